From an optimization exercise on the open Yosys and OpenROAD flow, aimed at small area, a short achievable clock period and few clock cycles; shortcuts taken in it are not production practice.
Only simulation tests tie the RTL to the original design; equivalence was not proved.
Order is by start time. A run may have started before the one above it ended, and the first run may already hold edits.
Some runs may be left out. An edit can pass the tests and still lose a function that they never use.
Power figures rest on the tool's default switching activity, not on a simulated workload.

### flow/design.v
package mipsPkg;
  typedef logic [31:0] wordT;      
  typedef logic [4:0]  regAddrT;   
  typedef logic [31:0] addrT;      
  localparam regAddrT zeroReg = 5'd0;   
  localparam int dmemWords = 64;        
  localparam logic [5:0] opRtype = 6'h00;
  localparam logic [5:0] opLw    = 6'h23;
  localparam logic [5:0] opSw    = 6'h2b;
  localparam logic [5:0] opBeq   = 6'h04;
  localparam logic [5:0] opAddiu = 6'h09;
  localparam logic [5:0] fnAddu = 6'h21;
  localparam logic [5:0] fnSubu = 6'h23;
  localparam logic [5:0] fnAnd  = 6'h24;
  localparam logic [5:0] fnOr   = 6'h25;
  localparam logic [5:0] fnSlt  = 6'h2a;
  typedef enum logic [2:0] {ADD, SUB, AND, OR, SLT} aluOpT;   
  typedef enum logic [1:0] {fwdNone, fwdWb, fwdMem} fwdSelT;  
  typedef struct packed {
    logic  regWrite;   
    logic  memToReg;   
    logic  memWrite;
    logic  aluSrc;     
    logic  regDst;     
    logic  branch;
    aluOpT aluOp;
  } ctrlT;
  typedef struct packed {
    ctrlT    ctrl;
    regAddrT rs;
    regAddrT rt;
    regAddrT rd;
    wordT    srcA;   
    wordT    srcB;
    wordT    imm;    
  } deStageT;
  typedef struct packed {
    ctrlT    ctrl;
    regAddrT rs;
    regAddrT writeReg;    
    wordT    aluOut;      
    wordT    writeData;   
  } emStageT;
  typedef struct packed {
    logic    regWrite;
    logic    memToReg;
    regAddrT writeReg;
    wordT    aluOut;
    wordT    readData;
  } mwStageT;
endpackage
`timescale 1ns/1ps
module regFile (
  input  logic             clk,
  input  logic             arstN,
  input  mipsPkg::regAddrT ra1,
  input  mipsPkg::regAddrT ra2,
  output mipsPkg::wordT    rd1,
  output mipsPkg::wordT    rd2,
  input  logic             we,
  input  mipsPkg::regAddrT wa,
  input  mipsPkg::wordT    wd
);
  mipsPkg::wordT regs [32];
  always_ff @(negedge clk or negedge arstN) begin
    if (!arstN) begin
      for (int i = 0; i < 32; i++) begin
        regs[i] <= '0;
      end
    end else if (we && (wa != mipsPkg::zeroReg)) begin
      regs[wa] <= wd;
    end
  end
  assign rd1 = (ra1 == mipsPkg::zeroReg) ? '0 : regs[ra1];   
  assign rd2 = (ra2 == mipsPkg::zeroReg) ? '0 : regs[ra2];
endmodule
`timescale 1ns/1ps
module hazardUnit (
  input  logic             branchD,
  input  mipsPkg::regAddrT rsD,
  input  mipsPkg::regAddrT rtD,
  input  mipsPkg::regAddrT rsE,
  input  mipsPkg::regAddrT rtE,
  input  mipsPkg::regAddrT rtM,
  input  logic             memToRegE,
  input  logic             regWriteE,
  input  mipsPkg::regAddrT writeRegE,
  input  mipsPkg::regAddrT writeRegM,
  input  mipsPkg::regAddrT writeRegW,
  input  logic             memToRegM,
  input  logic             regWriteM,
  input  logic             regWriteW,
  input  logic             memWriteM,
  output logic             stallF,
  output logic             stallD,
  output logic             flushE,
  output logic             forwardAD,
  output logic             forwardBD,
  output logic             forwardMM,
  output mipsPkg::fwdSelT  forwardAE,
  output mipsPkg::fwdSelT  forwardBE
);
  logic lwStall;
  logic branchStall;
  logic stall;
  function automatic logic hits(input mipsPkg::regAddrT src, input mipsPkg::regAddrT dst,
                                input logic wr);
    hits = wr && (src != mipsPkg::zeroReg) && (src == dst);
  endfunction
  assign forwardAE = hits(rsE, writeRegM, regWriteM) ? mipsPkg::fwdMem :
                     hits(rsE, writeRegW, regWriteW) ? mipsPkg::fwdWb : mipsPkg::fwdNone;
  assign forwardBE = hits(rtE, writeRegM, regWriteM) ? mipsPkg::fwdMem :
                     hits(rtE, writeRegW, regWriteW) ? mipsPkg::fwdWb : mipsPkg::fwdNone;
  assign forwardAD = hits(rsD, writeRegM, regWriteM);   
  assign forwardBD = hits(rtD, writeRegM, regWriteM);
  assign forwardMM = memWriteM && hits(rtM, writeRegW, regWriteW);
  assign lwStall = memToRegE && ((rtE == rsD) || (rtE == rtD));   
  assign branchStall = branchD &&
                       ((regWriteE && ((writeRegE == rsD) || (writeRegE == rtD))) ||
                        (memToRegM && ((writeRegM == rsD) || (writeRegM == rtD))));
  assign stall  = lwStall || branchStall;
  assign stallF = stall;
  assign stallD = stall;
  assign flushE = stall;   
endmodule
`timescale 1ns/1ps
module decodeStage (
  input  mipsPkg::wordT    instr,
  input  mipsPkg::addrT    pcPlus4,
  input  mipsPkg::wordT    rd1,
  input  mipsPkg::wordT    rd2,
  input  mipsPkg::wordT    aluOutM,
  input  logic             forwardAD,
  input  logic             forwardBD,
  output mipsPkg::ctrlT    ctrl,
  output mipsPkg::regAddrT rs,
  output mipsPkg::regAddrT rt,
  output mipsPkg::regAddrT rd,
  output mipsPkg::wordT    srcA,
  output mipsPkg::wordT    srcB,
  output mipsPkg::wordT    imm,
  output logic             pcSrc,
  output mipsPkg::addrT    pcBranch
);
  assign rs  = instr[25:21];
  assign rt  = instr[20:16];
  assign rd  = instr[15:11];
  assign imm = {{16{instr[15]}}, instr[15:0]};
  always_comb begin
    ctrl = '0;   
    case (instr[31:26])
      mipsPkg::opRtype: begin
        ctrl.regWrite = 1'b1;
        ctrl.regDst   = 1'b1;
        case (instr[5:0])
          mipsPkg::fnAddu: ctrl.aluOp = mipsPkg::ADD;
          mipsPkg::fnSubu: ctrl.aluOp = mipsPkg::SUB;
          mipsPkg::fnAnd:  ctrl.aluOp = mipsPkg::AND;
          mipsPkg::fnOr:   ctrl.aluOp = mipsPkg::OR;
          mipsPkg::fnSlt:  ctrl.aluOp = mipsPkg::SLT;
          default:         ctrl       = '0;   
        endcase
      end
      mipsPkg::opLw: begin
        ctrl.regWrite = 1'b1;
        ctrl.memToReg = 1'b1;
        ctrl.aluSrc   = 1'b1;   
      end
      mipsPkg::opSw: begin
        ctrl.memWrite = 1'b1;
        ctrl.aluSrc   = 1'b1;
      end
      mipsPkg::opBeq: begin
        ctrl.branch = 1'b1;
        ctrl.aluOp  = mipsPkg::SUB;   
      end
      mipsPkg::opAddiu: begin
        ctrl.regWrite = 1'b1;
        ctrl.aluSrc   = 1'b1;
      end
      default: ctrl = '0;
    endcase
  end
  assign srcA = forwardAD ? aluOutM : rd1;
  assign srcB = forwardBD ? aluOutM : rd2;
  assign pcSrc    = ctrl.branch && (srcA == srcB);   
  assign pcBranch = pcPlus4 + {imm[29:0], 2'b00};    
endmodule
`timescale 1ns/1ps
module executeStage (
  input  mipsPkg::deStageT  de,
  input  mipsPkg::wordT     aluOutM,
  input  mipsPkg::wordT     resultW,
  input  mipsPkg::fwdSelT   forwardAE,
  input  mipsPkg::fwdSelT   forwardBE,
  output mipsPkg::emStageT  em,
  output mipsPkg::regAddrT  writeRegE
);
  mipsPkg::wordT srcA;
  mipsPkg::wordT srcBReg;   
  mipsPkg::wordT srcB;
  mipsPkg::wordT aluOut;
  function automatic mipsPkg::wordT pickSrc(input mipsPkg::fwdSelT sel,
                                            input mipsPkg::wordT regVal,
                                            input mipsPkg::wordT memVal,
                                            input mipsPkg::wordT wbVal);
    case (sel)
      mipsPkg::fwdMem: pickSrc = memVal;
      mipsPkg::fwdWb:  pickSrc = wbVal;
      default:         pickSrc = regVal;
    endcase
  endfunction
  assign srcA    = pickSrc(forwardAE, de.srcA, aluOutM, resultW);
  assign srcBReg = pickSrc(forwardBE, de.srcB, aluOutM, resultW);
  assign srcB    = de.ctrl.aluSrc ? de.imm : srcBReg;   
  always_comb begin
    case (de.ctrl.aluOp)
      mipsPkg::ADD: aluOut = srcA + srcB;
      mipsPkg::SUB: aluOut = srcA - srcB;
      mipsPkg::AND: aluOut = srcA & srcB;
      mipsPkg::OR:  aluOut = srcA | srcB;
      mipsPkg::SLT: aluOut = {31'b0, $signed(srcA) < $signed(srcB)};   
      default:      aluOut = '0;
    endcase
  end
  assign writeRegE = de.ctrl.regDst ? de.rd : de.rt;   
  always_comb begin
    em.ctrl      = de.ctrl;
    em.rs        = de.rs;
    em.writeReg  = writeRegE;
    em.aluOut    = aluOut;
    em.writeData = srcBReg;
  end
endmodule
`timescale 1ns/1ps
module memoryStage (
  input  logic              clk,
  input  logic              arstN,
  input  mipsPkg::emStageT  em,
  input  mipsPkg::wordT     resultW,
  input  logic              forwardMM,
  output mipsPkg::mwStageT  mw
);
  mipsPkg::wordT dmem [mipsPkg::dmemWords];
  logic [$clog2(mipsPkg::dmemWords)-1:0] wordIdx;
  mipsPkg::wordT storeData;
  assign wordIdx   = em.aluOut[$clog2(mipsPkg::dmemWords)+1:2];   
  assign storeData = forwardMM ? resultW : em.writeData;         
  logic [mipsPkg::dmemWords-1:0] written;
  always_ff @(posedge clk or negedge arstN) begin
    if (!arstN) begin
      written <= '0;
    end else if (em.ctrl.memWrite) begin
      written[wordIdx] <= 1'b1;
    end
  end
  always_ff @(posedge clk) begin
    if (em.ctrl.memWrite) begin
      dmem[wordIdx] <= storeData;
    end
  end
  always_comb begin
    mw.regWrite = em.ctrl.regWrite;
    mw.memToReg = em.ctrl.memToReg;
    mw.writeReg = em.writeReg;
    mw.aluOut   = em.aluOut;
    mw.readData = written[wordIdx] ? dmem[wordIdx] : '0;   
  end
endmodule
`timescale 1ns/1ps
module mipsCore (
  input  logic             clk,
  input  logic             arstN,
  output mipsPkg::addrT    imemAddr,
  input  mipsPkg::wordT    imemData,
  output logic             wbValid,
  output mipsPkg::regAddrT wbReg,
  output mipsPkg::wordT    wbData
);
  typedef struct packed {
    mipsPkg::wordT instr;
    mipsPkg::addrT pcPlus4;
  } fdStageT;   
  mipsPkg::addrT    pc;
  mipsPkg::addrT    pcPlus4F;
  fdStageT          fd;
  mipsPkg::deStageT de;
  mipsPkg::deStageT deNext;
  mipsPkg::emStageT em;
  mipsPkg::emStageT emNext;
  mipsPkg::mwStageT mw;
  mipsPkg::mwStageT mwNext;
  mipsPkg::ctrlT    ctrlD;
  mipsPkg::regAddrT rsD;
  mipsPkg::regAddrT rtD;
  mipsPkg::regAddrT rdD;
  mipsPkg::wordT    rd1D;
  mipsPkg::wordT    rd2D;
  mipsPkg::wordT    srcAD;
  mipsPkg::wordT    srcBD;
  mipsPkg::wordT    immD;
  logic             pcSrcD;
  mipsPkg::addrT    pcBranchD;
  mipsPkg::regAddrT writeRegE;
  mipsPkg::wordT    resultW;
  logic             stallF;
  logic             stallD;
  logic             flushD;
  logic             flushE;
  logic             forwardAD;
  logic             forwardBD;
  logic             forwardMM;
  mipsPkg::fwdSelT  forwardAE;
  mipsPkg::fwdSelT  forwardBE;
  assign imemAddr = pc;
  assign pcPlus4F = pc + 32'd4;
  assign flushD   = pcSrcD;   
  always_ff @(posedge clk or negedge arstN) begin
    if (!arstN) begin
      pc <= '0;
    end else if (!stallF) begin
      pc <= pcSrcD ? pcBranchD : pcPlus4F;
    end
  end
  always_ff @(posedge clk or negedge arstN) begin
    if (!arstN) begin
      fd <= '0;
      de <= '0;
      em <= '0;
      mw <= '0;
    end else begin
      if (!stallD) begin
        fd <= flushD ? '0 : {imemData, pcPlus4F};
      end
      de <= flushE ? '0 : deNext;   
      em <= emNext;
      mw <= mwNext;
    end
  end
  regFile uRegFile (
    .clk(clk), .arstN(arstN),
    .ra1(rsD), .ra2(rtD), .rd1(rd1D), .rd2(rd2D),
    .we(mw.regWrite), .wa(mw.writeReg), .wd(resultW)
  );
  decodeStage uDecode (
    .instr(fd.instr), .pcPlus4(fd.pcPlus4),
    .rd1(rd1D), .rd2(rd2D), .aluOutM(em.aluOut),
    .forwardAD(forwardAD), .forwardBD(forwardBD),
    .ctrl(ctrlD), .rs(rsD), .rt(rtD), .rd(rdD),
    .srcA(srcAD), .srcB(srcBD), .imm(immD),
    .pcSrc(pcSrcD), .pcBranch(pcBranchD)
  );
  assign deNext = {ctrlD, rsD, rtD, rdD, srcAD, srcBD, immD};   
  hazardUnit uHazard (
    .branchD(ctrlD.branch), .rsD(rsD), .rtD(rtD),
    .rsE(de.rs), .rtE(de.rt), .rtM(em.writeReg),   
    .memToRegE(de.ctrl.memToReg), .regWriteE(de.ctrl.regWrite),
    .writeRegE(writeRegE), .writeRegM(em.writeReg), .writeRegW(mw.writeReg),
    .memToRegM(em.ctrl.memToReg), .regWriteM(em.ctrl.regWrite),
    .regWriteW(mw.regWrite), .memWriteM(em.ctrl.memWrite),
    .stallF(stallF), .stallD(stallD), .flushE(flushE),
    .forwardAD(forwardAD), .forwardBD(forwardBD), .forwardMM(forwardMM),
    .forwardAE(forwardAE), .forwardBE(forwardBE)
  );
  executeStage uExecute (
    .de(de), .aluOutM(em.aluOut), .resultW(resultW),
    .forwardAE(forwardAE), .forwardBE(forwardBE),
    .em(emNext), .writeRegE(writeRegE)
  );
  memoryStage uMemory (
    .clk(clk), .arstN(arstN),
    .em(em), .resultW(resultW), .forwardMM(forwardMM), .mw(mwNext)
  );
  assign resultW = mw.memToReg ? mw.readData : mw.aluOut;
  assign wbValid = mw.regWrite && (mw.writeReg != mipsPkg::zeroReg);   
  assign wbReg   = mw.writeReg;
  assign wbData  = resultW;
endmodule
### flow/run.sh
#!/bin/bash
# synth_recipe.tcl (not shown) runs the flow's synth.tcl, then flattens the netlist and writes it again
# the make line also repeats each setting of config.mk as NAME=value (left out here)
make -C /OpenROAD-flow-scripts/flow DESIGN_CONFIG=/design/flow/config.mk WORK_HOME=/design/flow/orfs CLKGATE_MAP_FILE= SYNTH_SCRIPT=/design/flow/synth_recipe.tcl finish
### flow/config.mk
export PLATFORM = sky130hd
export DESIGN_NAME = mipsCore
export DESIGN_NICKNAME = mipsCore
export VERILOG_FILES = /design/flow/design.v
export SDC_FILE = /design/flow/constraint.sdc
export NUM_CORES = 4
export LEC_CHECK = 0
export CAP_MARGIN = 20
export CELL_PAD_IN_SITES_DETAIL_PLACEMENT = 2
export CELL_PAD_IN_SITES_GLOBAL_PLACEMENT = 3
export CORE_MARGIN = 2
export CORE_UTILIZATION = 30
export PLACE_DENSITY = 0.5
export SLEW_MARGIN = 20
### flow/constraint.sdc
create_clock -name core_clock -period 10.0 [get_ports {clk}]
set_input_delay 2.0000 -clock core_clock [delete_from_list [all_inputs] [get_ports {clk}]]
set_output_delay 2.0000 -clock core_clock [all_outputs]
set_load 0.01 [all_outputs]
==> results_dict.tcl, run 1 <==
set metrics [dict create \
    grt_pass1_vias 119000 \
    start_util 0.301 \
    fin_skew_ns 0.146 \
    synth_top_cell_area_share 0.421 \
    start_kind "flop" \
    layout-area-overhead-vs-synth_pct 17.9 \
    synth_area_leaders "edfxtp_1, dfrtn_1, dfrtp_1" \
    min_path_type "reg -> reg" \
    ys.flop_type "edfxtp_1" \
    synth_edf_count 2048 \
    via_per_inst 6.05 \
    htreeDepth 5 \
    drtIter0Drc 11600 \
    slew_violations 0 \
    final_common_cell "edfxtp_1" \
    drt_wl_total_um 812000 \
    gp_congestion 0.857 \
    rsz0062_at_grt "no" \
    postRouteAntennaNets 0 \
    dp_cells 18100 \
    crit_path_cell_trace "and3_1 > a2111oi_0 > nand4_1 > nor4_1 > buf_4 > o21ai_0 > xnor2_1 > nand4_1 > nor4_4 > and3_4 > buf_12 > buf_12 > o32ai_1 > a211o_1" \
    hold_violations 0 \
    relSlewSlack 0.134 \
    layout.nets 12200 \
    drv_cap 0 \
    cts_buffers 408 \
    fin_cells 18900 \
    antenna_found_initial 103 \
    overflow 0 \
    io_buffers 103 \
    clkTransAtPathRegs_ns 0.06 \
    ios 104 \
    leakage_nw 63.4 \
    final_util 0.355 \
    slowest_stage "a2111oi_0" \
    grt_max_degree 157 \
    hpwl_um 495000 \
    cts_resized 0 \
    totalPowerFinal_mw 34.4 \
    critical_path_required_ns 10.87 \
    ys.warnings.count 7 \
    clk_latency_ns 1.05 \
    dieWidth_um 702 \
    post-cts-setup-buffer-count 0 \
    ys_ff_latch 3441 \
    via_count 114000 \
    avgSynthCellArea_um2 12.2 \
    powerDensity_mw_per_mm2 200 \
    cpPeakStageDelay_ns 0.67 \
    postCtsHoldBufs 0 \
    seq_area_frac_synth 0.660 \
    cts_sinks 3441 \
    ys_async_sr_fraction 0.405 \
    status "finished clean" \
    setup_slack_ns 0.322 \
    holdWs_ns 0.353 \
    critPathKind "reg -> reg" \
    pre_cts_ws_ns -0.0316 \
    netlist_instances 12000 \
    cts_tree "done" \
    grtUsageTotal 0.324 \
    clockBufferDepth 4 \
    setup_viol 0 \
    cp.arrival_ns 10.55 \
    first_pass_iters 6 \
    worstMarginPinSlew_ns 1.30 \
    fp.dieH_um 702 \
    yosys.area.top_type "edfxtp_1" \
    netlist-cell-type-count 100 \
    drc 0 \
    row_count 256 \
    syn_area_mm2 0.146 \
    drive_above_1_share 0.123 \
    core_mm2 0.486 \
    layout_common_cells "edfxtp_1, a22oi_1, dfrtn_1, nand2_1, nor2_1" \
    wire_per_inst_um 43.0 \
    end_kind "flop" \
    grt_pass1_wl_um 1100000 \
    ir_worst_vdd_mv 0.168 \
    cp_max_fo 31 \
    dieArea_mm2 0.492 \
    cts-root-buf "clkbuf_16" \
]
-- cell type report --
cell class / count / area [um2]
Sequential cell: 3441 / 96400
Multi-Input combinational cell: 7397 / 47500
Tap cell: 6450 / 8070
Fill cell: 50000 / 313000
Timing Repair Buffer: 666 / 6200
Inverter: 154 / 578
Clock buffer: 560 / 11400
Clock inverter: 182 / 1990
Antenna cell: 43 / 108
-- cell families (layout without fill, tap and decap cells) --
group,count (synthesis),count (layout),synth area share
AND/OR/NAND/NOR,3035,3035,0.0983
adder cells (fa/ha/maj),133,133,0.0115
other,0,43,0
multiplexers,85,85,0.00607
AO/OA/AOI/OAI,3997,3997,0.184
XOR/XNOR,147,147,0.00882
flip-flops,3441,3441,0.660
buffers and inverters,1152,1562,0.0312
-- final timing paths --
| kind | cells after the start | slack (ns) | to | startpoint |
|---|---|---|---|---|
| max | 14 | 0.32 | pc[24] | uRegFile.regs[18][0] |
| min | 0 | 0.35 | em[80] | de[117] |
| max reg2reg | 14 | 0.32 | pc[24] | uRegFile.regs[18][0] |
| min reg2reg | 0 | 0.35 | em[80] | de[117] |
| max in group asynchronous | 2 | 2.78 | uRegFile.regs[22][18] | arstN |
| min in group asynchronous | 2 | 1.60 | de[51] | arstN |
-- routing by layer --
| metal | share of wire | up-vias | global-route usage |
|---|---|---|---|
| met1 | 0.43 | 62800 | 0.430 |
| met5 | 0.00020 | - | 0 |
| met3 | 0.050 | 1293 | 0.0364 |
| met2 | 0.47 | 4077 | 0.537 |
| li1 | - | 46100 | - |
| met4 | 0.050 | 20 | 0.136 |
-- cell usage after synthesis, drive strengths merged (14+ instances only) --
master	instances
a2111oi	103
a211o	24
a211oi	32
a21o	21
a21oi	756
a221oi	221
a22o	205
a22oi	1293
a2bb2oi	23
a31o	14
a31oi	188
a41oi	59
and2	79
and3	348
buf	205
clkbuf	793
dfrtn	992
dfrtp	401
edfxtp	2048
ha	130
inv	154
mux2	19
mux2i	65
nand2	989
nand2b	31
nand3	149
nand3b	34
nand4	197
nor2	895
nor2b	27
nor3	60
nor3b	14
nor4	131
o21a	31
o21ai	772
o21bai	76
o22ai	24
o31ai	64
or3	21
or4	14
xnor2	86
xor2	61
-- flip-flops by register name (all words and copies together) (netlist names) --
name	cells
uMemory.written	64
de	98
pc	32
em	72
uMemory.dmem	2048
mw	71
uRegFile.regs	992
fd	64
-- stage by stage --
stage	TNS [ns]	instance area [um2]
3_5_place_dp	-0.129	159000
5_1_grt	0	172000
6_report	0	172000
2_1_floorplan	0	146000
3_3_place_gp	-1.80	159000
4_1_cts	0	172000
-- power by group --
group | total [mW] | internal [mW] | leakage [nW] | switching, mW
clock | 15.2 | 8.69 | 6.54 | 6.56
combinational | 3.50 | 0.933 | 18.9 | 2.57
sequential | 15.7 | 15.4 | 38.0 | 0.332
-- critical path, delay by kind of cell (launching register included) --
family	cells	cell delay, ns
AO/OA/AOI/OAI	4	1.31
XOR/XNOR	1	0.56
buffers and inverters	3	0.58
flip-flops	1	0.36
AND/OR/NAND/NOR	6	1.79
Testbench counts, summed over its fixed seeds: cycles 24,929.
==> inputs of run 2 (changes only) <==
==> flow/design.v (replaced) <==
package mipsPkg;
  typedef logic [31:0] wordT;      
  typedef logic [4:0]  regAddrT;   
  typedef logic [31:0] addrT;      
  localparam int dmemWords = 64;   
  localparam logic [5:0] opRtype = 6'h00;
  localparam logic [5:0] opLw    = 6'h23;
  localparam logic [5:0] opSw    = 6'h2b;
  localparam logic [5:0] opBeq   = 6'h04;
  localparam logic [5:0] opAddiu = 6'h09;
  localparam logic [5:0] fnAddu = 6'h21;
  localparam logic [5:0] fnSubu = 6'h23;
  localparam logic [5:0] fnAnd  = 6'h24;
  localparam logic [5:0] fnOr   = 6'h25;
  localparam logic [5:0] fnSlt  = 6'h2a;
endpackage
`timescale 1ns/1ps
module regFile (
  input  logic             clk,
  input  logic             arstN,
  input  mipsPkg::regAddrT ra1,
  input  mipsPkg::regAddrT ra2,
  output mipsPkg::wordT    rd1,
  output mipsPkg::wordT    rd2,
  input  logic             we,
  input  mipsPkg::regAddrT wa,
  input  mipsPkg::wordT    wd
);
  mipsPkg::wordT regs [1:31];
  logic [31:1]   valid;
  always_ff @(posedge clk) begin
    for (int i = 1; i < 32; i++) begin
      if (we && (wa == 5'(i))) regs[i] <= wd;
    end
  end
  always_ff @(posedge clk or negedge arstN) begin
    if (!arstN) begin
      valid <= '0;
    end else begin
      for (int i = 1; i < 32; i++) begin
        if (we && (wa == 5'(i))) valid[i] <= 1'b1;
      end
    end
  end
  always_comb begin
    rd1 = '0;
    rd2 = '0;
    for (int i = 1; i < 32; i++) begin
      rd1 = rd1 | ({32{(ra1 == 5'(i)) && valid[i]}} & regs[i]);
      rd2 = rd2 | ({32{(ra2 == 5'(i)) && valid[i]}} & regs[i]);
    end
  end
endmodule
`timescale 1ns/1ps
module memoryStage (
  input  logic          clk,
  input  logic          arstN,
  input  logic [5:0]    idx,
  input  logic          we,
  input  mipsPkg::wordT wd,
  output mipsPkg::wordT rd
);
  mipsPkg::wordT              dmem [mipsPkg::dmemWords];
  logic [mipsPkg::dmemWords-1:0] written;
  always_ff @(posedge clk) begin
    for (int i = 0; i < mipsPkg::dmemWords; i++) begin
      if (we && (idx == 6'(i))) dmem[i] <= wd;
    end
  end
  always_ff @(posedge clk or negedge arstN) begin
    if (!arstN) begin
      written <= '0;
    end else begin
      for (int i = 0; i < mipsPkg::dmemWords; i++) begin
        if (we && (idx == 6'(i))) written[i] <= 1'b1;
      end
    end
  end
  always_comb begin
    rd = '0;
    for (int i = 0; i < mipsPkg::dmemWords; i++) begin
      rd = rd | ({32{(idx == 6'(i)) && written[i]}} & dmem[i]);
    end
  end
endmodule
`timescale 1ns/1ps
module mipsCore (
  input  logic             clk,
  input  logic             arstN,
  output mipsPkg::addrT    imemAddr,
  input  mipsPkg::wordT    imemData,
  output logic             wbValid,
  output mipsPkg::regAddrT wbReg,
  output mipsPkg::wordT    wbData
);
  logic [29:0] pcF;         
  logic [29:0] pcPlus1F;
  logic [29:0] targetF;     
  logic [16:0] loSumF;
  logic [13:0] hiF;
  logic [13:0] hiP1F;
  logic [13:0] hiM1F;
  logic        uncF;        
  logic        redirectE;
  logic [29:0] targetE;
  assign imemAddr = {pcF, 2'b00};
  assign pcPlus1F = pcF + 30'd1;
  assign loSumF = {1'b0, pcPlus1F[15:0]} + {1'b0, imemData[15:0]};
  assign hiF    = pcPlus1F[29:16];
  assign hiP1F  = hiF + 14'd1;
  assign hiM1F  = hiF - 14'd1;
  assign targetF[15:0]  = loSumF[15:0];
  assign targetF[29:16] = imemData[15] ? (loSumF[16] ? hiF : hiM1F)
                                       : (loSumF[16] ? hiP1F : hiF);
  assign uncF = (imemData[31:26] == mipsPkg::opBeq) && (imemData[25:21] == imemData[20:16]);
  always_ff @(posedge clk or negedge arstN) begin
    if (!arstN) begin
      pcF <= '0;
    end else begin
      pcF <= redirectE ? targetE : (uncF ? targetF : pcPlus1F);
    end
  end
  logic        fdValid;
  mipsPkg::wordT fdInstr;
  logic [29:0] fdTarget;
  always_ff @(posedge clk or negedge arstN) begin
    if (!arstN) begin
      fdValid <= 1'b0;
    end else begin
      fdValid <= !redirectE;
    end
  end
  always_ff @(posedge clk) begin
    fdInstr  <= imemData;
    fdTarget <= targetF;
  end
  logic [5:0] opD;
  logic [5:0] fnD;
  mipsPkg::regAddrT rsD;
  mipsPkg::regAddrT rtD;
  mipsPkg::regAddrT rdD;
  mipsPkg::regAddrT dstD;
  logic       isRD;
  logic       isAddiuD;
  logic       isLwD;
  logic       isSwD;
  logic       isBrD;
  logic       regWrD;
  logic       liveD;
  mipsPkg::wordT rf1D;
  mipsPkg::wordT rf2D;
  mipsPkg::wordT aD;
  mipsPkg::wordT bD;
  logic        deRegWr;
  logic        deLoad;
  logic        deStore;
  logic        deBranch;
  logic        deSub;      
  logic        deSelSum;   
  logic        deSelAnd;
  logic        deSelOr;
  logic        deSelSlt;
  logic        deUseImm;
  logic        deFwdA;
  logic        deFwdB;
  mipsPkg::regAddrT deDst;
  mipsPkg::wordT deA;
  mipsPkg::wordT deB;
  logic [15:0] deImm;
  logic [29:0] deTarget;
  logic        wValid;
  mipsPkg::regAddrT wDst;
  mipsPkg::wordT wData;
  assign opD = fdInstr[31:26];
  assign fnD = fdInstr[5:0];
  assign rsD = fdInstr[25:21];
  assign rtD = fdInstr[20:16];
  assign rdD = fdInstr[15:11];
  assign isRD     = (opD == mipsPkg::opRtype) &&
                    ((fnD == mipsPkg::fnAddu) || (fnD == mipsPkg::fnSubu) || (fnD == mipsPkg::fnAnd) ||
                     (fnD == mipsPkg::fnOr) || (fnD == mipsPkg::fnSlt));
  assign isAddiuD = (opD == mipsPkg::opAddiu);
  assign isLwD    = (opD == mipsPkg::opLw);
  assign isSwD    = (opD == mipsPkg::opSw);
  assign isBrD    = (opD == mipsPkg::opBeq) && (rsD != rtD);   
  assign dstD     = isRD ? rdD : rtD;
  assign regWrD   = (isRD || isAddiuD || isLwD) && (dstD != 5'd0);   
  assign liveD    = fdValid && !redirectE;
  regFile uRegFile (
    .clk(clk), .arstN(arstN),
    .ra1(rsD), .ra2(rtD), .rd1(rf1D), .rd2(rf2D),
    .we(wValid), .wa(wDst), .wd(wData)
  );
  assign aD = (wValid && (wDst == rsD)) ? wData : rf1D;
  assign bD = (wValid && (wDst == rtD)) ? wData : rf2D;
  always_ff @(posedge clk or negedge arstN) begin
    if (!arstN) begin
      deRegWr  <= 1'b0;
      deLoad   <= 1'b0;
      deStore  <= 1'b0;
      deBranch <= 1'b0;
    end else begin
      deRegWr  <= liveD && regWrD;
      deLoad   <= liveD && isLwD;
      deStore  <= liveD && isSwD;
      deBranch <= liveD && isBrD;
    end
  end
  always_ff @(posedge clk) begin
    deSub    <= isRD && ((fnD == mipsPkg::fnSubu) || (fnD == mipsPkg::fnSlt));
    deSelSum <= isAddiuD || (isRD && ((fnD == mipsPkg::fnAddu) || (fnD == mipsPkg::fnSubu)));
    deSelAnd <= isRD && (fnD == mipsPkg::fnAnd);
    deSelOr  <= isRD && (fnD == mipsPkg::fnOr);
    deSelSlt <= isRD && (fnD == mipsPkg::fnSlt);
    deUseImm <= isAddiuD;
    deFwdA   <= deRegWr && (deDst == rsD);
    deFwdB   <= deRegWr && (deDst == rtD);
    deDst    <= dstD;
    deA      <= aD;
    deB      <= bD;
    deImm    <= fdInstr[15:0];
    deTarget <= fdTarget;
  end
  mipsPkg::wordT aE;
  mipsPkg::wordT bE;
  mipsPkg::wordT immE;
  mipsPkg::wordT opBE;
  mipsPkg::wordT sumE;
  logic       sltE;
  logic [7:0] addrE;
  mipsPkg::wordT loadE;
  mipsPkg::wordT resultE;
  assign aE   = deFwdA ? wData : deA;
  assign bE   = deFwdB ? wData : deB;
  assign immE = {{16{deImm[15]}}, deImm};
  assign opBE = deUseImm ? immE : bE;
  assign sumE = aE + (deSub ? ~opBE : opBE) + {31'd0, deSub};
  assign sltE = (aE[31] != bE[31]) ? aE[31] : sumE[31];
  assign addrE = aE[7:0] + deImm[7:0];
  memoryStage uMemory (
    .clk(clk), .arstN(arstN),
    .idx(addrE[7:2]), .we(deStore), .wd(bE), .rd(loadE)
  );
  assign resultE = ({32{deSelSum}} & sumE) |
                   ({32{deSelAnd}} & (aE & bE)) |
                   ({32{deSelOr}}  & (aE | bE)) |
                   {31'd0, deSelSlt & sltE} |
                   ({32{deLoad}}   & loadE);
  assign redirectE = deBranch && (aE == bE);
  assign targetE   = deTarget;
  always_ff @(posedge clk or negedge arstN) begin
    if (!arstN) begin
      wValid <= 1'b0;
    end else begin
      wValid <= deRegWr;
    end
  end
  always_ff @(posedge clk) begin
    wDst  <= deDst;
    wData <= resultE;
  end
  assign wbValid = wValid;
  assign wbReg   = wDst;
  assign wbData  = wData;
endmodule
==> run 2 against run 1 <==
Core utilization up 0.21 points; worst hold slack worse by 0.052 ns; combinational power shrank 63%; flip-flop and latch count decreased by 48; first-iteration DRC count up 38%; still clean on timing, DRC and antenna; worst setup slack improved by 1.8 ns; clock power hardly changed; sequential power is essentially flat; critical endpoint is now wData[21].
==> results_dict.tcl, run 2 <==
set metrics [dict create \
    yosys.area.top_type "edfxtp_1" \
    postCtsHoldBufs 0 \
    hold_violations 0 \
    grt_pass1_vias 94600 \
    gp_congestion 0.873 \
    cts_sinks 3393 \
    holdWs_ns 0.301 \
    post-route-period-util 0.786 \
    fin_skew_ns 0.0817 \
    grtUsageTotal 0.336 \
    ios 104 \
    cts_tree "done" \
    layout_common_cells "edfxtp_1, a22oi_1, buf_4, a22o_1, a221oi_1" \
    min_path_type "reg -> reg" \
    syn_area_mm2 0.133 \
    fin_setup_tns_ns 0 \
    yosysMostFrequentCell "edfxtp_1" \
    via_per_inst 6.35 \
    cts_buffers 401 \
    ys_async_sr_fraction 0.0386 \
    wire_per_inst_um 51.0 \
    setup_viol 0 \
    relSlewSlack 0.134 \
    clockBufferDepth 4 \
    critical_path_required_ns 10.80 \
    largest_reg_flops 2048 \
    filler_cell_count 43600 \
    via_count 96200 \
    ys.warnings.count 5 \
    hpwl_um 472000 \
    drive_above_1_share 0.160 \
    first_pass_iters 9 \
    avgSynthCellArea_um2 15.7 \
    end_kind "flop" \
    io_buffers 101 \
    synth_common_cells "edfxtp_1, a22oi_1, clkbuf_1" \
    max_freq_mhz 127 \
    htreeDepth 5 \
    ir_worst_vdd_mv 0.184 \
    registers.top_by_ff_count "uMemory.dmem" \
    synth_area_leaders "edfxtp_1, a22oi_1, dfxtp_1" \
    cp.depth 15 \
    grt_max_degree 67 \
    fin_area_mm2 0.157 \
    netlist_instances 8444 \
    critPathKind "reg -> reg" \
    status "finished clean" \
    row_count 244 \
    layout_min_cycle_time_ns 7.86 \
    cp.arrival_ns 8.66 \
    rsz0062_at_grt "no" \
    cts-root-buf "clkbuf_16" \
    grt_pass1_wl_um 992000 \
    fin_cells 15100 \
    cp_max_fo 36 \
    cpPeakStageDelay_ns 1.02 \
    overflow 0 \
    layout.nets 9013 \
    antenna_found_initial 112 \
    netlist-cell-type-count 80 \
    clk_latency_ns 1.05 \
    dieArea_mm2 0.448 \
    slowest_stage "nor4_1" \
    synth_edf_count 3040 \
    place_area_mm2 0.144 \
    fp.dieH_um 669 \
    start_util 0.301 \
    hold_path_depth 0 \
    drc 0 \
    ys_ff_latch 3393 \
    seq_area_frac_synth 0.746 \
    crit_path_cell_trace "mux2i_1 > inv_1 > ha_1 > xnor2_2 > nor2_1 > mux2_2 > and3_1 > buf_4 > and2_1 > buf_4 > a2111oi_0 > o2111a_1 > nand4_1 > nor4_1 > o21ai_0" \
    clkTransAtPathRegs_ns 0.06 \
    post-cts-setup-buffer-count 0 \
    drv_cap 0 \
    path_buf_inv 3 \
    cts_resized 0 \
    start_kind "flop" \
    crit_family "simple AND/OR/NAND/NOR gates" \
    reg.largest.list "uMemory.dmem x2048, uRegFile.regs x992, uMemory.written x64" \
    setup_slack_ns 2.14 \
    final_common_cell "edfxtp_1" \
    path_common_cell "buf_4" \
    powerDensity_mw_per_mm2 203 \
    leakage_nw 52.4 \
    layout-area-overhead-vs-synth_pct 18.6 \
    dieWidth_um 669 \
    core_mm2 0.441 \
    drtIter0Drc 16100 \
    ys.flop_type "edfxtp_1" \
    slew_violations 0 \
    drt_wl_total_um 772000 \
    final_util 0.357 \
    totalPowerFinal_mw 31.9 \
    pre_cts_ws_ns 2.32 \
    synth_top_cell_area_share 0.688 \
    postRouteAntennaNets 0 \
    dp_cells 14400 \
    reg2reg_depth 15 \
    worstMarginPinSlew_ns 1.29 \
]
==> run 2: layout make-up <==
class                           count  area, um2  area share
Sequential cell                  3393      99000       0.629
Tap cell                         5904       7390      0.0469
Clock inverter                    199       2100      0.0133
Timing Repair Buffer              592       4950      0.0315
Multi-Input combinational cell   4359      32400       0.206
Inverter                          111        417     0.00265
Clock buffer                      531      10900      0.0694
Antenna cell                       51        128    0.000811
==> run 2: cells by family (layout without fill, tap and decap cells) <==
kind of cell / Yosys count / after routing / share of synthesized area
flops: 3393 / 3393 / 0.746
buf+inv: 693 / 1433 / 0.0198
compound gates: 2422 / 2422 / 0.142
xor+xnor: 168 / 168 / 0.0111
mux: 112 / 112 / 0.00893
simple gates: 1534 / 1534 / 0.0609
other cells: 1 / 53 / 0.0000283
fa+ha+maj: 121 / 121 / 0.0115
==> run 2: layer usage <==
metal  vias up  track usage  share of wire
met3      1119       0.0646          0.087
met4        28        0.112          0.037
li1      35700            -              -
met2      5742        0.508           0.44
met1     53600        0.482           0.44
met5         -            0        0.00023
==> run 2: worst paths after layout <==
path,start,end,slack [ns]
setup / recovery,wData[5],wData[21],2.14
hold / removal,fdTarget[4],deTarget[4],0.30
setup reg to reg,wData[5],wData[21],2.14
hold reg to reg,fdTarget[4],deTarget[4],0.30
max in group asynchronous,arstN,pcF[12],7.09
min in group asynchronous,arstN,uMemory.written[16],1.04
==> run 2: power breakdown <==
part	switching, mW	internal (mW)
logic	0.892	0.411
clock network	6.38	8.58
registers	0.149	15.5
Testbench counts for the RTL of run 2, summed over its fixed seeds: cycles 21,859.
==> inputs of run 3 (changes only) <==
--- a/flow/design.v
+++ b/flow/design.v
@@ -120,18 +120,4 @@
       pcF <= redirectE ? targetE : (uncF ? targetF : pcPlus1F);
     end
-  end
-  logic        fdValid;
-  mipsPkg::wordT fdInstr;
-  logic [29:0] fdTarget;
-  always_ff @(posedge clk or negedge arstN) begin
-    if (!arstN) begin
-      fdValid <= 1'b0;
-    end else begin
-      fdValid <= !redirectE;
-    end
-  end
-  always_ff @(posedge clk) begin
-    fdInstr  <= imemData;
-    fdTarget <= targetF;
   end
   logic [5:0] opD;
@@ -172,9 +158,9 @@
   mipsPkg::regAddrT wDst;
   mipsPkg::wordT wData;
-  assign opD = fdInstr[31:26];
-  assign fnD = fdInstr[5:0];
-  assign rsD = fdInstr[25:21];
-  assign rtD = fdInstr[20:16];
-  assign rdD = fdInstr[15:11];
+  assign opD = imemData[31:26];
+  assign fnD = imemData[5:0];
+  assign rsD = imemData[25:21];
+  assign rtD = imemData[20:16];
+  assign rdD = imemData[15:11];
   assign isRD     = (opD == mipsPkg::opRtype) &&
                     ((fnD == mipsPkg::fnAddu) || (fnD == mipsPkg::fnSubu) || (fnD == mipsPkg::fnAnd) ||
@@ -183,8 +169,8 @@
   assign isLwD    = (opD == mipsPkg::opLw);
   assign isSwD    = (opD == mipsPkg::opSw);
-  assign isBrD    = (opD == mipsPkg::opBeq) && (rsD != rtD);   
+  assign isBrD    = (opD == mipsPkg::opBeq) && !uncF;   
   assign dstD     = isRD ? rdD : rtD;
   assign regWrD   = (isRD || isAddiuD || isLwD) && (dstD != 5'd0);   
-  assign liveD    = fdValid && !redirectE;
+  assign liveD    = !redirectE;   
   regFile uRegFile (
     .clk(clk), .arstN(arstN),
@@ -219,6 +205,6 @@
     deA      <= aD;
     deB      <= bD;
-    deImm    <= fdInstr[15:0];
-    deTarget <= fdTarget;
+    deImm    <= imemData[15:0];
+    deTarget <= targetF;
   end
   mipsPkg::wordT aE;
--- a/flow/config.mk
+++ b/flow/config.mk
@@ -12,3 +12,4 @@
 export CORE_UTILIZATION = 30
 export PLACE_DENSITY = 0.5
+export SETUP_SLACK_MARGIN = 5
 export SLEW_MARGIN = 20
==> run 3 against run 2 <==
Count of clock-buffer cells in the layout decreased by 20; clock skew increased by 0.018 ns; wire length increased by 9.6%; total power fell by 1.3%; clock power shrank 3%.
==> results_dict.tcl, run 3 <==
set metrics [dict create \
    gp_congestion 0.884 \
    cp_max_fo 10 \
    grtUsageTotal 0.370 \
    cts-root-buf "clkbuf_16" \
    drt_wl_total_um 846000 \
    end_kind "flop" \
    rsz0062_at_grt "yes" \
    critical_path_required_ns 10.83 \
    netlist_instances 8348 \
    ys_async_sr_fraction 0.0390 \
    pre_cts_ws_ns 2.84 \
    reg2reg_depth 16 \
    critPathKind "reg -> reg" \
    relSlewSlack 0.121 \
    wire_per_inst_um 55.5 \
    cpPeakStageDelay_ns 0.85 \
    start_util 0.301 \
    crit_path_cell_trace "buf_12 > mux2i_1 > buf_4 > inv_4 > ha_4 > nand4_1 > o2111a_2 > a21o_4 > mux2i_4 > buf_4 > nor3_4 > buf_8 > a222oi_1 > nand4_1 > nor4_2 > a31oi_1" \
    fin_setup_tns_ns 0 \
    via_per_inst 6.68 \
    start_kind "flop" \
    leakage_nw 54.7 \
    layout_common_cells "edfxtp_1, a22oi_1, buf_4, clkbuf_16, a22o_1" \
    postCtsHoldBufs 0 \
    netlist-cell-type-count 95 \
    seq_area_frac_synth 0.744 \
    via_count 102000 \
    syn_area_mm2 0.131 \
    registers.top_by_ff_count "uMemory.dmem" \
    hold_start "deDst[3]" \
    yosys.area.top_type "edfxtp_1" \
    slew_violations 0 \
    drive_above_1_share 0.226 \
    layout_min_cycle_time_ns 5.36 \
    powerDensity_mw_per_mm2 194 \
    grt_pass1_wl_um 1070000 \
    dieArea_mm2 0.443 \
    r2r-start "wData[1]" \
    dieWidth_um 666 \
    fin_skew_ns 0.0999 \
    startpoint "wData[1]" \
    setup_slack_ns 4.64 \
    regToRegEndpoint "wData[8]" \
    io_buffers 101 \
    rrSetupSlack_ns 4.64 \
    ys_ff_latch 3330 \
    grt_pass1_vias 96900 \
    layout.nets 9266 \
    clockBufferDepth 4 \
    synth_top_cell_area_share 0.695 \
    synth_area_leaders "edfxtp_1, a22oi_1, dfrtp_1" \
    cts_sinks 3330 \
    cp.arrival_ns 6.18 \
    grt_max_degree 68 \
    cts_buffers 394 \
    synth_edf_count 3040 \
    slowest_stage "nand4_1" \
    antenna_found_initial 119 \
    cts_tree "done" \
    worstMarginPinSlew_ns 1.31 \
    hold_path_end "wDst[3]" \
    ys.flop_type "edfxtp_1" \
    row_count 243 \
    hold_violations 0 \
    clk_latency_ns 1.06 \
    status "finished clean" \
    drv_cap 0 \
    hold_path_depth 0 \
    overflow 0 \
    largest_reg_flops 2048 \
    avgSynthCellArea_um2 15.7 \
    ios 104 \
    core_mm2 0.437 \
    max_freq_mhz 187 \
    post-route-period-util 0.536 \
    final_common_cell "edfxtp_1" \
    fp.dieH_um 666 \
    synth_common_cells "edfxtp_1, a22oi_1, clkbuf_1" \
    yosysMostFrequentCell "edfxtp_1" \
    ys.warnings.count 5 \
    ir_worst_vdd_mv 0.147 \
    htreeDepth 5 \
    first_pass_iters 9 \
    drc 0 \
    min_path_type "reg -> reg" \
    final_util 0.371 \
    reg.largest.list "uMemory.dmem x2048, uRegFile.regs x992, uMemory.written x64" \
    hpwl_um 524000 \
    layout-area-overhead-vs-synth_pct 23.5 \
    postRouteAntennaNets 0 \
    setup_viol 0 \
    drtIter0Drc 20800 \
    clkTransAtPathRegs_ns 0.06 \
]
-- run 3: layout make-up --
cell class / count / area (um2)
flip-flops and latches: 3330 / 97800
inverters: 100 / 392
clock buffers: 511 / 10700
fillers: 42700 / 275000
repair inverters: 1 / 5.00
well taps: 5757 / 7200
repair buffers: 946 / 9470
multi-input cells: 4338 / 34600
diodes: 35 / 87.6
clock inverters: 217 / 1960
-- run 3: report_power, final --
group	switching [mW]	internal [mW]
Sequential	0.129	15.2
Combinational	1.08	0.498
Clock	6.31	8.27
-- run 3: layer usage --
layer,up-vias,part of all wire,wire length [um],track usage
li1,36100,-,-,-
met1,56600,0.42,359000,0.540
met3,1381,0.12,99900,0.0941
met2,7749,0.42,352000,0.527
met4,28,0.042,35100,0.131
met5,-,0.00021,177,0
-- run 3: worst max-delay path: cells and delay by family (launching register included) --
| kind | cells | cell delay (ns) |
|---|---|---|
| mux | 2 | 0.45 |
| simple gates | 4 | 1.58 |
| buf+inv | 5 | 0.70 |
| flops | 1 | 0.39 |
| fa+ha+maj | 1 | 0.28 |
| compound gates | 4 | 1.69 |
-- run 3: metrics by stage --
step	instance area [um2]	hold WS [ns]	std cells	power, mW
finish	162000	0.408	15200	31.5
global placement	143000	0.396	14200	17.0
CTS	160000	0.407	15100	31.6
detailed placement	143000	0.397	14200	17.1
global route	162000	0.418	15200	32.2
floorplan	132000	0.359	8349	16.3
-- run 3: timing repair --
item,in CTS,in global routing
endpoints found under the hold margin,0,0
resized for setup,539,192
gates cloned,11,5
setup buffers,208,79
endpoints found under the setup margin,2141,161
pin swaps,130,96
-- run 3: how the worst max path moves through the flow --
stage	endpoint	slack, ns	cells past startpoint
after floorplan	uMemory.dmem[34][0]	4.70	17
after global placement	wData[20]	0.78	14
after detailed placement	wData[10]	2.84	13
after CTS	wData[21]	4.80	16
after global routing	wData[8]	4.73	17
final	wData[8]	4.64	16
-- run 3: cell families after synthesis --
logic type,after synthesis,share of synthesized area
adder cells (fa/ha/maj),121,0.0116
AO/OA/AOI/OAI,2410,0.143
multiplexers,119,0.00973
other,1,0.0000285
buffers and inverters,684,0.0201
flip-flops,3330,0.744
XOR/XNOR,159,0.0107
AND/OR/NAND/NOR,1524,0.0612
Testbench counts for the RTL of run 3, summed over its fixed seeds: cycles 21,075.
==> inputs of run 4 (changes only) <==
--- a/flow/design.v
+++ b/flow/design.v
@@ -61,5 +61,5 @@
   output mipsPkg::wordT rd
 );
-  mipsPkg::wordT              dmem [mipsPkg::dmemWords];
+  mipsPkg::wordT                 dmem [mipsPkg::dmemWords];
   logic [mipsPkg::dmemWords-1:0] written;
   always_ff @(posedge clk) begin
@@ -104,4 +104,5 @@
   logic        redirectE;
   logic [29:0] targetE;
+  logic        stallD;
   assign imemAddr = {pcF, 2'b00};
   assign pcPlus1F = pcF + 30'd1;
@@ -117,45 +118,57 @@
     if (!arstN) begin
       pcF <= '0;
-    end else begin
-      pcF <= redirectE ? targetE : (uncF ? targetF : pcPlus1F);
-    end
-  end
-  logic [5:0] opD;
-  logic [5:0] fnD;
+    end else if (redirectE) begin
+      pcF <= targetE;
+    end else if (!stallD) begin
+      pcF <= uncF ? targetF : pcPlus1F;
+    end
+  end
+  logic [5:0]       opD;
+  logic [5:0]       fnD;
   mipsPkg::regAddrT rsD;
   mipsPkg::regAddrT rtD;
   mipsPkg::regAddrT rdD;
   mipsPkg::regAddrT dstD;
-  logic       isRD;
-  logic       isAddiuD;
-  logic       isLwD;
-  logic       isSwD;
-  logic       isBrD;
-  logic       regWrD;
-  logic       liveD;
-  mipsPkg::wordT rf1D;
-  mipsPkg::wordT rf2D;
-  mipsPkg::wordT aD;
-  mipsPkg::wordT bD;
-  logic        deRegWr;
-  logic        deLoad;
-  logic        deStore;
-  logic        deBranch;
-  logic        deSub;      
-  logic        deSelSum;   
-  logic        deSelAnd;
-  logic        deSelOr;
-  logic        deSelSlt;
-  logic        deUseImm;
-  logic        deFwdA;
-  logic        deFwdB;
+  logic             isRD;
+  logic             isAddiuD;
+  logic             isLwD;
+  logic             isSwD;
+  logic             isBrD;
+  logic             regWrD;
+  logic             usesRsD;
+  logic             usesRtD;
+  logic             liveD;
+  mipsPkg::wordT    rf1D;
+  mipsPkg::wordT    rf2D;
+  mipsPkg::wordT    aD;
+  mipsPkg::wordT    bD;
+  logic             deRegWr;
+  logic             deLoad;
+  logic             deStore;
+  logic             deBranch;
+  logic             deSub;      
+  logic             deSelSum;   
+  logic             deSelAnd;
+  logic             deSelOr;
+  logic             deSelSlt;
+  logic             deUseImm;
+  logic             deFwdA;
+  logic             deFwdB;
   mipsPkg::regAddrT deDst;
-  mipsPkg::wordT deA;
-  mipsPkg::wordT deB;
-  logic [15:0] deImm;
-  logic [29:0] deTarget;
-  logic        wValid;
+  mipsPkg::wordT    deA;
+  mipsPkg::wordT    deB;
+  logic [15:0]      deImm;
+  logic [29:0]      deTarget;
+  logic             wRegWr;
+  logic             wLoad;
+  logic             wStore;
   mipsPkg::regAddrT wDst;
-  mipsPkg::wordT wData;
+  mipsPkg::wordT    wData;     
+  logic [5:0]       wIdx;      
+  mipsPkg::wordT    loadW;
+  mipsPkg::wordT    resultW;
+  logic             oValid;
+  mipsPkg::regAddrT oDst;
+  mipsPkg::wordT    oData;
   assign opD = imemData[31:26];
   assign fnD = imemData[5:0];
@@ -172,12 +185,16 @@
   assign dstD     = isRD ? rdD : rtD;
   assign regWrD   = (isRD || isAddiuD || isLwD) && (dstD != 5'd0);   
-  assign liveD    = !redirectE;   
+  assign usesRsD  = isRD || isAddiuD || isLwD || isSwD || isBrD;
+  assign usesRtD  = isRD || isSwD || isBrD;
+  assign stallD = deLoad && deRegWr &&
+                  ((usesRsD && (deDst == rsD)) || (usesRtD && (deDst == rtD)));
+  assign liveD  = !redirectE && !stallD;   
   regFile uRegFile (
     .clk(clk), .arstN(arstN),
     .ra1(rsD), .ra2(rtD), .rd1(rf1D), .rd2(rf2D),
-    .we(wValid), .wa(wDst), .wd(wData)
+    .we(wRegWr), .wa(wDst), .wd(resultW)
   );
-  assign aD = (wValid && (wDst == rsD)) ? wData : rf1D;
-  assign bD = (wValid && (wDst == rtD)) ? wData : rf2D;
+  assign aD = (wRegWr && (wDst == rsD)) ? resultW : rf1D;
+  assign bD = (wRegWr && (wDst == rtD)) ? resultW : rf2D;
   always_ff @(posedge clk or negedge arstN) begin
     if (!arstN) begin
@@ -213,7 +230,6 @@
   mipsPkg::wordT opBE;
   mipsPkg::wordT sumE;
-  logic       sltE;
-  logic [7:0] addrE;
-  mipsPkg::wordT loadE;
+  logic          sltE;
+  logic [7:0]    addrE;
   mipsPkg::wordT resultE;
   assign aE   = deFwdA ? wData : deA;
@@ -224,20 +240,20 @@
   assign sltE = (aE[31] != bE[31]) ? aE[31] : sumE[31];
   assign addrE = aE[7:0] + deImm[7:0];
-  memoryStage uMemory (
-    .clk(clk), .arstN(arstN),
-    .idx(addrE[7:2]), .we(deStore), .wd(bE), .rd(loadE)
-  );
   assign resultE = ({32{deSelSum}} & sumE) |
                    ({32{deSelAnd}} & (aE & bE)) |
                    ({32{deSelOr}}  & (aE | bE)) |
                    {31'd0, deSelSlt & sltE} |
-                   ({32{deLoad}}   & loadE);
+                   ({32{deStore}}  & bE);
   assign redirectE = deBranch && (aE == bE);
   assign targetE   = deTarget;
   always_ff @(posedge clk or negedge arstN) begin
     if (!arstN) begin
-      wValid <= 1'b0;
-    end else begin
-      wValid <= deRegWr;
+      wRegWr <= 1'b0;
+      wLoad  <= 1'b0;
+      wStore <= 1'b0;
+    end else begin
+      wRegWr <= deRegWr;
+      wLoad  <= deLoad;
+      wStore <= deStore;
     end
   end
@@ -245,7 +261,24 @@
     wDst  <= deDst;
     wData <= resultE;
-  end
-  assign wbValid = wValid;
-  assign wbReg   = wDst;
-  assign wbData  = wData;
+    wIdx  <= addrE[7:2];
+  end
+  memoryStage uMemory (
+    .clk(clk), .arstN(arstN),
+    .idx(wIdx), .we(wStore), .wd(wData), .rd(loadW)
+  );
+  assign resultW = wLoad ? loadW : wData;
+  always_ff @(posedge clk or negedge arstN) begin
+    if (!arstN) begin
+      oValid <= 1'b0;
+    end else begin
+      oValid <= wRegWr;
+    end
+  end
+  always_ff @(posedge clk) begin
+    oDst  <= wDst;
+    oData <= resultW;
+  end
+  assign wbValid = oValid;
+  assign wbReg   = oDst;
+  assign wbData  = oData;
 endmodule
==> flow/flow/run.sh (new file) <==
#!/bin/bash
# Standard ORFS layout, with repair_timing asked for a larger setup margin than the
# 10 ns constraint needs, so that it keeps improving the critical paths, and plain
# buffers (not delay cells) on the ports.
set -euo pipefail
bash standard.sh SETUP_SLACK_MARGIN=6.4 TNS_END_PERCENT=100 \
  'BUFFER_PORTS_ARGS=-buffer_cell sky130_fd_sc_hd__buf_4' finish > standard_flow.log 2>&1
==> flow/standard.sh (new file) <==
#!/bin/bash
# synth_recipe.tcl (not shown) runs the flow's synth.tcl, then flattens the netlist and writes it again
# the make line also repeats each setting of config.mk as NAME=value (left out here)
make -C /OpenROAD-flow-scripts/flow DESIGN_CONFIG=/design/flow/config.mk WORK_HOME=/design/flow/orfs CLKGATE_MAP_FILE= SYNTH_SCRIPT=/design/flow/synth_recipe.tcl "${@:-finish}"
--- a/flow/config.mk
+++ b/flow/config.mk
@@ -12,4 +12,3 @@
 export CORE_UTILIZATION = 30
 export PLACE_DENSITY = 0.5
-export SETUP_SLACK_MARGIN = 5
 export SLEW_MARGIN = 20
removed: flow/run.sh
==> run 4 against run 3 <==
Total power up 3.1%; sequential power about the same; synthesized cell count down 1.7%; die area up 0.49%; sequential share of layout area down 3.5 points; worst hold slack worse by 0.0060 ns; via count down 0.45%; highest routed layer unchanged; flip-flop and latch count up 46; maximum frequency up 28%; final cell count up 3.5%; area after synthesis up 0.49%.
==> results_dict.tcl, run 4 <==
set metrics [dict create \
    netlist_instances 8204 \
    antenna_found_initial 51 \
    synth_compound_area_frac 0.148 \
    end_kind "flop" \
    synth_edf_count 3040 \
    synth-simple-area-share 0.0545 \
    critical_path_required_ns 10.72 \
    netlist-cell-type-count 82 \
    ys.flop_type "edfxtp_1" \
    setup_slack_ns 5.83 \
    synth_top_cell_area_share 0.692 \
    dieArea_mm2 0.445 \
    io_buffers 101 \
    ios 104 \
    grt_pass1_wl_um 1090000 \
    cp.arrival_ns 4.89 \
    ys_async_sr_fraction 0.0394 \
    min_path_type "reg -> reg" \
    rsz0062_at_grt "yes" \
    gp_congestion 0.863 \
    cpPeakStageDelay_ns 0.55 \
    cts_tree "done" \
    layout_common_cells "edfxtp_1, buf_4, a22o_1, a221oi_1, clkbuf_16" \
    largest_reg_flops 2048 \
    crit_path_cell_trace "buf_12 > buf_6 > buf_12 > nor2_4 > buf_12 > and2_4 > buf_6 > buf_6 > buf_6 > buf_6 > buf_6 > a32oi_4 > nor2_4 > a221oi_2 > o2111ai_2 > or4_4 > o32ai_4 > buf_12 > clkinvlp_4 > clkbuf_16" \
    grt_pass1_vias 100000 \
    cts-root-buf "clkbuf_16" \
    seq_area_frac_synth 0.748 \
    totalPowerFinal_mw 32.5 \
    fin_setup_tns_ns 0 \
    overflow 0 \
    start_kind "flop" \
    fin_skew_ns 0.0567 \
    fin_cells 15800 \
    pre_cts_ws_ns 4.11 \
    fp.dieH_um 667 \
    drv_cap 0 \
    yosysMostFrequentCell "edfxtp_1" \
    cp_max_fo 8 \
    drt_wl_total_um 859000 \
    ys.warnings.count 5 \
    cts_buffers 396 \
    filler_cell_count 41800 \
    synth_mux_area_frac 0.00831 \
    max_freq_mhz 240 \
    row_count 243 \
    status "finished clean" \
    leakage_nw 61.2 \
    yosys.area.top_type "edfxtp_1" \
    hold_violations 0 \
    synth_area_leaders "edfxtp_1, a221oi_1, a22o_1" \
    clk_latency_ns 1.02 \
    postRouteAntennaNets 0 \
    relSlewSlack 0.140 \
    drtIter0Drc 15300 \
    wire_per_inst_um 54.5 \
    synth_comb_area_leader "compound AO/OA/AOI/OAI gates" \
    dp_cells 14100 \
    hpwl_um 480000 \
    path_common_cell "buf_6" \
    first_pass_iters 10 \
    final_common_cell "edfxtp_1" \
    drc 0 \
    worstMarginPinSlew_ns 1.29 \
    postCtsHoldBufs 0 \
    synth_fa_ha_area_frac 0.0116 \
    multiInputGateArea_mm2 0.0376 \
    post-route-period-util 0.417 \
    synth_common_cells "edfxtp_1, a221oi_1, a22o_1" \
    synth_xor_area_frac 0.0101 \
    layout_min_cycle_time_ns 4.17 \
    core_mm2 0.438 \
    dieWidth_um 667 \
    powerDensity_mw_per_mm2 187 \
    layout.nets 9616 \
    clkTransAtPathRegs_ns 0.06 \
    clockBufferDepth 4 \
    registers.top_by_ff_count "uMemory.dmem" \
    grt_max_degree 68 \
    via_per_inst 6.43 \
    ys_ff_latch 3376 \
    critPathKind "reg -> reg" \
    via_count 101000 \
    htreeDepth 5 \
    slew_violations 0 \
    start_util 0.301 \
    setup_viol 0 \
    layout-area-overhead-vs-synth_pct 32.0 \
    drive_above_1_share 0.340 \
    slowest_stage "or4_4" \
    syn_area_mm2 0.132 \
    seqCellArea_mm2 0.0989 \
    cts_sinks 3376 \
    reg.largest.list "uMemory.dmem x2048, uRegFile.regs x992, uMemory.written x64" \
    holdWs_ns 0.402 \
    avgSynthCellArea_um2 16.1 \
    ir_worst_vdd_mv 0.134 \
    grtUsageTotal 0.374 \
]
==> run 4: cell count changes after synthesis, moves of 27 or more <==
cell      before  now
a222oi_1     119   90
a221oi_1     325  690
nor2_1       279  190
a22oi_1     1081  443
a32oi_1       11   45
and2_1        64   19
a22o_1       368  662
and3_1       157  130
nand4_1      197  285
dfxtp_1      160  203
nand2_1      249  204
a21oi_1      189  159
nand3_1      187  118
==> run 4: critical path: cells and delay by family (launching register included) <==
kind	cells	cell delay (ns)
buf+inv	12	1.60
compound gates	4	1.04
simple gates	4	0.83
flops	1	0.36
==> run 4: final cells by class <==
class / instances / area share
Antenna cell: 88 / 0.00126
Clock buffer: 527 / 0.0628
Timing Repair inverter: 37 / 0.00159
Tap cell: 5880 / 0.0422
Inverter: 123 / 0.00334
Multi-Input combinational cell: 4125 / 0.216
Timing Repair Buffer: 1402 / 0.0939
Sequential cell: 3376 / 0.568
Clock inverter: 203 / 0.0114
==> run 4: where the power goes <==
group | leakage [nW] | total [mW] | switching (mW) | internal (mW)
combinational | 20.7 | 2.10 | 1.15 | 0.951
sequential | 34.2 | 15.5 | 0.183 | 15.3
clock | 6.35 | 14.9 | 6.35 | 8.57
total | 61.2 | 32.5 | 7.68 | 24.8
==> run 4: final timing paths <==
| kind | start | endpoint | slack [ns] | depth (start not counted) |
|---|---|---|---|---|
| max in group asynchronous | arstN | pcF[10] | 6.96 | 3 |
| worst max-delay path | wIdx[5] | uRegFile.regs[16][18] | 5.83 | 20 |
| worst min register to register | deDst[2] | wDst[2] | 0.40 | 0 |
| min in group asynchronous | arstN | uMemory.written[25] | 1.04 | 1 |
| worst min-delay path | deDst[2] | wDst[2] | 0.40 | 0 |
| worst max register to register | wIdx[5] | uRegFile.regs[16][18] | 5.83 | 20 |
==> run 4: cells by family (layout without fill, tap and decap cells) <==
kind of cell               after synthesis  count (layout)
muxes                                  104             104
other                                    1              90
xor gates and xnor gates               152             152
DFF                                   3376            3376
AOI/OAI and AO/OA                     2413            2413
adders and majority gates              121             121
and+or+nand+nor                       1331            1333
buffers and inverters                  706            2292
==> run 4: stage by stage <==
stage	util	instance area, um2
6_report	0.398	174000
4_1_cts	0.390	171000
3_3_place_gp	0.329	144000
2_1_floorplan	-	134000
5_1_grt	0.397	174000
3_5_place_dp	0.329	144000
==> run 4: repair_timing <==
action,4_1_cts,5_1_grt
pin swaps,297,209
setup buffers,663,129
cloned,76,11
resized for setup,1429,389
endpoints found under the setup margin,2091,1220
==> run 4: metal layers <==
layer,wire [um],global-route usage,vias to the layer above
met5,91,0,-
met4,69800,0.247,14
met3,67800,0.0644,1887
met2,397000,0.605,6278
met1,324000,0.462,56100
li1,-,-,37100
Testbench counts for the RTL of run 4, summed over its fixed seeds: cycles 21,294.
==> inputs of run 5 (changes only) <==
--- a/flow/design.v
+++ b/flow/design.v
@@ -53,11 +53,36 @@
 endmodule
 `timescale 1ns/1ps
+module executeStage (
+  input  logic [7:0]                    base,
+  input  logic [7:0]                    off,
+  output logic [mipsPkg::dmemWords-1:0] sel
+);
+  logic [7:0] p;
+  logic [7:0] g;
+  logic       c2;   
+  assign p  = base ^ off;
+  assign g  = base & off;
+  assign c2 = g[1] | (p[1] & g[0]);
+  always_comb begin
+    for (int k = 0; k < mipsPkg::dmemWords; k++) begin
+      logic [7:2] kb;
+      logic       m;
+      kb = 6'(k);
+      m  = (p[2] ^ c2) == kb[2];
+      for (int i = 3; i < 8; i++) begin
+        m = m & ((p[i] ^ (g[i-1] | (p[i-1] & !kb[i-1]))) == kb[i]);
+      end
+      sel[k] = m;
+    end
+  end
+endmodule
+`timescale 1ns/1ps
 module memoryStage (
-  input  logic          clk,
-  input  logic          arstN,
-  input  logic [5:0]    idx,
-  input  logic          we,
-  input  mipsPkg::wordT wd,
-  output mipsPkg::wordT rd
+  input  logic                          clk,
+  input  logic                          arstN,
+  input  logic [mipsPkg::dmemWords-1:0] sel,
+  input  logic                          we,
+  input  mipsPkg::wordT                 wd,
+  output mipsPkg::wordT                 rd
 );
   mipsPkg::wordT                 dmem [mipsPkg::dmemWords];
@@ -65,5 +90,5 @@
   always_ff @(posedge clk) begin
     for (int i = 0; i < mipsPkg::dmemWords; i++) begin
-      if (we && (idx == 6'(i))) dmem[i] <= wd;
+      if (we && sel[i]) dmem[i] <= wd;
     end
   end
@@ -73,5 +98,5 @@
     end else begin
       for (int i = 0; i < mipsPkg::dmemWords; i++) begin
-        if (we && (idx == 6'(i))) written[i] <= 1'b1;
+        if (we && sel[i]) written[i] <= 1'b1;
       end
     end
@@ -80,5 +105,5 @@
     rd = '0;
     for (int i = 0; i < mipsPkg::dmemWords; i++) begin
-      rd = rd | ({32{(idx == 6'(i)) && written[i]}} & dmem[i]);
+      rd = rd | ({32{sel[i] && written[i]}} & dmem[i]);
     end
   end
@@ -165,5 +190,5 @@
   mipsPkg::regAddrT wDst;
   mipsPkg::wordT    wData;     
-  logic [5:0]       wIdx;      
+  logic [63:0]      wSel;      
   mipsPkg::wordT    loadW;
   mipsPkg::wordT    resultW;
@@ -193,8 +218,10 @@
     .clk(clk), .arstN(arstN),
     .ra1(rsD), .ra2(rtD), .rd1(rf1D), .rd2(rf2D),
-    .we(wRegWr), .wa(wDst), .wd(resultW)
+    .we(oValid), .wa(oDst), .wd(oData)
   );
-  assign aD = (wRegWr && (wDst == rsD)) ? resultW : rf1D;
-  assign bD = (wRegWr && (wDst == rtD)) ? resultW : rf2D;
+  assign aD = (wRegWr && (wDst == rsD)) ? resultW :
+              (oValid && (oDst == rsD)) ? oData : rf1D;
+  assign bD = (wRegWr && (wDst == rtD)) ? resultW :
+              (oValid && (oDst == rtD)) ? oData : rf2D;
   always_ff @(posedge clk or negedge arstN) begin
     if (!arstN) begin
@@ -231,5 +258,5 @@
   mipsPkg::wordT sumE;
   logic          sltE;
-  logic [7:0]    addrE;
+  logic [63:0]   selE;
   mipsPkg::wordT resultE;
   assign aE   = deFwdA ? wData : deA;
@@ -239,5 +266,5 @@
   assign sumE = aE + (deSub ? ~opBE : opBE) + {31'd0, deSub};
   assign sltE = (aE[31] != bE[31]) ? aE[31] : sumE[31];
-  assign addrE = aE[7:0] + deImm[7:0];
+  executeStage uAddr (.base(aE[7:0]), .off(deImm[7:0]), .sel(selE));
   assign resultE = ({32{deSelSum}} & sumE) |
                    ({32{deSelAnd}} & (aE & bE)) |
@@ -261,9 +288,9 @@
     wDst  <= deDst;
     wData <= resultE;
-    wIdx  <= addrE[7:2];
+    wSel  <= selE;
   end
   memoryStage uMemory (
     .clk(clk), .arstN(arstN),
-    .idx(wIdx), .we(wStore), .wd(wData), .rd(loadW)
+    .sel(wSel), .we(wStore), .wd(wData), .rd(loadW)
   );
   assign resultW = wLoad ? loadW : wData;
--- a/flow/flow/run.sh
+++ b/flow/flow/run.sh
@@ -4,4 +4,4 @@
 # buffers (not delay cells) on the ports.
 set -euo pipefail
-bash standard.sh SETUP_SLACK_MARGIN=6.4 TNS_END_PERCENT=100 \
+bash standard.sh SETUP_SLACK_MARGIN=6.3 TNS_END_PERCENT=100 \
   'BUFFER_PORTS_ARGS=-buffer_cell sky130_fd_sc_hd__buf_4' finish > standard_flow.log 2>&1
==> run 5 against run 4 <==
Still clean on timing, DRC and antenna; worst hold slack improved by 0.00094 ns; final cell count down 1.6%; wire length down 5.9%; critical endpoint is now wData[0].
==> results_dict.tcl, run 5 <==
set metrics [dict create \
    regToRegEndpoint "wData[0]" \
    path_buf_inv 0 \
    ys.warnings.count 6 \
    slew_violations 0 \
    io_buffers 101 \
    ys_ff_latch 3434 \
    drc 0 \
    setup_slack_ns 5.92 \
    grt_pass1_wl_um 1030000 \
    r2r-start "deB[10]" \
    drt_wl_total_um 808000 \
    synth_edf_count 3040 \
    yosysMostFrequentCell "edfxtp_1" \
    clkTransAtPathRegs_ns 0.06 \
    totalPowerFinal_mw 32.6 \
    yosys.area.top_type "edfxtp_1" \
    hold_start "deDst[3]" \
    wire_per_inst_um 52.1 \
    drive_above_1_share 0.229 \
    place_area_mm2 0.145 \
    registers.top_by_ff_count "uMemory.dmem" \
    synth_area_leaders "edfxtp_1, a22oi_1, dfxtp_1" \
    ir_worst_vdd_mv 0.142 \
    crit_family "compound AO/OA/AOI/OAI gates" \
    hold_violations 0 \
    filler_cell_count 43800 \
    via_count 98400 \
    layout_common_cells "edfxtp_1, a22oi_1, buf_4, clkbuf_16, nand4_1" \
    cts_tree "done" \
    gp_congestion 0.834 \
    drtIter0Drc 14700 \
    clockBufferDepth 4 \
    start_kind "flop" \
    leakage_nw 53.6 \
    largest_reg_flops 2048 \
    start_util 0.301 \
    cts_sinks 3434 \
    layout-area-overhead-vs-synth_pct 22.5 \
    critPathKind "reg -> reg" \
    via_per_inst 6.34 \
    clk_latency_ns 1.02 \
    cp.arrival_ns 4.88 \
    antenna_found_initial 68 \
    fin_area_mm2 0.164 \
    synth_top_cell_area_share 0.681 \
    row_count 245 \
    ios 104 \
    grt_pass1_vias 98700 \
    rsz0062_at_grt "yes" \
    seq_area_frac_synth 0.745 \
    cts-root-buf "clkbuf_16" \
    postRouteAntennaNets 0 \
    hpwl_um 453000 \
    post-route-period-util 0.408 \
    rrSetupSlack_ns 5.92 \
    fin_skew_ns 0.0730 \
    syn_area_mm2 0.134 \
    reg2reg_depth 11 \
    final_common_cell "edfxtp_1" \
    final_util 0.369 \
    crit_path_cell_trace "mux2_2 > mux2i_1 > xnor2_1 > ha_1 > a21o_1 > or4_4 > o21ai_4 > o41ai_4 > or4_1 > o211ai_1 > o2111ai_1" \
    core_mm2 0.445 \
    slowest_stage "dfxtp_1" \
    critical_path_required_ns 10.80 \
    ys_async_sr_fraction 0.0387 \
    fin_cells 15500 \
    powerDensity_mw_per_mm2 199 \
    cts_buffers 406 \
    cp_max_fo 4 \
    holdWs_ns 0.403 \
    layout.nets 9375 \
    netlist_instances 8651 \
    dp_cells 14500 \
    ys.flop_type "edfxtp_1" \
    synth_common_cells "edfxtp_1, a22oi_1, clkbuf_1" \
    cp.depth 11 \
    max_freq_mhz 245 \
    netlist-cell-type-count 85 \
    grt_max_degree 68 \
    dieArea_mm2 0.452 \
    pre_cts_ws_ns 4.59 \
    layout_min_cycle_time_ns 4.08 \
    drv_cap 0 \
    first_pass_iters 7 \
    hold_path_end "wDst[3]" \
    status "finished clean" \
    fp.dieH_um 672 \
    reg.largest.list "uMemory.dmem x2048, uRegFile.regs x992" \
    hold_path_depth 0 \
    fin_setup_tns_ns 0 \
    dieWidth_um 672 \
    relSlewSlack 0.183 \
    grtUsageTotal 0.345 \
    min_path_type "reg -> reg" \
    setup_viol 0 \
    end_kind "flop" \
    htreeDepth 5 \
    overflow 0 \
    cpPeakStageDelay_ns 0.77 \
    worstMarginPinSlew_ns 1.22 \
    avgSynthCellArea_um2 15.5 \
]
## run 5: kinds of logic after synthesis
logic type,after synthesis,synth area share
flops,3434,0.745
compound gates,2442,0.139
simple gates,1633,0.0642
buf+inv,744,0.0211
xor+xnor,176,0.0115
fa+ha+maj,126,0.0119
mux,95,0.00749
other cells,1,0.0000280
## run 5: report_power, final
| part | internal (mW) | switching [mW] | total (mW) |
|---|---|---|---|
| Clock | 8.75 | 6.43 | 15.2 |
| Sequential | 15.5 | 0.168 | 15.7 |
| Combinational | 0.757 | 0.977 | 1.73 |
| Total | 25.1 | 7.57 | 32.6 |
## run 5: worst max path at each step
stage / startpoint / end
5_1_grt: deFwdB / wData[0]
4_1_cts: deFwdB / wData[0]
2_1_floorplan: imemData[0] / pcF[26]
3_3_place_gp: imemData[25] / pcF[29]
6_report: deB[10] / wData[0]
3_5_place_dp: imemData[27] / pcF[14]
## run 5: layout make-up
type | count | area, um2 | share of cell area
Clock inverter | 217 | 2130 | 0.0130
Timing Repair Buffer | 775 | 8410 | 0.0512
Sequential cell | 3434 | 100000 | 0.609
Multi-Input combinational cell | 4477 | 34500 | 0.210
Antenna cell | 22 | 55.1 | 0.000335
Tap cell | 5928 | 7420 | 0.0452
Inverter | 121 | 470 | 0.00287
Clock buffer | 536 | 11100 | 0.0677
## run 5: timing repair
item	CTS	global route
gates resized for setup	543	278
pin swaps	75	108
gates cloned	37	4
setup buffers	138	100
setup endpoints to repair	211	122
hold buffers	0	0
## run 5: routing by layer
metal  share of wire  GRT usage  routed length, um
met5        0.000069          0                 56
met4           0.051      0.145              41400
met3           0.075     0.0513              60200
met2            0.47      0.575             383000
met1            0.40      0.450             323000
Testbench counts for the RTL of run 5, summed over its fixed seeds: cycles 21,294.
==> inputs of run 6 (changes only) <==
--- a/flow/design.v
+++ b/flow/design.v
@@ -130,5 +130,7 @@
   logic [29:0] targetE;
   logic        stallD;
-  assign imemAddr = {pcF, 2'b00};
+  logic [29:0] pcNextF;
+  logic [29:0] pcOut;       
+  assign imemAddr = {pcOut, 2'b00};
   assign pcPlus1F = pcF + 30'd1;
   assign loSumF = {1'b0, pcPlus1F[15:0]} + {1'b0, imemData[15:0]};
@@ -140,13 +142,15 @@
                                        : (loSumF[16] ? hiP1F : hiF);
   assign uncF = (imemData[31:26] == mipsPkg::opBeq) && (imemData[25:21] == imemData[20:16]);
+  assign pcNextF = redirectE ? targetE : stallD ? pcF : uncF ? targetF : pcPlus1F;
   always_ff @(posedge clk or negedge arstN) begin
     if (!arstN) begin
       pcF <= '0;
-    end else if (redirectE) begin
-      pcF <= targetE;
-    end else if (!stallD) begin
-      pcF <= uncF ? targetF : pcPlus1F;
+    end else begin
+      pcF <= pcNextF;
     end
   end
+  always_ff @(posedge clk) begin
+    pcOut <= arstN ? pcNextF : '0;
+  end
   logic [5:0]       opD;
   logic [5:0]       fnD;
@@ -177,11 +181,12 @@
   logic             deSelOr;
   logic             deSelSlt;
-  logic             deUseImm;
   logic             deFwdA;
   logic             deFwdB;
+  logic             deFwdBAlu;   
   mipsPkg::regAddrT deDst;
   mipsPkg::wordT    deA;
   mipsPkg::wordT    deB;
-  logic [15:0]      deImm;
+  mipsPkg::wordT    deBAlu;      
+  logic [7:0]       deImm;     
   logic [29:0]      deTarget;
   logic             wRegWr;
@@ -193,7 +198,7 @@
   mipsPkg::wordT    loadW;
   mipsPkg::wordT    resultW;
-  logic             oValid;
-  mipsPkg::regAddrT oDst;
-  mipsPkg::wordT    oData;
+  logic             oValidOut;   
+  mipsPkg::regAddrT oDstOut;
+  mipsPkg::wordT    oDataOut;
   assign opD = imemData[31:26];
   assign fnD = imemData[5:0];
@@ -218,10 +223,8 @@
     .clk(clk), .arstN(arstN),
     .ra1(rsD), .ra2(rtD), .rd1(rf1D), .rd2(rf2D),
-    .we(oValid), .wa(oDst), .wd(oData)
+    .we(wRegWr), .wa(wDst), .wd(resultW)
   );
-  assign aD = (wRegWr && (wDst == rsD)) ? resultW :
-              (oValid && (oDst == rsD)) ? oData : rf1D;
-  assign bD = (wRegWr && (wDst == rtD)) ? resultW :
-              (oValid && (oDst == rtD)) ? oData : rf2D;
+  assign aD = (wRegWr && (wDst == rsD)) ? resultW : rf1D;
+  assign bD = (wRegWr && (wDst == rtD)) ? resultW : rf2D;
   always_ff @(posedge clk or negedge arstN) begin
     if (!arstN) begin
@@ -243,5 +246,4 @@
     deSelOr  <= isRD && (fnD == mipsPkg::fnOr);
     deSelSlt <= isRD && (fnD == mipsPkg::fnSlt);
-    deUseImm <= isAddiuD;
     deFwdA   <= deRegWr && (deDst == rsD);
     deFwdB   <= deRegWr && (deDst == rtD);
@@ -249,12 +251,15 @@
     deA      <= aD;
     deB      <= bD;
-    deImm    <= imemData[15:0];
+    deBAlu   <= isAddiuD ? {{16{imemData[15]}}, imemData[15:0]} :
+                (isRD && ((fnD == mipsPkg::fnSubu) || (fnD == mipsPkg::fnSlt))) ? ~bD : bD;
+    deFwdBAlu <= deRegWr && (deDst == rtD) && !isAddiuD;
+    deImm    <= imemData[7:0];
     deTarget <= targetF;
   end
   mipsPkg::wordT aE;
   mipsPkg::wordT bE;
-  mipsPkg::wordT immE;
-  mipsPkg::wordT opBE;
+  mipsPkg::wordT opBE;   
   mipsPkg::wordT sumE;
+  logic          sumLsbE;   
   logic          sltE;
   logic [63:0]   selE;
@@ -262,7 +267,6 @@
   assign aE   = deFwdA ? wData : deA;
   assign bE   = deFwdB ? wData : deB;
-  assign immE = {{16{deImm[15]}}, deImm};
-  assign opBE = deUseImm ? immE : bE;
-  assign sumE = aE + (deSub ? ~opBE : opBE) + {31'd0, deSub};
+  assign opBE = deFwdBAlu ? (wData ^ {32{deSub}}) : deBAlu;
+  assign {sumE, sumLsbE} = {aE, 1'b1} + {opBE, deSub};   
   assign sltE = (aE[31] != bE[31]) ? aE[31] : sumE[31];
   executeStage uAddr (.base(aE[7:0]), .off(deImm[7:0]), .sel(selE));
@@ -295,17 +299,11 @@
   );
   assign resultW = wLoad ? loadW : wData;
-  always_ff @(posedge clk or negedge arstN) begin
-    if (!arstN) begin
-      oValid <= 1'b0;
-    end else begin
-      oValid <= wRegWr;
-    end
-  end
   always_ff @(posedge clk) begin
-    oDst  <= wDst;
-    oData <= resultW;
-  end
-  assign wbValid = oValid;
-  assign wbReg   = oDst;
-  assign wbData  = oData;
+    oValidOut <= arstN && wRegWr;
+    oDstOut   <= wDst;
+    oDataOut  <= resultW;
+  end
+  assign wbValid = oValidOut;
+  assign wbReg   = oDstOut;
+  assign wbData  = oDataOut;
 endmodule
--- a/flow/flow/run.sh
+++ b/flow/flow/run.sh
@@ -4,4 +4,4 @@
 # buffers (not delay cells) on the ports.
 set -euo pipefail
-bash standard.sh SETUP_SLACK_MARGIN=6.3 TNS_END_PERCENT=100 \
+bash standard.sh SETUP_SLACK_MARGIN=6.4 TNS_END_PERCENT=100 \
   'BUFFER_PORTS_ARGS=-buffer_cell sky130_fd_sc_hd__buf_4' finish > standard_flow.log 2>&1
--- a/flow/config.mk
+++ b/flow/config.mk
@@ -11,4 +11,6 @@
 export CORE_MARGIN = 2
 export CORE_UTILIZATION = 30
+export CTS_CLUSTER_DIAMETER = 120
+export CTS_CLUSTER_SIZE = 20
 export PLACE_DENSITY = 0.5
 export SLEW_MARGIN = 20
==> run 6 against run 5 <==
Still clean; clock skew is 0.014 ns higher; final cell count shrank 2.6%; combinational power fell by 21%; worst setup slack worse by 0.14 ns; first-iteration DRC count down 1.2%; clock power fell by about 40%; critical path depth grew 3; maximum frequency is 3.3% lower; sequential share of layout area up 2.0 points; design area is 2.2% lower; count of clock-buffer cells in the layout is 241 lower; largest power group unchanged; highest routed layer unchanged.
==> results_dict.tcl, run 6 <==
set metrics [dict create \
    status "finished clean" \
    crit_path_cell_trace "buf_12 > ha_4 > fa_2 > a211o_1 > a211o_1 > nand4_1 > nand4_1 > buf_6 > and2_4 > mux2_4 > o31a_1 > o21ai_2 > xor2_2 > a211oi_2" \
    slew_violations 0 \
    drc 0 \
    dieArea_mm2 0.456 \
    r2r-start "pcF[1]" \
    seq_area_frac_synth 0.747 \
    synth_edf_count 3040 \
    hold_start "deDst[0]" \
    worstMarginPinSlew_ns 1.14 \
    ios 104 \
    start_util 0.301 \
    post-route-period-util 0.422 \
    layout-area-overhead-vs-synth_pct 18.9 \
    path_buf_inv 2 \
    cpPeakStageDelay_ns 0.38 \
    critPathKind "in -> reg" \
    min_path_type "reg -> reg" \
    cp.arrival_ns 5.01 \
    postRouteAntennaNets 0 \
    cts_tree "done" \
    crit_family "compound AO/OA/AOI/OAI gates" \
    max_freq_mhz 237 \
    reg.largest.list "uMemory.dmem x2048, uRegFile.regs x992" \
    gp_congestion 0.871 \
    start_kind "input port" \
    wire_per_inst_um 53.9 \
    ys.flop_type "edfxtp_1" \
    cts_sinks 3488 \
    setup_viol 0 \
    first_pass_iters 8 \
    htreeDepth 4 \
    synth_top_cell_area_share 0.676 \
    place_area_mm2 0.146 \
    leakage_nw 58.6 \
    via_count 97300 \
    ys_async_sr_fraction 0.0378 \
    dieWidth_um 675 \
    slowest_stage "fa_2" \
    hpwl_um 470000 \
    layout_min_cycle_time_ns 4.22 \
    row_count 246 \
    grt_max_degree 69 \
    registers.top_by_ff_count "uMemory.dmem" \
    fin_area_mm2 0.161 \
    hold_violations 0 \
    synth_xor_area_frac 0.0126 \
    cp_max_fo 5 \
    synth_area_leaders "edfxtp_1, dfxtp_1, a22oi_1" \
    yosysMostFrequentCell "edfxtp_1" \
    grtUsageTotal 0.346 \
    grt_pass1_wl_um 1030000 \
    overflow 0 \
    drv_cap 0 \
    via_per_inst 6.44 \
    drt_wl_total_um 814000 \
    ys.warnings.count 6 \
    layout_common_cells "edfxtp_1, a22oi_1, buf_4, a22o_1, a221oi_1" \
    relSlewSlack 0.235 \
    ys_ff_latch 3488 \
    synth-simple-area-share 0.0590 \
    clkTransAtPathRegs_ns 0.09 \
    rrSetupSlack_ns 5.84 \
    rsz0062_at_grt "yes" \
    end_kind "flop" \
    drive_above_1_share 0.243 \
    antenna_found_initial 69 \
    synth_common_cells "edfxtp_1, a22oi_1, a221oi_1" \
    drtIter0Drc 14600 \
    layout.nets 9170 \
    fp.dieH_um 675 \
    io_buffers 101 \
    yosys.area.top_type "edfxtp_1" \
    synth_mux_area_frac 0.00676 \
    hold_path_end "wDst[0]" \
    synth_fa_ha_area_frac 0.0119 \
    powerDensity_mw_per_mm2 164 \
    cts_buffers 199 \
    hold_path_depth 0 \
    syn_area_mm2 0.135 \
    netlist_instances 8513 \
    clockBufferDepth 4 \
    core_mm2 0.449 \
    clk_latency_ns 1.02 \
    synth_compound_area_frac 0.142 \
    cts-root-buf "clkbuf_16" \
    netlist-cell-type-count 81 \
    synth_comb_area_leader "compound AO/OA/AOI/OAI gates" \
    final_util 0.358 \
    final_common_cell "edfxtp_1" \
    reg2reg_depth 18 \
    critical_path_required_ns 10.79 \
    ir_worst_vdd_mv 0.138 \
    largest_reg_flops 2048 \
    totalPowerFinal_mw 26.3 \
    fin_setup_tns_ns 0 \
    grt_pass1_vias 96500 \
    avgSynthCellArea_um2 15.9 \
    regToRegEndpoint "pcOut[24]" \
    fin_skew_ns 0.0866 \
]
run 6: cell count changes in the layout (fill, tap and decap cells not counted), sizes merged, moves of 34 or more:
cell	previous run	this run
clkinvlp	15	49
a221oi	302	590
bufinv	37	0
buf	736	870
clkinv	154	5
clkbuf	541	310
dfxtp	261	316
o21ai	134	76
a22o	271	568
nand2	239	164
nand3	197	111
a22oi	1289	703
run 6: worst reg2reg max path, cell delays in order (launching register included):
cell and delay, ns:
dfrtp_2 0.41, buf_4 0.13, and4_4 0.21, nand3_1 0.08, buf_4 0.22, nor2_1 0.13
xor2_1 0.24, ha_2 0.36, a21o_1 0.20, a21o_1 0.20, a21oi_1 0.20, o21ai_1 0.10
buf_4 0.19, and2_4 0.17, mux2_4 0.36, o31a_1 0.32, o21ai_2 0.19, xor2_2 0.19
a211oi_2 0.09
run 6: cell families (layout without fill, tap and decap cells):
| logic type | after synthesis | after routing |
|---|---|---|
| flops | 3488 | 3488 |
| compound gates | 2407 | 2407 |
| simple gates | 1467 | 1469 |
| buf+inv | 743 | 1344 |
| xor+xnor | 194 | 194 |
| fa+ha+maj | 127 | 127 |
| mux | 86 | 86 |
| other cells | 1 | 44 |
run 6: worst max path at each step:
stage	from	end	cells past startpoint
after global routing	pcF[12]	pcOut[26]	17
after global placement	imemData[0]	pcOut[26]	13
after floorplan	imemData[0]	pcOut[24]	13
after CTS	pcF[7]	pcOut[24]	15
final	imemData[0]	pcOut[24]	14
after detailed placement	imemData[19]	deBAlu[11]	10
run 6: per-stage QoR:
| step | setup WS [ns] | std cells | hold WS [ns] |
|---|---|---|---|
| floorplan | 5.09 | 8514 | 0.329 |
| global placement | 4.04 | 14300 | 0.404 |
| detailed placement | 4.09 | 14300 | 0.408 |
| CTS | 5.80 | 14900 | 0.426 |
| global route | 5.60 | 15100 | 0.430 |
| finish | 5.78 | 15100 | 0.419 |
run 6: what timing repair did:
action	4_1_cts	5_1_grt
pin swaps	111	131
endpoints found under the hold margin	0	0
resized for setup	658	308
setup endpoints to repair	1195	791
hold buffers	0	0
gates cloned	35	15
setup buffers	199	190
run 6: routing by layer:
layer	vias to the layer above	GRT usage	part of all wire
li1	35900	-	-
met1	54200	0.452	0.40
met2	5703	0.572	0.47
met3	1425	0.0513	0.072
met4	10	0.152	0.054
met5	-	0	0.00025
run 6: report_power, final:
group	switching [mW]	internal (mW)	total, mW
Clock	5.25	3.80	9.05
Combinational	0.765	0.606	1.37
Sequential	0.154	15.7	15.9
run 6: final cells by class:
type / count / area [um2]
fillers: 44200 / 288000
flip-flops and latches: 3488 / 101000
multi-input cells: 4285 / 36500
repair buffers: 892 / 9150
well taps: 5952 / 7450
clock buffers: 295 / 5470
inverters: 119 / 548
repair inverters: 24 / 173
clock inverters: 14 / 124
diodes: 42 / 105
Testbench counts for the RTL of run 6, summed over its fixed seeds: cycles 21,294.
==> inputs of run 7 (changes only) <==
--- a/flow/design.v
+++ b/flow/design.v
@@ -123,7 +123,10 @@
   logic [29:0] targetF;     
   logic [16:0] loSumF;
-  logic [13:0] hiF;
-  logic [13:0] hiP1F;
-  logic [13:0] hiM1F;
+  logic [15:0] loPlus1F;    
+  logic        c16F;        
+  logic [13:0] upF;         
+  logic [13:0] upP1F;
+  logic [13:0] upP2F;
+  logic [13:0] upM1F;
   logic        uncF;        
   logic        redirectE;
@@ -133,12 +136,25 @@
   logic [29:0] pcOut;       
   assign imemAddr = {pcOut, 2'b00};
-  assign pcPlus1F = pcF + 30'd1;
-  assign loSumF = {1'b0, pcPlus1F[15:0]} + {1'b0, imemData[15:0]};
-  assign hiF    = pcPlus1F[29:16];
-  assign hiP1F  = hiF + 14'd1;
-  assign hiM1F  = hiF - 14'd1;
-  assign targetF[15:0]  = loSumF[15:0];
-  assign targetF[29:16] = imemData[15] ? (loSumF[16] ? hiF : hiM1F)
-                                       : (loSumF[16] ? hiP1F : hiF);
+  assign loPlus1F = pcF[15:0] + 16'd1;
+  assign c16F     = &pcF[15:0];
+  assign upF      = pcF[29:16];
+  assign upP1F    = upF + 14'd1;
+  assign upP2F    = upF + 14'd2;
+  assign upM1F    = upF - 14'd1;
+  assign pcPlus1F = {c16F ? upP1F : upF, loPlus1F};
+  assign loSumF = {1'b0, loPlus1F} + {1'b0, imemData[15:0]};
+  assign targetF[15:0] = loSumF[15:0];
+  always_comb begin
+    case ({c16F, loSumF[16], imemData[15]})
+      3'b000:  targetF[29:16] = upF;
+      3'b001:  targetF[29:16] = upM1F;
+      3'b010:  targetF[29:16] = upP1F;
+      3'b011:  targetF[29:16] = upF;
+      3'b100:  targetF[29:16] = upP1F;
+      3'b101:  targetF[29:16] = upF;
+      3'b110:  targetF[29:16] = upP2F;
+      default: targetF[29:16] = upP1F;
+    endcase
+  end
   assign uncF = (imemData[31:26] == mipsPkg::opBeq) && (imemData[25:21] == imemData[20:16]);
   assign pcNextF = redirectE ? targetE : stallD ? pcF : uncF ? targetF : pcPlus1F;
@@ -188,6 +204,6 @@
   mipsPkg::wordT    deB;
   mipsPkg::wordT    deBAlu;      
-  logic [7:0]       deImm;     
-  logic [29:0]      deTarget;
+  logic [15:0]      deImm;
+  logic [29:0]      dePcPlus1;   
   logic             wRegWr;
   logic             wLoad;
@@ -254,6 +270,6 @@
                 (isRD && ((fnD == mipsPkg::fnSubu) || (fnD == mipsPkg::fnSlt))) ? ~bD : bD;
     deFwdBAlu <= deRegWr && (deDst == rtD) && !isAddiuD;
-    deImm    <= imemData[7:0];
-    deTarget <= targetF;
+    deImm     <= imemData[15:0];
+    dePcPlus1 <= pcPlus1F;
   end
   mipsPkg::wordT aE;
@@ -277,5 +293,5 @@
                    ({32{deStore}}  & bE);
   assign redirectE = deBranch && (aE == bE);
-  assign targetE   = deTarget;
+  assign targetE   = dePcPlus1 + {{14{deImm[15]}}, deImm};
   always_ff @(posedge clk or negedge arstN) begin
     if (!arstN) begin
==> run 7 against run 6 <==
Clock power grew 2%; critical path depth grew 1; area after synthesis grew 1.6%; worst setup slack gained 0.22 ns; combinational power grew 67%; die area grew 1.6%; critical path type unchanged; largest cell class unchanged.
==> results_dict.tcl, run 7 <==
set metrics [dict create \
    seq_area_frac_synth 0.736 \
    overflow 0 \
    critPathKind "in -> reg" \
    syn_area_mm2 0.137 \
    dieArea_mm2 0.463 \
    layout_common_cells "edfxtp_1, a22oi_1, buf_4, a22o_1, a221oi_1" \
    grt_pass1_vias 99300 \
    fin_skew_ns 0.103 \
    postRouteAntennaNets 0 \
    drv_cap 0 \
    dieWidth_um 680 \
    drive_above_1_share 0.233 \
    cts_buffers 201 \
    ys_async_sr_fraction 0.0378 \
    htreeDepth 4 \
    wire_per_inst_um 53.4 \
    layout-area-overhead-vs-synth_pct 18.7 \
    layout.nets 9499 \
    r2r-start "pcF[2]" \
    rsz0062_at_grt "yes" \
    drt_wl_total_um 824000 \
    reg2reg_depth 18 \
    via_per_inst 6.43 \
    synth_top_cell_area_share 0.665 \
    ios 104 \
    min_path_type "reg -> reg" \
    synth_edf_count 3040 \
    first_pass_iters 6 \
    via_count 99100 \
    status "finished clean" \
    setup_viol 0 \
    drtIter0Drc 14800 \
    cp.arrival_ns 4.89 \
    max_freq_mhz 250 \
    holdWs_ns 0.421 \
    fin_setup_tns_ns 0 \
    netlist_instances 8805 \
    registers.top_by_ff_count "uMemory.dmem" \
    clkTransAtPathRegs_ns 0.09 \
    antenna_found_initial 58 \
    cts_sinks 3496 \
    fp.dieH_um 680 \
    netlist-cell-type-count 95 \
    io_buffers 101 \
    cts_tree "done" \
    hold_violations 0 \
    regToRegEndpoint "pcOut[22]" \
    avgSynthCellArea_um2 15.6 \
    grtUsageTotal 0.344 \
    start_kind "input port" \
    clockBufferDepth 4 \
    rrSetupSlack_ns 6.10 \
    start_util 0.301 \
    yosysMostFrequentCell "edfxtp_1" \
    gp_congestion 0.855 \
    drc 0 \
    critical_path_required_ns 10.89 \
    synth_common_cells "edfxtp_1, a22oi_1, a221oi_1" \
    hpwl_um 471000 \
    leakage_nw 47.8 \
    grt_max_degree 105 \
    ys_ff_latch 3496 \
    ys.flop_type "edfxtp_1" \
    hold_start "deDst[1]" \
    ys.warnings.count 6 \
    powerDensity_mw_per_mm2 169 \
    relSlewSlack 0.152 \
    hold_path_depth 0 \
    worstMarginPinSlew_ns 1.27 \
    core_mm2 0.456 \
    clk_latency_ns 1.02 \
    ir_worst_vdd_mv 0.142 \
    postCtsHoldBufs 0 \
    reg.largest.list "uMemory.dmem x2048, uRegFile.regs x992" \
    end_kind "flop" \
    largest_reg_flops 2048 \
    slew_violations 0 \
    cts-root-buf "clkbuf_16" \
    final_common_cell "edfxtp_1" \
    cp_max_fo 6 \
    synth_area_leaders "edfxtp_1, dfxtp_1, a22oi_1" \
    yosys.area.top_type "edfxtp_1" \
    layout_min_cycle_time_ns 4.00 \
    grt_pass1_wl_um 1050000 \
    row_count 248 \
    hold_path_end "wDst[1]" \
    post-route-period-util 0.400 \
]
-- run 7: cell count changes after synthesis, moves of 9 or more --
cell      delta
a21oi_1     +47
a22o_1       -9
a22oi_1     +14
a31oi_1      +9
buf_2       +77
buf_4       +10
clkbuf_1    -69
ha_1        +32
inv_1       +15
nand2_1     +28
nand4_1     +12
o211ai_1    +22
o21ai_0     +35
xnor2_1     +15
-- run 7: metrics by stage --
stage	power [mW]	worst slack, ns	instances	util	instance area (um2)
after floorplan	17.5	5.43	8806	-	140000
after global placement	18.2	4.02	14700	0.324	148000
after detailed placement	18.2	4.04	14700	0.325	148000
after CTS	27.6	6.13	15300	0.351	160000
after global routing	28.3	5.89	15400	0.358	163000
final	27.6	6.00	15400	0.358	163000
-- run 7: cell families after synthesis --
family / count (synthesis) / share of synthesized area
flip-flops: 3496 / 0.736
AO/OA/AOI/OAI: 2586 / 0.148
AND/OR/NAND/NOR: 1500 / 0.0589
buffers and inverters: 778 / 0.0225
XOR/XNOR: 210 / 0.0134
adder cells (fa/ha/maj): 160 / 0.0147
multiplexers: 74 / 0.00574
other: 1 / 0.0000273
-- run 7: worst max path at each step --
stage	start	endpoint	slack (ns)
finish	imemData[0]	pcOut[22]	6.00
global route	imemData[0]	pcOut[29]	5.89
CTS	imemData[0]	pcOut[18]	6.13
detailed placement	imemData[30]	pcOut[21]	4.04
global placement	imemData[30]	pcOut[21]	4.02
floorplan	imemData[0]	pcOut[20]	5.43
-- run 7: per-layer routing --
metal / routed length (um) / part of all wire / track usage / vias up
met2: 396000 / 0.48 / 0.581 / 5521
met3: 58400 / 0.071 / 0.0488 / 1489
met5: 136 / 0.00017 / 0 / -
met4: 45000 / 0.055 / 0.152 / 20
li1: - / - / - / 37000
met1: 324000 / 0.39 / 0.439 / 55100
-- run 7: report_power, final --
part           switching, mW  internal, mW  leakage (nW)
Combinational           1.33         0.953          18.4
Clock                   5.31          3.90          2.77
Sequential             0.239          15.8          26.6
Total                   6.88          20.7          47.8
-- run 7: final cells by class --
cell class              instances  area, um2
repair buffers                905       9790
flip-flops and latches       3496     101000
inverters                     134        627
clock buffers                 297       5560
repair inverters               30        218
diodes                         10       25.0
well taps                    6000       7510
clock inverters                16        194
fillers                     44900     293000
multi-input cells            4537      37900
-- run 7: critical path: stages --
cell and delay (ns):
buf_12 0.10, ha_4 0.15, fa_2 0.37, a211oi_4 0.31, o21ai_4 0.13, and3_4 0.20
o21ai_4 0.26, buf_12 0.17, nand3_4 0.14, buf_4 0.23, buf_6 0.11, o21ai_2 0.12
a311oi_2 0.14, o31ai_2 0.28, and2_1 0.17
-- run 7: what timing repair did --
action,in CTS,in global routing
setup endpoints to repair,1174,734
hold endpoints to repair,0,0
gates resized for setup,739,294
setup buffers,256,128
pin swaps,126,147
gates cloned,49,16
Testbench counts for the RTL of run 7, summed over its fixed seeds: cycles 21,294.
==> inputs of run 8 (changes only) <==
--- a/flow/design.v
+++ b/flow/design.v
@@ -315,8 +315,14 @@
   );
   assign resultW = wLoad ? loadW : wData;
+  always_ff @(posedge clk or negedge arstN) begin
+    if (!arstN) begin
+      oValidOut <= 1'b0;
+    end else begin
+      oValidOut <= wRegWr;
+    end
+  end
   always_ff @(posedge clk) begin
-    oValidOut <= arstN && wRegWr;
-    oDstOut   <= wDst;
-    oDataOut  <= resultW;
+    oDstOut  <= wDst;
+    oDataOut <= resultW;
   end
   assign wbValid = oValidOut;
==> run 8 against run 7 <==
Still clean on timing, DRC and antenna; sequential power barely moved; total power rose by 0.76%; final cell count rose by 0.39%; area after synthesis fell by 0.16%; worst setup slack got worse by 0.16 ns; critical path type is now reg -> reg; largest cell class unchanged.
==> results_dict.tcl, run 8 <==
set metrics [dict create \
    drt_wl_total_um 826000 \
    fp.dieH_um 680 \
    ys_ff_latch 3496 \
    core_mm2 0.456 \
    min_path_type "reg -> reg" \
    grt_max_degree 69 \
    ys_async_sr_fraction 0.0380 \
    pre_cts_ws_ns 4.11 \
    holdWs_ns 0.392 \
    drive_above_1_share 0.243 \
    ys.flop_type "edfxtp_1" \
    avgSynthCellArea_um2 15.5 \
    max_freq_mhz 240 \
    clk_latency_ns 1.01 \
    grt_pass1_vias 99500 \
    via_count 99400 \
    worstMarginPinSlew_ns 1.21 \
    antenna_found_initial 53 \
    cp.arrival_ns 5.05 \
    syn_area_mm2 0.137 \
    relSlewSlack 0.196 \
    gp_congestion 0.843 \
    cts-root-buf "clkbuf_16" \
    hold_violations 0 \
    clockBufferDepth 4 \
    yosysMostFrequentCell "edfxtp_1" \
    largest_reg_flops 2048 \
    netlist_instances 8815 \
    clkTransAtPathRegs_ns 0.10 \
    synth_top_cell_area_share 0.666 \
    layout-area-overhead-vs-synth_pct 19.6 \
    synth_edf_count 3040 \
    dieArea_mm2 0.462 \
    critPathKind "reg -> reg" \
    slew_violations 0 \
    grtUsageTotal 0.344 \
    first_pass_iters 8 \
    setup_viol 0 \
    critical_path_required_ns 10.88 \
    ios 104 \
    layout_min_cycle_time_ns 4.16 \
    seqCellArea_mm2 0.101 \
    ys.warnings.count 6 \
    grt_pass1_wl_um 1050000 \
    synth_area_leaders "edfxtp_1, dfxtp_1, a221oi_1" \
    cts_buffers 201 \
    place_area_mm2 0.149 \
    dieWidth_um 680 \
    leakage_nw 50.9 \
    drtIter0Drc 14500 \
    io_buffers 101 \
    netlist-cell-type-count 82 \
    start_util 0.301 \
    filler_cell_count 44800 \
    layout.nets 9555 \
    synth_common_cells "edfxtp_1, a22oi_1, a221oi_1" \
    registers.top_by_ff_count "uMemory.dmem" \
    fin_area_mm2 0.164 \
    fin_setup_tns_ns 0 \
    wire_per_inst_um 53.3 \
    post-route-period-util 0.416 \
    postRouteAntennaNets 0 \
    htreeDepth 4 \
    via_per_inst 6.42 \
    end_kind "flop" \
    totalPowerFinal_mw 27.8 \
    start_kind "flop" \
    drv_cap 0 \
    cts_sinks 3496 \
    multiInputGateArea_mm2 0.0382 \
    reg.largest.list "uMemory.dmem x2048, uRegFile.regs x992" \
    final_util 0.360 \
    fin_cells 15500 \
    status "finished clean" \
    layout_common_cells "edfxtp_1, a22oi_1, buf_4, a22o_1, a221oi_1" \
    rsz0062_at_grt "yes" \
    setup_slack_ns 5.84 \
    final_common_cell "edfxtp_1" \
    drc 0 \
    yosys.area.top_type "edfxtp_1" \
    dp_cells 14700 \
    fin_skew_ns 0.0835 \
    row_count 248 \
    overflow 0 \
    powerDensity_mw_per_mm2 169 \
    hpwl_um 471000 \
    cp_max_fo 6 \
    cts_tree "done" \
    ir_worst_vdd_mv 0.142 \
    seq_area_frac_synth 0.737 \
]
run 8: cell count changes after synthesis, sizes merged, moves of 7 or more:
cell,previous run,this run
nor3,115,126
a22oi,717,691
clkbuf,486,562
a211oi,14,22
nor2,263,275
a31oi,18,11
a221oi,585,600
nand2,192,204
a22o,559,574
buf,158,77
and2,165,158
nand3,106,96
a21o,48,56
inv,134,147
run 8: power by group:
part	leakage (nW)	internal [mW]	switching [mW]
Combinational	18.8	0.996	1.44
Sequential	29.3	15.8	0.251
Clock	2.79	3.93	5.32
run 8: area by class of cell:
type,instances,area share
flip-flops and latches,3496,0.617
multi-input cells,4536,0.233
repair buffers,948,0.0629
well taps,6000,0.0458
clock buffers,301,0.0342
inverters,148,0.00417
repair inverters,30,0.00143
clock inverters,14,0.00111
diodes,12,0.000183
run 8: kinds of logic after synthesis:
family / count (synthesis) / share of synthesized area
other: 1 / 0.0000274
buffers and inverters: 787 / 0.0217
adders and majority gates: 160 / 0.0148
xor gates and xnor gates: 216 / 0.0138
and+or+nand+nor: 1510 / 0.0588
muxes: 71 / 0.00552
AOI/OAI and AO/OA: 2574 / 0.148
DFF: 3496 / 0.737
run 8: per-layer routing:
metal	share of wire	global-route usage	vias up	wire length (um)
met5	0.00010	0	-	86
met2	0.48	0.584	5473	397000
met4	0.051	0.137	12	41800
li1	-	-	37100	-
met1	0.40	0.445	55400	330000
met3	0.070	0.0447	1480	57500
run 8: final timing paths:
path,startpoint,to,slack [ns],cells past startpoint
max,pcF[4],pcOut[28],5.84,15
min,deDst[4],wDst[4],0.39,0
max in group asynchronous,arstN,wStore,6.93,3
max reg2reg,pcF[4],pcOut[28],5.84,15
min reg2reg,deDst[4],wDst[4],0.39,0
min in group asynchronous,arstN,oValidOut,0.96,1
run 8: critical path, cell delays in order (launching register included):
cell      delay (ns)
dfrtp_1         0.41
and4_4          0.26
nand4_1         0.23
buf_4           0.25
nor3_2          0.35
xor2_2          0.16
ha_1            0.25
or2_2           0.40
or3_4           0.48
a21oi_4         0.26
buf_6           0.16
and3_4          0.18
o22ai_4         0.08
o31ai_4         0.25
o211ai_1        0.16
a21oi_1         0.19
run 8: timing repair:
| action | 4_1_cts | 5_1_grt |
|---|---|---|
| setup endpoints to repair | 1212 | 864 |
| cloned | 47 | 15 |
| resized for setup | 728 | 328 |
| pin swaps | 120 | 153 |
| hold buffers | 0 | 0 |
| setup buffers | 276 | 132 |
Testbench counts for the RTL of run 8, summed over its fixed seeds: cycles 21,294.
==> inputs of run 9 (changes only) <==
--- a/flow/flow/run.sh
+++ b/flow/flow/run.sh
@@ -4,4 +4,4 @@
 # buffers (not delay cells) on the ports.
 set -euo pipefail
-bash standard.sh SETUP_SLACK_MARGIN=6.4 TNS_END_PERCENT=100 \
+bash standard.sh SETUP_SLACK_MARGIN=6.25 TNS_END_PERCENT=100 \
   'BUFFER_PORTS_ARGS=-buffer_cell sky130_fd_sc_hd__buf_4' finish > standard_flow.log 2>&1
==> run 9 against run 8 <==
Count of clock-buffer cells in the layout fell by 9; clock power fell by 0.5%; maximum frequency rose by 0.80%; flip-flop and latch count did not move; design area fell by 2.1%; register-to-register slack improved by 0.05 ns; global-route usage fell by 0.55 points; die area did not move; highest routed layer unchanged.
==> results_dict.tcl, run 9 <==
set metrics [dict create \
    dieArea_mm2 0.462 \
    row_count 248 \
    route.met2.wl_um 391000 \
    clk_latency_ns 1.03 \
    dp_cells 14600 \
    via_count 98400 \
    synth_common_cells "edfxtp_1, a22oi_1, a221oi_1" \
    cp.depth 15 \
    cts_tree "done" \
    registers.top_by_ff_count "uMemory.dmem" \
    grt_pass1_wl_um 1040000 \
    setup_viol 0 \
    layout-area-overhead-vs-synth_pct 17.2 \
    yosysMostFrequentCell "edfxtp_1" \
    fin_setup_tns_ns 0 \
    switchingPower_mw 7.00 \
    startpoint "imemData[0]" \
    pre_cts_ws_ns 4.21 \
    cpPeakStageDelay_ns 0.51 \
    avgSynthCellArea_um2 15.5 \
    cts_sinks 3496 \
    drt_wl_total_um 809000 \
    r2r-start "pcF[5]" \
    pwr-share-seq 0.581 \
    fin_cells 15300 \
    drc 0 \
    crit_family "simple AND/OR/NAND/NOR gates" \
    io_buffers 101 \
    m1WireLength_um 325000 \
    cp_max_fo 8 \
    setup_slack_ns 5.87 \
    ir_worst_vdd_mv 0.144 \
    syn_area_mm2 0.137 \
    p_int_mw 20.7 \
    top_layer "met5" \
    netlist-cell-type-count 82 \
    ys.flop_type "edfxtp_1" \
    critical_path_required_ns 10.90 \
    antenna_found_initial 48 \
    drtIter0Drc 14500 \
    combPwrFrac 0.086 \
    cp.arrival_ns 5.03 \
    start_kind "input port" \
    leakage_nw 49.3 \
    rrSetupSlack_ns 5.89 \
    crit_path_cell_trace "buf_4 > ha_4 > fa_2 > nand3_2 > a211oi_1 > o211a_4 > buf_6 > or3_4 > a21oi_4 > buf_12 > a21oi_2 > or4_4 > mux2i_1 > o21ai_1 > a21oi_1" \
    ys.warnings.count 6 \
    end_kind "flop" \
    relSlewSlack 0.199 \
    via_per_inst 6.43 \
    hold_violations 0 \
    holdWs_ns 0.411 \
    yosys.area.top_type "edfxtp_1" \
    reg2reg_depth 20 \
    overflow 0 \
    max_freq_mhz 242 \
    swShare 0.253 \
    drv_cap 0 \
    wire_per_inst_um 52.8 \
    htreeDepth 4 \
    worstMarginPinSlew_ns 1.20 \
    clkTransAtPathRegs_ns 0.10 \
    rsz0062_at_grt "yes" \
    start_util 0.301 \
    powerDensity_mw_per_mm2 172 \
    synth_area_leaders "edfxtp_1, dfxtp_1, a221oi_1" \
    synth_edf_count 3040 \
    cts_buffers 201 \
    ios 104 \
    fp.dieH_um 680 \
    clockBufferDepth 4 \
    status "finished clean" \
    min_path_type "reg -> reg" \
    layout_common_cells "edfxtp_1, a22oi_1, a22o_1, buf_4, a221oi_1" \
    slowest_stage "or4_4" \
    postRouteAntennaNets 0 \
    synth_top_cell_area_share 0.666 \
    path_buf_inv 3 \
    first_pass_iters 9 \
    drive_above_1_share 0.214 \
    layout_min_cycle_time_ns 4.13 \
    totalPowerFinal_mw 27.7 \
    endpoint "pcOut[21]" \
    reg.largest.list "uMemory.dmem x2048, uRegFile.regs x992" \
    final_common_cell "edfxtp_1" \
    seq_area_frac_synth 0.737 \
    fin_skew_ns 0.113 \
    dieWidth_um 680 \
    netlist_instances 8815 \
    ys_async_sr_fraction 0.0380 \
    largest_reg_flops 2048 \
    ys_ff_latch 3496 \
    hpwl_um 463000 \
    wl_met3_um 54500 \
    grt_max_degree 69 \
    clockPowerShare 0.333 \
    core_mm2 0.456 \
    grtUsageTotal 0.339 \
    gp_congestion 0.862 \
    cts-root-buf "clkbuf_16" \
    slew_violations 0 \
    grt_pass1_vias 98700 \
    post-route-period-util 0.413 \
    layout.nets 9377 \
    critPathKind "in -> reg" \
    regToRegEndpoint "pcOut[21]" \
]
run 9: cell counts after synthesis:
No cell type changed its count.
run 9: cells by family (layout without fill, tap and decap cells):
logic type / after synthesis / in the layout / share of synthesized area
muxes: 71 / 71 / 0.00552
AOI/OAI and AO/OA: 2574 / 2575 / 0.148
adders and majority gates: 160 / 160 / 0.0148
DFF: 3496 / 3496 / 0.737
and+or+nand+nor: 1510 / 1512 / 0.0588
xor gates and xnor gates: 216 / 216 / 0.0138
buffers and inverters: 787 / 1260 / 0.0217
other: 1 / 21 / 0.0000274
run 9: stage by stage:
stage | utilization | cell area, um2
floorplan | - | 139000
global placement | 0.324 | 148000
detailed placement | 0.325 | 148000
CTS | 0.347 | 158000
global route | 0.352 | 161000
finish | 0.353 | 161000
run 9: final cells by class:
cell class	count	area [um2]
repair inverters	27	200
clock inverters	20	319
clock buffers	292	5410
repair buffers	773	7740
well taps	6000	7510
diodes	19	47.5
fillers	45000	295000
inverters	148	676
multi-input cells	4536	37500
flip-flops and latches	3496	101000
run 9: how the worst min path moves through the flow:
stage                        start  depth (start not counted)    endpoint  slack, ns
final                     deDst[3]                          0     wDst[3]       0.41
after floorplan            wDst[2]                          0  oDstOut[2]       0.33
after global placement    deDst[3]                          0     wDst[3]       0.39
after CTS                 deDst[3]                          0     wDst[3]       0.41
after global routing      deDst[3]                          0     wDst[3]       0.43
after detailed placement  deDst[2]                          0     wDst[2]       0.39
run 9: routing by layer:
| layer | up-vias | global-route usage |
|---|---|---|
| li1 | 36800 | - |
| met1 | 54800 | 0.440 |
| met2 | 5352 | 0.576 |
| met3 | 1439 | 0.0449 |
| met4 | 18 | 0.125 |
| met5 | - | 0 |
run 9: power by group through the flow:
| stage | sequential, mW | combinational, mW | clock (mW) |
|---|---|---|---|
| after floorplan | 16.3 | 1.28 | 0 |
| after global placement | 16.4 | 1.92 | 0 |
| after detailed placement | 16.4 | 1.95 | 0 |
| after CTS | 16.1 | 2.23 | 9.32 |
| after global routing | 16.1 | 2.59 | 9.73 |
| final | 16.1 | 2.39 | 9.20 |
run 9: worst reg2reg max path, stage by stage, from the launching register on:
cell and delay, ns:
dfrtp_1 0.40, and4_4 0.25, nand4_1 0.11, buf_6 0.17, inv_2 0.06, and3_4 0.24, nand3_4 0.11, xnor2_4 0.19
ha_4 0.24, nand4_1 0.12, a21o_1 0.16, o2111ai_4 0.14, buf_4 0.18, buf_4 0.13, o21a_2 0.23, o211ai_1 0.37
a21oi_1 0.13, or4_4 0.46, mux2i_1 0.14, o21ai_1 0.10, a21oi_1 0.14
run 9: timing repair:
action	CTS	global route
setup buffers	164	116
hold buffers	0	0
pin swaps	77	114
cloned	41	10
resized for setup	575	225
endpoints found under the setup margin	1207	589
==> inputs of run 10 (changes only) <==
--- a/flow/design.v
+++ b/flow/design.v
@@ -134,6 +134,5 @@
   logic        stallD;
   logic [29:0] pcNextF;
-  logic [29:0] pcOut;       
-  assign imemAddr = {pcOut, 2'b00};
+  assign imemAddr = {pcF, 2'b00};
   assign loPlus1F = pcF[15:0] + 16'd1;
   assign c16F     = &pcF[15:0];
@@ -166,7 +165,4 @@
     end
   end
-  always_ff @(posedge clk) begin
-    pcOut <= arstN ? pcNextF : '0;
-  end
   logic [5:0]       opD;
   logic [5:0]       fnD;
--- a/flow/flow/run.sh
+++ b/flow/flow/run.sh
@@ -4,4 +4,4 @@
 # buffers (not delay cells) on the ports.
 set -euo pipefail
-bash standard.sh SETUP_SLACK_MARGIN=6.25 TNS_END_PERCENT=100 \
+bash standard.sh SETUP_SLACK_MARGIN=6.4 TNS_END_PERCENT=100 \
   'BUFFER_PORTS_ARGS=-buffer_cell sky130_fd_sc_hd__buf_4' finish > standard_flow.log 2>&1
==> run 10 against run 9 <==
Still clean on timing, DRC and antenna; maximum frequency increased by 6.0%; count of clock-buffer cells in the layout decreased by 3; clock power decreased by 0.9%; sequential share of layout area decreased by 2.5 points; design area increased by 3.6%; synthesized cell count decreased by 1.6%; register-to-register slack improved by 0.22 ns; critical path type unchanged; die area decreased by 0.62%; sequential power about the same; clock skew decreased by 0.012 ns; non-clock buffer count increased by 354; area after synthesis decreased by 0.63%.
==> results_dict.tcl, run 10 <==
set metrics [dict create \
    status "finished clean" \
    cts_sinks 3466 \
    holdWs_ns 0.415 \
    end_kind "flop" \
    cts-root-buf "clkbuf_16" \
    setup_slack_ns 6.10 \
    dp_cells 14500 \
    setup_viol 0 \
    hpwl_um 479000 \
    via_per_inst 6.50 \
    drc 0 \
    post-route-period-util 0.390 \
    drv_cap 0 \
    core_mm2 0.452 \
    synth_common_cells "edfxtp_1, a221oi_1, a22o_1" \
    fin_setup_tns_ns 0 \
    yosys.area.top_type "edfxtp_1" \
    drt_wl_total_um 850000 \
    ys.flop_type "edfxtp_1" \
    layout.nets 9596 \
    ios 104 \
    slew_violations 0 \
    antenna_found_initial 69 \
    synth_edf_count 3040 \
    seq_area_frac_synth 0.738 \
    filler_cell_count 44600 \
    cts_buffers 199 \
    grt_pass1_vias 99700 \
    ys.warnings.count 6 \
    fin_cells 15500 \
    pre_cts_ws_ns 3.95 \
    critPathKind "in -> reg" \
    powerDensity_mw_per_mm2 167 \
    grt_pass1_wl_um 1080000 \
    postCtsHoldBufs 0 \
    start_util 0.301 \
    synth_area_leaders "edfxtp_1, a221oi_1, a22o_1" \
    leakage_nw 49.9 \
    cpPeakStageDelay_ns 0.55 \
    dieWidth_um 678 \
    ys_ff_latch 3466 \
    min_path_type "reg -> reg" \
    hold_violations 0 \
    reg.largest.list "uMemory.dmem x2048, uRegFile.regs x992" \
    wire_per_inst_um 54.8 \
    m1WireLength_um 337000 \
    htreeDepth 4 \
    synth_top_cell_area_share 0.670 \
    layout-area-overhead-vs-synth_pct 22.1 \
    layout_common_cells "edfxtp_1, buf_4, a22o_1, a22oi_1, a221oi_1" \
    final_common_cell "edfxtp_1" \
    layout_min_cycle_time_ns 3.90 \
    registers.top_by_ff_count "uMemory.dmem" \
    worstMarginPinSlew_ns 1.21 \
    drtIter0Drc 16000 \
    fp.dieH_um 678 \
    wl_met3_um 65500 \
    clockBufferDepth 4 \
    ys_async_sr_fraction 0.0384 \
    via_count 101000 \
    relSlewSlack 0.190 \
    overflow 0 \
    clk_latency_ns 1.03 \
    max_freq_mhz 257 \
    ir_worst_vdd_mv 0.146 \
    top_layer "met5" \
    route.met2.wl_um 393000 \
    start_kind "input port" \
    fin_skew_ns 0.101 \
    gp_congestion 0.867 \
    drive_above_1_share 0.273 \
    clkTransAtPathRegs_ns 0.09 \
    grtUsageTotal 0.356 \
    avgSynthCellArea_um2 15.7 \
    cp.arrival_ns 4.75 \
    postRouteAntennaNets 0 \
    first_pass_iters 8 \
    path_buf_inv 1 \
    netlist-cell-type-count 94 \
    syn_area_mm2 0.136 \
    yosysMostFrequentCell "edfxtp_1" \
    crit_family "simple AND/OR/NAND/NOR gates" \
    grt_max_degree 69 \
    cts_tree "done" \
    netlist_instances 8675 \
    critical_path_required_ns 10.85 \
    io_buffers 101 \
    row_count 247 \
    crit_path_cell_trace "buf_4 > ha_2 > or4_1 > or3_4 > and3b_4 > or4_4 > o311a_4 > nand3_1 > a21oi_2 > a211o_1" \
    rsz0062_at_grt "yes" \
    cp_max_fo 5 \
    largest_reg_flops 2048 \
    slowest_stage "or4_1" \
    dieArea_mm2 0.459 \
]
run 10: changes by cell type in the layout (fill, tap and decap cells not counted), sizes merged, moves of 30 or more:
cell    delta
buf      +348
a22oi    -224
a22o     +114
a221oi   +108
nand4     -46
a21o      -38
dfxtp     -30
run 10: metrics by stage:
step / total power, mW / utilization / area (um2)
after global placement: 18.3 / 0.326 / 148000
after detailed placement: 18.4 / 0.326 / 148000
final: 27.8 / 0.368 / 166000
after CTS: 27.7 / 0.359 / 162000
after global routing: 28.5 / 0.368 / 166000
after floorplan: 17.5 / - / 139000
run 10: path summary, 6_finish.rpt:
path	slack, ns	start	to	cells past startpoint
worst max-delay path	6.10	imemData[8]	pcF[24]	10
worst min-delay path	0.42	deDst[4]	wDst[4]	0
worst max register to register	6.11	pcF[2]	pcF[25]	18
worst min register to register	0.42	deDst[4]	wDst[4]	0
max in group asynchronous	6.90	arstN	wStore	3
min in group asynchronous	0.97	arstN	uRegFile.valid[16]	1
run 10: area by class of cell:
cell class,count,area [um2],area share
timing repair buffer,1127,13000,0.0781
tap,5976,7480,0.0449
clock buffer,289,5430,0.0327
clock inverter,20,208,0.00125
sequential,3466,101000,0.605
antenna,26,65.1,0.000391
inverter,141,648,0.00390
timing repair inverter,24,186,0.00112
multi-input combinational,4443,38800,0.233
run 10: cell families (layout without fill, tap and decap cells):
family / Yosys count / in the layout / synth area share
flops: 3466 / 3466 / 0.738
compound gates: 2522 / 2523 / 0.148
simple gates: 1469 / 1473 / 0.0579
buf+inv: 772 / 1601 / 0.0219
xor+xnor: 210 / 210 / 0.0135
fa+ha+maj: 160 / 160 / 0.0149
mux: 75 / 75 / 0.00586
other cells: 1 / 28 / 0.0000275
run 10: metal layers:
| metal | track usage | up-vias |
|---|---|---|
| met5 | 0 | - |
| met4 | 0.179 | 14 |
| met3 | 0.0530 | 1608 |
| met2 | 0.579 | 6103 |
| met1 | 0.464 | 56000 |
| li1 | - | 37100 |
run 10: what timing repair did:
item / in CTS / in global routing
setup buffers: 399 / 186
resized for setup: 1003 / 391
pin swaps: 169 / 201
setup endpoints to repair: 1214 / 712
gates cloned: 50 / 13
run 10: power breakdown:
part           internal, mW  switching, mW  total [mW]
Combinational          1.18           1.60        2.79
Clock                  3.82           5.30        9.12
Sequential             15.7          0.202        15.9
run 10: worst register-to-register path: cells and delay by family (launching register included):
kind | cells | cell delay [ns]
compound gates | 4 | 0.57
xor+xnor | 2 | 0.32
fa+ha+maj | 1 | 0.35
buf+inv | 3 | 0.45
flops | 1 | 0.43
simple gates | 8 | 1.70
Testbench counts for the RTL of run 10, summed over its fixed seeds: cycles 21,294.

-- re-timing with driven ports --
The flow's constraints put no driver on any port. The routed layouts listed below were extracted and timed again, unchanged, in two steps.
Step 1 (the two cells are an assumption about what drives the block):
set clk [get_ports {clk}]
set_driving_cell -lib_cell sky130_fd_sc_hd__clkbuf_16 $clk
set_driving_cell -lib_cell sky130_fd_sc_hd__buf_2 [delete_from_list [all_inputs] $clk]
Step 2 also shifts input and output timing later by t, the mid clock arrival at the registers, as if the neighbouring blocks saw the same clock.
Slacks: no drivers / after step 1 / after step 2; pairs: no drivers / after step 1.
run	t, ns	slack for setup (ns)	worst slew at a driven data input, ns
run 2	1.123	2.140 / 2.140 / 2.140	0.18
run 3	1.134	4.642 / 4.642 / 3.890	0.10
run 4	1.123	5.829 / 5.829 / 5.154	0.13
run 5	1.103	5.918 / 5.918 / 5.045	0.06
run 6	1.100	5.778 / 5.828 / 4.728	0.33
run 7	1.087	5.995 / 6.037 / 4.949	0.26
run 8	1.100	5.837 / 5.837 / 4.882	0.18
run 9	1.095	5.870 / 5.891 / 4.836	0.23
run 10	1.113	6.104 / 6.023 / 5.097	0.29
After both steps every run listed still meets setup and hold. The setup slack of run 6, which loses most, moves by +0.050 ns with the drivers and by -1.050 ns with both steps.
